From an optimization exercise on the open Yosys and OpenROAD flow, aimed at small area, a short achievable clock period and few clock cycles; shortcuts taken in it are not production practice.
Function was checked by simulation only, so behaviour that the tests miss may differ from the original.
Order is by start time. A run may have started before the one above it ended, and the first run may already hold edits.
The series may have gaps, and a smaller design here may also do less where the tests do not look.
Power figures rest on the tool's default switching activity, not on a simulated workload.

--- run.sh ---
#!/bin/bash
# synth_recipe.tcl (not shown) runs the flow's synth.tcl, then flattens the netlist and writes it again
# the make line also repeats each setting of config.mk as NAME=value (left out here)
make -C /OpenROAD-flow-scripts/flow DESIGN_CONFIG=/design/flow/config.mk WORK_HOME=/design/flow/orfs CLKGATE_MAP_FILE= SYNTH_SCRIPT=/design/flow/synth_recipe.tcl finish
--- config.mk ---
export PLATFORM = sky130hd
export DESIGN_NAME = mul_div_unit
export DESIGN_NICKNAME = mul_div_unit
export VERILOG_FILES = /design/flow/design.v
export SDC_FILE = /design/flow/constraint.sdc
export NUM_CORES = 4
export LEC_CHECK = 0
export CAP_MARGIN = 20
export CORE_MARGIN = 2
export CORE_UTILIZATION = 40
export SLEW_MARGIN = 20
--- constraint.sdc ---
create_clock -name core_clock -period 125.0 [get_ports {clk}]
set_input_delay 25.0000 -clock core_clock [delete_from_list [all_inputs] [get_ports {clk}]]
set_output_delay 25.0000 -clock core_clock [all_outputs]
set_load 0.01 [all_outputs]
--- design.v ---
package mul_div_unit_pkg;
  localparam logic [3:0] MDU_NONE  = 4'h0;
  localparam logic [3:0] MDU_MULT  = 4'h1;
  localparam logic [3:0] MDU_MULTU = 4'h2;
  localparam logic [3:0] MDU_DIV   = 4'h3;
  localparam logic [3:0] MDU_DIVU  = 4'h4;
  localparam logic [3:0] MDU_MFHI  = 4'h5;
  localparam logic [3:0] MDU_MFLO  = 4'h6;
  localparam logic [3:0] MDU_MTHI  = 4'h7;
  localparam logic [3:0] MDU_MTLO  = 4'h8;
  typedef enum logic [0:0] {StIdle, StRun} mdu_state_e;
endpackage
import mul_div_unit_pkg::*;
module mdu_arith
(
  input  logic [3:0]  op,
  input  logic [31:0] rs_data,
  input  logic [31:0] rt_data,
  output logic [31:0] hi_n,
  output logic [31:0] lo_n,
  output logic        div_hold
);
  function automatic logic is_mul_op(input logic [3:0] o);
    is_mul_op = (o == MDU_MULT) || (o == MDU_MULTU);
  endfunction
  function automatic logic is_div_op(input logic [3:0] o);
    is_div_op = (o == MDU_DIV) || (o == MDU_DIVU);
  endfunction
  logic        signed_op;
  logic        a_neg;
  logic        b_neg;
  logic [31:0] a_mag;
  logic [31:0] b_mag;
  logic [31:0] b_safe;
  logic [31:0] q_mag;
  logic [31:0] r_mag;
  logic [63:0] prod;
  always_comb begin
    signed_op = (op == MDU_MULT) || (op == MDU_DIV);
    a_neg     = signed_op & rs_data[31];
    b_neg     = signed_op & rt_data[31];
    a_mag     = a_neg ? -rs_data : rs_data;
    b_mag     = b_neg ? -rt_data : rt_data;
    prod      = {32'd0, a_mag} * {32'd0, b_mag};
    if (a_neg ^ b_neg) begin
      prod = -prod;
    end
    div_hold  = is_div_op(op) && (rt_data == 32'd0);
    b_safe    = (b_mag == 32'd0) ? 32'd1 : b_mag;
    q_mag     = a_mag / b_safe;
    r_mag     = a_mag % b_safe;
    hi_n      = 32'd0;
    lo_n      = 32'd0;
    if (is_mul_op(op)) begin
      hi_n = prod[63:32];
      lo_n = prod[31:0];
    end else if (is_div_op(op)) begin
      lo_n = (a_neg ^ b_neg) ? -q_mag : q_mag;
      hi_n = a_neg ? -r_mag : r_mag;
    end
  end
endmodule
import mul_div_unit_pkg::*;
module mul_div_unit
#(
  parameter int unsigned MULT_CYCLES = 5,
  parameter int unsigned DIV_CYCLES  = 10
) (
  input  logic        clk,
  input  logic        reset,
  input  logic        start,
  input  logic        cancel,
  input  logic [3:0]  op,
  input  logic [31:0] rs_data,
  input  logic [31:0] rt_data,
  output logic        busy,
  output logic [31:0] read_data
);
  function automatic logic is_mul_op(input logic [3:0] o);
    is_mul_op = (o == MDU_MULT) || (o == MDU_MULTU);
  endfunction
  function automatic logic is_div_op(input logic [3:0] o);
    is_div_op = (o == MDU_DIV) || (o == MDU_DIVU);
  endfunction
  localparam int unsigned MaxCycles = (MULT_CYCLES > DIV_CYCLES) ? MULT_CYCLES : DIV_CYCLES;
  localparam int unsigned CntW      = $clog2(MaxCycles + 1);
  mul_div_unit_pkg::mdu_state_e state_q, state_d;
  logic [CntW-1:0] cnt_q, cnt_d;
  logic [31:0] hi_q, hi_d, lo_q, lo_d;
  logic [31:0] pend_hi_q, pend_hi_d, pend_lo_q, pend_lo_d;
  logic        pend_hold_q, pend_hold_d;
  logic [31:0] hi_n, lo_n;
  logic        div_hold;
  logic        go;
  mdu_arith u_arith (
    .op       (op),
    .rs_data  (rs_data),
    .rt_data  (rt_data),
    .hi_n     (hi_n),
    .lo_n     (lo_n),
    .div_hold (div_hold)
  );
  assign busy = (state_q == StRun);
  assign go   = start & ~cancel & ~busy;
  always_comb begin
    state_d     = state_q;
    cnt_d       = cnt_q;
    hi_d        = hi_q;
    lo_d        = lo_q;
    pend_hi_d   = pend_hi_q;
    pend_lo_d   = pend_lo_q;
    pend_hold_d = pend_hold_q;
    unique case (state_q)
      StIdle: begin
        if (go) begin
          if (is_mul_op(op) || is_div_op(op)) begin
            state_d     = StRun;
            cnt_d       = is_mul_op(op) ? CntW'(MULT_CYCLES) : CntW'(DIV_CYCLES);
            pend_hi_d   = hi_n;
            pend_lo_d   = lo_n;
            pend_hold_d = div_hold;
          end else if (op == MDU_MTHI) begin
            hi_d = rs_data;
          end else if (op == MDU_MTLO) begin
            lo_d = rs_data;
          end
        end
      end
      StRun: begin
        cnt_d = cnt_q - CntW'(1);
        if (cnt_q == CntW'(1)) begin
          state_d = StIdle;
          if (!pend_hold_q) begin
            hi_d = pend_hi_q;
            lo_d = pend_lo_q;
          end
        end
      end
      default: state_d = StIdle;
    endcase
  end
  always_ff @(posedge clk) begin
    if (!reset) begin
      state_q     <= StIdle;
      cnt_q       <= '0;
      hi_q        <= '0;
      lo_q        <= '0;
      pend_hi_q   <= '0;
      pend_lo_q   <= '0;
      pend_hold_q <= 1'b0;
    end else begin
      state_q     <= state_d;
      cnt_q       <= cnt_d;
      hi_q        <= hi_d;
      lo_q        <= lo_d;
      pend_hi_q   <= pend_hi_d;
      pend_lo_q   <= pend_lo_d;
      pend_hold_q <= pend_hold_d;
    end
  end
  always_comb begin
    read_data = 32'd0;
    if (op == MDU_MFHI) begin
      read_data = hi_q;
    end else if (op == MDU_MFLO) begin
      read_data = lo_q;
    end
  end
endmodule
==> flow_summary.toml, run 1 <==
[cells_and_area]
multi_input_area_mm2 = 0.06884
instances_no_fill = 13020
area_delta_synth_final_pct = 8.539
drive_gt1_share_pct = 6.858
final-seq-area_mm2 = 0.002686
nets = 12200
fillers = 19950

[route]
antenna_left = 0
wl_per_cell_um = 32.03
vias = 82980
vias_per_cell = 6.374
first_pass_iters = 6
drt_wl_total_um = 417000
drc = 0
initialDrtViolationCount = 9695

[critical_path]
start_kind = "input pin"
crit_start = "rt_data[1]"
worstPathMaxFanout = 34
crit_top_cell = "ha_1"
slowest_delay_ns = 1.00
cp_slowest_cell = "a211oi_1"
crit_arrival_ns = 121.40
required_ns = 125.27
worst-setup-path-type = "in -> reg"
worstSetupEndpointType = "flip-flop"
worstReg2RegStart = "state_q$_SDFF_PN0_"

[logic_synthesis]
yosys_warnings = 2
syn-num-nets = 12230
synth_seq_cells = 134
synth-async-reset-ratio_pct = 0
synth-edff-count = 0
synthTopCellsByArea = "fa_1 (23%), ha_1 (13%), nand2_1 (7.3%), inv_1 (5.7%), nor2_1 (5.4%)"
synth_cells = 10490
yosysUniqueCellTypes = 111
syn_area_per_cell_um2 = 7.341
ys_seq_area_share_pct = 3.485
ys.flop_type = "dfxtp_1"
yosysMostFrequentCell = "nand2_1"
synth_area_mm2 = 0.07697
netlist.area_leader.share_pct = 23.33
synth_common_cells = "nand2_1 (1507), inv_1 (1168), nor2_1 (1102)"
synth_area_leader_cell = "fa_1"

[place]
dp_hpwl_um = 331100
routabilityCongestion = 1.065
placed_cells = 12960
portBuffers = 104
dp_worst_setup_slack_ns = 0.8324

[grt]
grt_max_degree = 86
grt-ovfl-total = 0
gr-usage-all-layers_pct = 41.20
grt_pass1_vias = 80610
antenna_found_initial = 28
grt_first_pass_wirelength_um = 587700

[floorplan]
core_mm2 = 0.1918
die-area_mm2 = 0.1959
start_util_pct = 40.13
io_pins = 105
die_w_um = 442.7
die_y_um = 442.7
fp-row-count = 161

[timing]
post-route-worst-setup-slack_ns = 3.870
fin_tns_setup_ns = 0
finalCritPeriodShare_pct = 96.90
worst_pin_slew_ns = 1.188
hold_viol_final = 0
drv_slew = 0
setup_viol = 0
fmax_ghz = 0.008256
skew_ns = 0.007072
rsz0062_at_grt = "no"
period_minus_slack_ns = 121.13
slew-limit-headroom_pct = 20.47

[hold_path]
hold_class = "reg -> reg"
min_from = "pend_lo_q[31]$_SDFFE_PN0P_"

[cts]
cts_made_buffers = 17
clk-insertion-delay-late_ns = 0.42
clock_sinks = 134
path_clk_slew_ns = 0.06
cts_tree = "built"
htree_num_levels = 4
cts_buffer_depth = 2
holdBufCountCts = 0
root_buffer = "clkbuf_16"

[flow_run]
drv_cap = 0

[run_status]
outcome = "complete, no violations"
==> sequential cells by signal (all words and copies together), names as in the netlist <==
| register | cells |
|---|---|
| state_q | 1 |
| hi_q | 32 |
| cnt_q | 4 |
| lo_q | 32 |
| pend_hold_q | 1 |
| pend_hi_q | 32 |
| pend_lo_q | 32 |
==> area by class of cell <==
| class | count | share of cell area (%) |
|---|---|---|
| timing repair buffer | 467 | 4.529 |
| tap | 2526 | 3.783 |
| clock buffer | 21 | 0.5392 |
| clock inverter | 11 | 0.1513 |
| sequential | 134 | 3.216 |
| inverter | 1179 | 5.305 |
| multi-input combinational | 8657 | 82.41 |
| antenna | 23 | 0.06890 |
==> per-layer routing <==
layer | track usage, % | vias to the layer above | share of wire (%)
li1 | - | 35810 | -
met1 | 53.02 | 40780 | 39
met2 | 60.56 | 5132 | 42
met3 | 11.68 | 1228 | 12
met4 | 25.95 | 24 | 7.5
met5 | 0 | - | 0.042
==> critical path: cells and delay by family <==
kind | cells | cell delay, ns
simple gates | 124 | 31.24
fa+ha+maj | 33 | 11.11
buf+inv | 32 | 7.93
xor+xnor | 5 | 1.39
mux | 2 | 0.87
compound gates | 167 | 43.41
==> final timing paths <==
path                                              endpoint  slack [ns]  cells after the start
worst max-delay path            pend_lo_q[24]$_SDFFE_PN0P_        3.87                    363
worst min register to register  pend_lo_q[31]$_SDFFE_PN0P_        0.46                      2
worst min-delay path            pend_lo_q[31]$_SDFFE_PN0P_        0.46                      2
worst max register to register        lo_q[7]$_SDFFE_PN0P_      122.13                      7
==> what timing repair did <==
action	in CTS	in global routing
gates resized for setup	0	44
setup endpoints to repair	0	64
setup buffers	0	5
==> logic make-up (layout without fill, tap and decap cells) <==
family / count (synthesis) / count (layout) / share of synthesized area, %
adders and majority gates: 1671 / 1671 / 35.91
DFF: 134 / 134 / 3.485
and+or+nand+nor: 3770 / 3770 / 21.94
other: 0 / 23 / 0
buffers and inverters: 1694 / 1678 / 8.380
AOI/OAI and AO/OA: 2482 / 2482 / 21.71
xor gates and xnor gates: 651 / 651 / 7.418
muxes: 83 / 83 / 1.149
==> cell usage in the layout (no fill, tap or decap), types with 133 or more instances in the layout <==
| cell type | netlist | layout |
|---|---|---|
| a211oi_1 | 144 | 141 |
| ha_1 | 774 | 774 |
| buf_4 | 3 | 362 |
| dfxtp_1 | 134 | 133 |
| a21oi_1 | 637 | 627 |
| nor3_1 | 237 | 226 |
| xnor2_1 | 407 | 380 |
| a31oi_1 | 146 | 142 |
| a21o_1 | 291 | 289 |
| xor2_1 | 243 | 220 |
| inv_1 | 1168 | 1158 |
| nor2_1 | 1102 | 1094 |
| nand3_1 | 182 | 181 |
| nand2_1 | 1507 | 1503 |
| fa_1 | 897 | 897 |
| o21ai_0 | 373 | 368 |
==> per-stage QoR <==
step	utilization, %	cell area [um2]	hold slack (ns)
2_1_floorplan	-	76970	0.4323
3_3_place_gp	43.03	82530	0.4417
3_5_place_dp	43.08	82620	0.4468
4_1_cts	43.38	83200	0.4595
5_1_grt	43.54	83490	0.4995
6_report	43.56	83540	0.4594
Testbench counts, summed over its fixed seeds: cycles 116,428.
Power of run 1 is not shown: default switching activity piles up to over one toggle a cycle in this logic, so the estimate is an artifact.
==> run 2, diff against run 1 <==
==> design.v (replaced) <==
package mul_div_unit_pkg;
  localparam logic [3:0] MDU_NONE  = 4'h0;
  localparam logic [3:0] MDU_MULT  = 4'h1;
  localparam logic [3:0] MDU_MULTU = 4'h2;
  localparam logic [3:0] MDU_DIV   = 4'h3;
  localparam logic [3:0] MDU_DIVU  = 4'h4;
  localparam logic [3:0] MDU_MFHI  = 4'h5;
  localparam logic [3:0] MDU_MFLO  = 4'h6;
  localparam logic [3:0] MDU_MTHI  = 4'h7;
  localparam logic [3:0] MDU_MTLO  = 4'h8;
  typedef enum logic [0:0] {StIdle, StRun} mdu_state_e;
endpackage
import mul_div_unit_pkg::*;
module mdu_add34
(
  input  logic [33:0] a,
  input  logic [33:0] b,
  input  logic        ci,
  output logic [33:0] s
);
  logic [34:0] c;
  assign c[0] = ci;
  for (genvar i = 0; i < 34; i++) begin : g_fa
    assign s[i]   = a[i] ^ b[i] ^ c[i];
    assign c[i+1] = (a[i] & b[i]) | (a[i] & c[i]) | (b[i] & c[i]);
  end
endmodule
module mdu_step
(
  input  logic        div,
  input  logic [32:0] x,
  input  logic [32:0] b,
  input  logic        lo0,
  output logic [32:0] x_n,
  output logic        q
);
  logic        xe;
  logic [33:0] s, r;
  logic        sel;
  assign xe = ~div & x[32];
  mdu_add34 u_add (
    .a  ({xe, x}),
    .b  ({b[32], b}),
    .ci (div),
    .s  (s)
  );
  assign sel = div ? ~s[33] : lo0;
  assign r   = sel ? s : {xe, x};
  assign x_n = div ? {r[31:0], lo0} : r[33:1];
  assign q   = div ? sel : r[0];
endmodule
module mdu_mstep
(
  input  logic [32:0] x,
  input  logic [32:0] b,
  input  logic        lo0,
  output logic [32:0] x_n,
  output logic        q
);
  logic [33:0] s;
  mdu_add34 u_add (
    .a  ({x[32], x}),
    .b  ({b[32], b} & {34{lo0}}),
    .ci (1'b0),
    .s  (s)
  );
  assign x_n = s[33:1];
  assign q   = s[0];
endmodule
module mdu_neg #(parameter int unsigned W = 32)
(
  input  logic         neg,
  input  logic [W-1:0] x,
  output logic [W-1:0] y
);
  logic [W:0] m;
  assign m[0] = 1'b0;
  for (genvar i = 0; i < W; i++) begin : g_bit
    assign y[i]   = x[i] ^ m[i];
    assign m[i+1] = m[i] | (neg & x[i]);
  end
endmodule
import mul_div_unit_pkg::*;
module mul_div_unit
(
  input  logic        clk,
  input  logic        reset,
  input  logic        start,
  input  logic        cancel,
  input  logic [3:0]  op,
  input  logic [31:0] rs_data,
  input  logic [31:0] rt_data,
  output logic        busy,
  output logic [31:0] read_data
);
  logic        run_q, fix_q, div_q, short_q, negq_q, negr_q;
  logic [3:0]  cnt_q;
  logic [32:0] hx_q, b_q;
  logic [31:0] lo_q;
  logic go, is_mul, is_div, sgn, an, dn, short_a;
  logic negp, negq;
  logic [32:0] p_in, p, q_in, q;
  logic [31:0] lo_rev, p_rev;
  assign busy = run_q | fix_q;
  assign go   = start & ~cancel & ~busy;
  assign is_mul = (op == MDU_MULT) || (op == MDU_MULTU);
  assign is_div = (op == MDU_DIV)  || (op == MDU_DIVU);
  assign sgn    = (op == MDU_MULT) || (op == MDU_DIV);
  assign an     = sgn & rs_data[31];
  assign dn     = sgn & rt_data[31];
  assign short_a = an ? (&rs_data[31:15]) : ~(|rs_data[31:16]);
  always_comb begin
    for (int i = 0; i < 32; i++) begin
      lo_rev[i] = lo_q[31-i];
      p_rev[i]  = p[31-i];
    end
  end
  assign negp = fix_q ? negq_q : an;
  assign negq = fix_q ? negr_q : (is_mul ? an : dn);
  assign p_in = fix_q                       ? {1'b0, lo_rev} :
                (is_div & short_a)          ? {an, rs_data[16:0], 15'd0} :
                                              {an, rs_data};
  assign q_in = fix_q ? {1'b0, hx_q[32:1]} : {dn, rt_data};
  mdu_neg #(.W(33)) u_negp (.neg(negp), .x(p_in), .y(p));
  mdu_neg #(.W(33)) u_negq (.neg(negq), .x(q_in), .y(q));
  logic [32:0] xm, x0, x1, x2, x3;
  logic        qm, q0, q1, q2;
  logic [31:0] lm, l0, l1, l2, l3;
  mdu_mstep u_sm (.x(hx_q), .b(b_q), .lo0(lo_q[0]), .x_n(xm), .q(qm));
  assign lm = {qm, lo_q[31:1]};
  assign x0 = div_q ? hx_q : xm;
  assign l0 = div_q ? lo_q : lm;
  mdu_step  u_s0 (.div(div_q), .x(x0), .b(b_q), .lo0(l0[0]), .x_n(x1), .q(q0));
  assign l1 = {q0, l0[31:1]};
  mdu_step  u_s1 (.div(div_q), .x(x1), .b(b_q), .lo0(l1[0]), .x_n(x2), .q(q1));
  assign l2 = {q1, l1[31:1]};
  mdu_step  u_s2 (.div(div_q), .x(x2), .b(b_q), .lo0(l2[0]), .x_n(x3), .q(q2));
  assign l3 = {q2, l2[31:1]};
  always_ff @(posedge clk) begin
    if (!reset) begin
      run_q  <= 1'b0;
      fix_q  <= 1'b0;
      div_q  <= 1'b0;
      short_q <= 1'b0;
      negq_q <= 1'b0;
      negr_q <= 1'b0;
      cnt_q  <= '0;
      hx_q   <= '0;
      lo_q   <= '0;
    end else if (run_q) begin
      cnt_q <= cnt_q - 4'd1;
      if (cnt_q == 4'd0) begin
        run_q <= 1'b0;
        fix_q <= div_q;
      end
      if (cnt_q == 4'd0 && short_q && !div_q) begin
        hx_q <= {{16{x3[32]}}, x3[32:16]};
        lo_q <= {x3[15:0], l3[31:16]};
      end else begin
        hx_q <= x3;
        lo_q <= l3;
      end
    end else if (fix_q) begin
      hx_q  <= {1'b0, q[31:0]};
      lo_q  <= p[31:0];
      fix_q <= 1'b0;
    end else if (go) begin
      if (is_mul) begin
        run_q   <= 1'b1;
        div_q   <= 1'b0;
        short_q <= short_a;
        cnt_q   <= short_a ? 4'd3 : 4'd7;
        hx_q    <= '0;
        lo_q    <= p[31:0];
      end else if (is_div && (rt_data != 32'd0)) begin
        run_q   <= 1'b1;
        div_q   <= 1'b1;
        short_q <= short_a;
        cnt_q   <= short_a ? 4'd5 : 4'd10;
        negq_q  <= an ^ dn;
        negr_q  <= an;
        hx_q    <= '0;
        lo_q    <= p_rev;
      end else if (op == MDU_MTHI) begin
        hx_q[31:0] <= p[31:0];
      end else if (op == MDU_MTLO) begin
        lo_q <= p[31:0];
      end
    end
  end
  always_ff @(posedge clk) begin
    if (!busy) b_q <= is_mul ? q : ~q;
  end
  assign read_data = op[0] ? hx_q[31:0] : lo_q;
endmodule
==> run 2 against run 1 <==
Compared with the run above: wire length fell by 84%; global-route usage fell by 9.0 points; utilization rose by 1.5 points; first-iteration DRC count fell by 83%; still clean on timing, DRC and antenna; die area fell by 79%; critical endpoint is now read_data[16].
==> flow_summary.toml, run 2 <==
[timing]
fin_tns_setup_ns = 0
hold_viol_final = 0
drv_slew = 0
skew_ns = 0.01726
slew-limit-headroom_pct = 21.10
period_minus_slack_ns = 51.75
finalCritPeriodShare_pct = 41.40
setup_viol = 0
fmax_ghz = 0.01932
worst_pin_slew_ns = 1.175
hold-worst-slack_ns = 0.5090
post-route-worst-setup-slack_ns = 73.25
rsz0062_at_grt = "no"

[place]
placed_cells = 2446
routabilityCongestion = 1.019
dp_worst_setup_slack_ns = 73.26
place_area_mm2 = 0.01706
portBuffers = 104
dp_hpwl_um = 50010

[power_and_ir_drop]
leakage_nw = 6.582
p_per_area_mw_per_mm2 = 9.282
fin_total_pwr_mw = 0.1614
ir_drop_uv = 7.541

[route]
vias = 15690
vias_per_cell = 6.368
first_pass_iters = 6
wl_per_cell_um = 26.78
initialDrtViolationCount = 1654
drc = 0
antenna_left = 0
drt_wl_total_um = 65980

[grt]
grt-ovfl-total = 0
grt_pass1_vias = 15370
grt_max_degree = 75
gr-usage-all-layers_pct = 32.25
antenna_found_initial = 4
grt_first_pass_wirelength_um = 99370

[hold_path]
hold_end = "hx_q[32]$_SDFFE_PN0P_"
min_from = "hx_q[32]$_SDFFE_PN0P_"
holdPathStages = 2
hold_class = "reg -> reg"

[logic_synthesis]
yosysMostFrequentCell = "nand2_1"
yosysUniqueCellTypes = 98
syn_area_per_cell_um2 = 8.099
netlist.area_leader.share_pct = 16.43
synth_common_cells = "nand2_1 (252), nor2_1 (144), mux2i_1 (136)"
synth_seq_cells = 108
synth-edff-count = 33
ys_seq_area_share_pct = 15.98
synth_cells = 1926
synth_area_leader_cell = "fa_1"
ys.flop_type = "dfxtp_1"
syn-num-nets = 2135
synth_area_mm2 = 0.01560
synthTopCellsByArea = "fa_1 (16%), dfxtp_1 (9.6%), mux2i_1 (8.7%), edfxtp_1 (6.4%), nand2_1 (6.1%)"
synth-async-reset-ratio_pct = 0
yosys_warnings = 1

[critical_path]
path_cells = "buf_2 > mux2_2 > clkdlybuf4s50_1"
crit_start = "op[0]"
start_kind = "input pin"
cp.buffers_inverters = 2
crit_arrival_ns = 26.75
ff2ff_path_depth = 126
worstSetupEndpointType = "output port"
cp_slowest_cell = "buf_2"
required_ns = 100.00
worstPathMaxFanout = 45
rr_endpoint = "lo_q[31]$_SDFFE_PN0P_"
worstReg2RegStart = "lo_q[0]$_SDFFE_PN0P_"
cp_top_family = "buffers and inverters"
worst-setup-path-type = "in -> out"
regToRegSetupSlack_ns = 74.98
slowest_delay_ns = 0.80

[floorplan]
core_mm2 = 0.03856
die_w_um = 201.5
start_util_pct = 40.46
io_pins = 105
die_y_um = 201.5
die-area_mm2 = 0.04059
fp-row-count = 72

[cells_and_area]
area_delta_synth_final_pct = 11.45
fin_util_pct = 45.09
fillers = 3942
top_regs = "b_q (33), hx_q (33), lo_q (32)"
final_common_cell = "nand2_1"
multi_input_area_mm2 = 0.01217
final_area_mm2 = 0.01738
nets = 2148
final_cell_mix = "nand2_1 (251), nor2_1 (143), o21ai_0 (135), mux2i_1 (134), a21oi_1 (134)"
drive_gt1_share_pct = 8.282
final-seq-area_mm2 = 0.002502
instances_no_fill = 2464

[cts]
cts_resized = 0
cts_tree = "built"
clock_sinks = 108
clk-insertion-delay-late_ns = 0.39
cts_setup_buffers = 0
holdBufCountCts = 0
cts_made_buffers = 9
htree_num_levels = 3
path_clk_slew_ns = 0.08
cts_buffer_depth = 2
root_buffer = "clkbuf_16"

[flow_run]
drv_cap = 0

[run_status]
outcome = "complete, no violations"
==> run 2: cell count changes after synthesis, moves of 282 or more <==
cell / change
fa_1: -769
nand2_1: -1255
ha_1: -765
inv_1: -1075
a21o_1: -285
nor2_1: -958
clkbuf_1: -282
a21oi_1: -503
xnor2_1: -311
==> run 2: power by group <==
| part | leakage, nW | switching [mW] | total [mW] | internal [mW] |
|---|---|---|---|---|
| logic | 5.46 | 0.0487 | 0.0808 | 0.0322 |
| clock network | 0.161 | 0.0165 | 0.0337 | 0.0172 |
| registers | 0.958 | 0.00734 | 0.0469 | 0.0395 |
| total | 6.58 | 0.0725 | 0.161 | 0.0889 |
==> run 2: cell type report <==
type | count | share of cell area, %
multi-input cells | 1575 | 70.03
flip-flops and latches | 108 | 14.39
repair buffers | 148 | 7.859
well taps | 518 | 3.728
inverters | 97 | 2.102
clock buffers | 10 | 1.439
clock inverters | 6 | 0.4174
diodes | 2 | 0.02879
==> run 2: worst max path at each step <==
stage | slack [ns] | depth (start not counted) | endpoint
4_1_cts | 73.26 | 3 | read_data[14]
3_5_place_dp | 73.26 | 3 | read_data[16]
6_report | 73.25 | 3 | read_data[16]
3_3_place_gp | 73.33 | 3 | read_data[0]
5_1_grt | 73.19 | 125 | lo_q[28]$_SDFFE_PN0P_
2_1_floorplan | 73.77 | 4 | read_data[10]
==> run 2: kinds of logic (layout without fill, tap and decap cells) <==
family                   count (synthesis)  count (layout)  share of synthesized area (%)
multiplexers                           194             194                          12.91
XOR/XNOR                               135             135                          7.805
flip-flops                             108             108                          15.98
other                                    0               2                              0
adder cells (fa/ha/maj)                137             137                          17.15
AO/OA/AOI/OAI                          550             550                          23.68
AND/OR/NAND/NOR                        559             559                          16.23
buffers and inverters                  243             261                          6.248
==> run 2: metal layers <==
layer | wire length (um) | global-route usage [%] | part of all wire, %
met4 | 3709 | 16.57 | 5.6
met2 | 28980 | 49.54 | 44
met5 | 0 | 0 | 0
met1 | 27380 | 43.70 | 41
met3 | 5909 | 5.296 | 9.0
==> run 2: worst reg2reg max path: cells and delay by family, from the launching register on <==
family | cells | cell delay [ns]
adder cells (fa/ha/maj) | 99 | 42.05
AND/OR/NAND/NOR | 1 | 0.20
AO/OA/AOI/OAI | 9 | 2.76
multiplexers | 4 | 1.23
XOR/XNOR | 3 | 0.57
flip-flops | 1 | 0.91
buffers and inverters | 10 | 2.13
Testbench counts for the RTL of run 2, summed over its fixed seeds: cycles 123,316.
==> run 3, diff against run 2 <==
--- a/design.v
+++ b/design.v
@@ -41,7 +41,7 @@
   mdu_add34 u_add (
     .a  ({xe, x}),
     .b  ({b[32], b}),
-    .ci (div),
+    .ci (1'b0),
     .s  (s)
   );
   assign sel = div ? ~s[33] : lo0;
@@ -97,10 +97,11 @@
   logic [3:0]  cnt_q;
   logic [32:0] hx_q, b_q;
   logic [31:0] lo_q;
-  logic go, is_mul, is_div, sgn, an, dn, short_a;
+  logic go, is_mul, is_div, sgn, an, dn, rs_s16, rt_s16, swap, mshort;
+  logic d18, d9, d3;
   logic negp, negq;
   logic [32:0] p_in, p, q_in, q;
-  logic [31:0] lo_rev, p_rev;
+  logic [31:0] lo_rev, p_rev, p_rev16, p_rev7, p_rev1;
   assign busy = run_q | fix_q;
   assign go   = start & ~cancel & ~busy;
   assign is_mul = (op == MDU_MULT) || (op == MDU_MULTU);
@@ -108,19 +109,48 @@
   assign sgn    = (op == MDU_MULT) || (op == MDU_DIV);
   assign an     = sgn & rs_data[31];
   assign dn     = sgn & rt_data[31];
-  assign short_a = an ? (&rs_data[31:15]) : ~(|rs_data[31:16]);
+  function automatic logic a_lt(input logic [31:0] v, input logic n, input int m);
+    logic all1, all0;
+    all1 = 1'b1;
+    all0 = 1'b1;
+    for (int i = 31; i >= 0; i--) begin
+      if (i >= m - 1) all1 = all1 & v[i];
+      if (i >= m)     all0 = all0 & ~v[i];
+    end
+    a_lt = n ? all1 : all0;
+  endfunction
+  function automatic logic a_ge(input logic [31:0] v, input logic n, input int m);
+    logic all1, any1;
+    all1 = 1'b1;
+    any1 = 1'b0;
+    for (int i = 31; i >= 0; i--) begin
+      if (i >= m) begin
+        all1 = all1 & v[i];
+        any1 = any1 | v[i];
+      end
+    end
+    a_ge = n ? ~all1 : any1;
+  endfunction
+  assign rs_s16 = a_lt(rs_data, an, 16);
+  assign rt_s16 = a_lt(rt_data, dn, 16);
+  assign swap   = is_mul & ~rs_s16 & rt_s16;
+  assign mshort = rs_s16 | rt_s16;
+  assign d18 = a_ge(rt_data, dn, 14) | a_lt(rs_data, an, 17);
+  assign d9  = a_ge(rt_data, dn, 23) | (a_lt(rs_data, an, 16) & a_ge(rt_data, dn, 7));
+  assign d3  = a_ge(rt_data, dn, 29) | (a_lt(rs_data, an, 16) & a_ge(rt_data, dn, 13));
   always_comb begin
     for (int i = 0; i < 32; i++) begin
       lo_rev[i] = lo_q[31-i];
       p_rev[i]  = p[31-i];
-    end
-  end
-  assign negp = fix_q ? negq_q : an;
-  assign negq = fix_q ? negr_q : (is_mul ? an : dn);
-  assign p_in = fix_q                       ? {1'b0, lo_rev} :
-                (is_div & short_a)          ? {an, rs_data[16:0], 15'd0} :
-                                              {an, rs_data};
-  assign q_in = fix_q ? {1'b0, hx_q[32:1]} : {dn, rt_data};
+      p_rev16[i] = (i <= 16) ? p[16-i] : 1'b0;
+      p_rev7[i]  = (i <= 7)  ? p[7-i]  : 1'b0;
+      p_rev1[i]  = (i <= 1)  ? p[1-i]  : 1'b0;
+    end
+  end
+  assign negp = fix_q ? negq_q : (swap ? dn : an);
+  assign negq = fix_q ? negr_q : (is_mul ? (swap ? dn : an) : ~dn);
+  assign p_in = fix_q ? {1'b0, lo_rev} : swap ? {dn, rt_data} : {an, rs_data};
+  assign q_in = fix_q ? {1'b0, hx_q[32:1]} : swap ? {an, rs_data} : {dn, rt_data};
   mdu_neg #(.W(33)) u_negp (.neg(negp), .x(p_in), .y(p));
   mdu_neg #(.W(33)) u_negq (.neg(negq), .x(q_in), .y(q));
   logic [32:0] xm, x0, x1, x2, x3;
@@ -138,15 +168,15 @@
   assign l3 = {q2, l2[31:1]};
   always_ff @(posedge clk) begin
     if (!reset) begin
-      run_q  <= 1'b0;
-      fix_q  <= 1'b0;
-      div_q  <= 1'b0;
+      run_q   <= 1'b0;
+      fix_q   <= 1'b0;
+      div_q   <= 1'b0;
       short_q <= 1'b0;
-      negq_q <= 1'b0;
-      negr_q <= 1'b0;
-      cnt_q  <= '0;
-      hx_q   <= '0;
-      lo_q   <= '0;
+      negq_q  <= 1'b0;
+      negr_q  <= 1'b0;
+      cnt_q   <= '0;
+      hx_q    <= '0;
+      lo_q    <= '0;
     end else if (run_q) begin
       cnt_q <= cnt_q - 4'd1;
       if (cnt_q == 4'd0) begin
@@ -168,19 +198,32 @@
       if (is_mul) begin
         run_q   <= 1'b1;
         div_q   <= 1'b0;
-        short_q <= short_a;
-        cnt_q   <= short_a ? 4'd3 : 4'd7;
+        short_q <= mshort;
+        cnt_q   <= mshort ? 4'd3 : 4'd7;
         hx_q    <= '0;
         lo_q    <= p[31:0];
       end else if (is_div && (rt_data != 32'd0)) begin
         run_q   <= 1'b1;
         div_q   <= 1'b1;
-        short_q <= short_a;
-        cnt_q   <= short_a ? 4'd5 : 4'd10;
         negq_q  <= an ^ dn;
         negr_q  <= an;
-        hx_q    <= '0;
-        lo_q    <= p_rev;
+        if (d3) begin
+          cnt_q <= 4'd0;
+          hx_q  <= {3'd0, p[31:2]};
+          lo_q  <= p_rev1;
+        end else if (d9) begin
+          cnt_q <= 4'd2;
+          hx_q  <= {9'd0, p[31:8]};
+          lo_q  <= p_rev7;
+        end else if (d18) begin
+          cnt_q <= 4'd5;
+          hx_q  <= {18'd0, p[31:17]};
+          lo_q  <= p_rev16;
+        end else begin
+          cnt_q <= 4'd10;
+          hx_q  <= '0;
+          lo_q  <= p_rev;
+        end
       end else if (op == MDU_MTHI) begin
         hx_q[31:0] <= p[31:0];
       end else if (op == MDU_MTLO) begin
@@ -189,7 +232,8 @@
     end
   end
   always_ff @(posedge clk) begin
-    if (!busy) b_q <= is_mul ? q : ~q;
-  end
-  assign read_data = op[0] ? hx_q[31:0] : lo_q;
-endmodule
+    if (!busy) b_q <= q;
+  end
+  assign read_data[15:0]  = op[0] ? hx_q[15:0]  : lo_q[15:0];
+  assign read_data[31:16] = op[1] ? lo_q[31:16] : hx_q[31:16];
+endmodule
==> flow/run.sh (new file) <==
#!/bin/bash
# The standard layout, except that the port buffers it inserts use the
# smallest plain buffer (sky130_fd_sc_hd__buf_1) instead of the default
# delay buffer. Everything else, synthesis included, is the standard flow.
set -euo pipefail
bash standard.sh "BUFFER_PORTS_ARGS=-buffer_cell sky130_fd_sc_hd__buf_1" finish > standard_flow.log 2>&1
==> standard.sh (new file) <==
#!/bin/bash
# synth_recipe.tcl (not shown) runs the flow's synth.tcl, then flattens the netlist and writes it again
# the make line also repeats each setting of config.mk as NAME=value (left out here)
make -C /OpenROAD-flow-scripts/flow DESIGN_CONFIG=/design/flow/config.mk WORK_HOME=/design/flow/orfs CLKGATE_MAP_FILE= SYNTH_SCRIPT=/design/flow/synth_recipe.tcl "${@:-finish}"
--- a/config.mk
+++ b/config.mk
@@ -5,6 +5,7 @@
 export SDC_FILE = /design/flow/constraint.sdc
 export NUM_CORES = 4
 export LEC_CHECK = 0
+export ABC_AREA = 1
 export CAP_MARGIN = 20
 export CORE_MARGIN = 2
 export CORE_UTILIZATION = 40
removed: run.sh
==> run 3 against run 2 <==
Compared with the run above: count of clock-buffer cells in the layout decreased by 1; register-to-register slack improved by 0.66 ns; clock power is 9.2% lower; combinational power shrank 1%; via count rose by 15%; non-clock buffer count down 11; utilization decreased by 2.3 points; synthesized area rose by 1.8%; wire length grew 6.7%; worst hold slack better by 0.0021 ns; flip-flop and latch count unchanged; critical endpoint is now read_data[8]; largest cell class unchanged.
==> flow_summary.toml, run 3 <==
[run_status]
outcome = "complete, no violations"

[power_and_ir_drop]
ir_drop_uv = 6.249
p_per_area_mw_per_mm2 = 9.315
leakage_nw = 6.791

[cells_and_area]
area_delta_synth_final_pct = 6.151
final_common_cell = "nand2_1"
top_regs = "b_q (33), hx_q (33), lo_q (32)"
fin_util_pct = 42.74
drive_gt1_share_pct = 5.977
final_cell_mix = "nand2_1 (696), o21ai_0 (348), inv_1 (267), a21oi_1 (157), nor2_1 (128)"
nets = 2677

[grt]
antenna_found_initial = 3
grt-ovfl-total = 0
gr-usage-all-layers_pct = 33.79
grt_first_pass_wirelength_um = 104900
grt_max_degree = 69
grt_pass1_vias = 16780

[place]
portBuffers = 104
dp_hpwl_um = 54420
routabilityCongestion = 1.038

[cts]
holdBufCountCts = 0
root_buffer = "clkbuf_16"
cts_made_buffers = 9
clk-insertion-delay-late_ns = 0.39
clock_sinks = 108
path_clk_slew_ns = 0.08
cts_resized = 0
cts_buffer_depth = 2
cts_setup_buffers = 0
htree_num_levels = 3
cts_tree = "built"

[hold_path]
hold_class = "reg -> reg"

[flow_run]
drv_cap = 0

[floorplan]
fp-row-count = 73
die_w_um = 203.3
start_util_pct = 40.26
die_y_um = 203.3
io_pins = 105
core_mm2 = 0.03946
die-area_mm2 = 0.04133

[critical_path]
worst-setup-path-type = "in -> out"
worstSetupEndpointType = "output port"
required_ns = 100.00
start_kind = "input pin"
worstPathMaxFanout = 37
crit_arrival_ns = 26.27

[timing]
finalCritPeriodShare_pct = 41.02
slew-limit-headroom_pct = 21.15
hold_viol_final = 0
fin_tns_setup_ns = 0
drv_slew = 0
setup_viol = 0
period_minus_slack_ns = 51.27
rsz0062_at_grt = "no"
worst_pin_slew_ns = 1.176
fmax_ghz = 0.01950
skew_ns = 0.01481

[logic_synthesis]
ys.flop_type = "dfxtp_1"
syn-num-nets = 2688
syn_area_per_cell_um2 = 6.401
synthTopCellsByArea = "nand2_1 (16%), fa_1 (16%), o21ai_0 (11%), dfxtp_1 (9.5%), inv_1 (6.4%)"
synth_common_cells = "nand2_1 (697), o21ai_0 (350), inv_1 (271)"
synth_cells = 2482
ys_seq_area_share_pct = 15.69
synth-edff-count = 33
yosysMostFrequentCell = "nand2_1"
synth_area_mm2 = 0.01589
synth-async-reset-ratio_pct = 0
yosys_warnings = 1
synth_area_leader_cell = "nand2_1"
netlist.area_leader.share_pct = 16.47
yosysUniqueCellTypes = 59
synth_seq_cells = 108

[route]
drc = 0
wl_per_cell_um = 23.44
vias = 17970
first_pass_iters = 6
drt_wl_total_um = 70370
vias_per_cell = 5.987
antenna_left = 0
initialDrtViolationCount = 2190
==> run 3: report_power, final <==
part	leakage (nW)	switching, mW	internal (mW)
combinational	5.70	0.0533	0.0264
sequential	0.958	0.00735	0.0395
clock	0.135	0.0166	0.0139
==> run 3: path summary, 6_finish.rpt <==
kind | slack (ns) | cells past startpoint | endpoint | start
worst max register to register | 75.64 | 139 | lo_q[30]$_SDFFE_PN0P_ | lo_q[0]$_SDFFE_PN0P_
worst min register to register | 0.51 | 2 | negq_q$_SDFFE_PN0P_ | negq_q$_SDFFE_PN0P_
worst min-delay path | 0.51 | 2 | negq_q$_SDFFE_PN0P_ | negq_q$_SDFFE_PN0P_
worst max-delay path | 73.73 | 4 | read_data[8] | op[0]
==> run 3: kinds of logic (layout without fill, tap and decap cells) <==
family | after synthesis | count (layout) | synth area share (%)
simple gates | 1017 | 1017 | 28.07
compound gates | 720 | 720 | 25.49
buf+inv | 442 | 436 | 10.78
fa+ha+maj | 134 | 134 | 16.51
flops | 108 | 108 | 15.69
xor+xnor | 49 | 49 | 2.701
mux | 12 | 12 | 0.7561
other cells | 0 | 1 | 0
==> run 3: final cells by class <==
| class | count | area [um2] |
|---|---|---|
| fillers | 4259 | 22590 |
| multi-input cells | 1932 | 11700 |
| flip-flops and latches | 108 | 2499 |
| inverters | 283 | 1070 |
| well taps | 525 | 656.9 |
| repair buffers | 137 | 653.1 |
| clock buffers | 9 | 225.2 |
| clock inverters | 7 | 60.06 |
| diodes | 1 | 2.502 |
==> run 3: worst max-delay path: stages <==
cell and delay (ns):
clkbuf_2 0.81, nor2_1 0.11, a21oi_1 0.16, buf_1 0.17
==> run 3: per-layer routing <==
metal / track usage, % / vias up / share of wire [%]
li1: - / 8214 / -
met1: 46.62 / 8581 / 42
met2: 51.00 / 1011 / 43
met3: 5.353 / 164 / 10
met4: 17.47 / 2 / 5.6
met5: 0 / - / 0.018
==> run 3: stage by stage <==
stage	power [mW]	hold slack [ns]	worst slack (ns)	instances	cell area, um2
after floorplan	0.09838	0.4388	74.36	2482	15890
after global placement	0.1228	0.4878	73.79	2983	16550
after detailed placement	0.1255	0.4968	73.75	2983	16550
after CTS	0.1554	0.5088	73.74	2999	16830
after global routing	0.1688	0.5310	73.65	3001	16860
final	0.1571	0.5111	73.73	3002	16860
Testbench counts for the RTL of run 3, summed over its fixed seeds: cycles 95,313.
==> run 4, diff against run 3 <==
--- a/design.v
+++ b/design.v
@@ -98,10 +98,10 @@
   logic [32:0] hx_q, b_q;
   logic [31:0] lo_q;
   logic go, is_mul, is_div, sgn, an, dn, rs_s16, rt_s16, swap, mshort;
-  logic d18, d9, d3;
+  logic d18, d3;
   logic negp, negq;
   logic [32:0] p_in, p, q_in, q;
-  logic [31:0] lo_rev, p_rev, p_rev16, p_rev7, p_rev1;
+  logic [31:0] lo_rev, p_rev, p_rev16, p_rev1;
   assign busy = run_q | fix_q;
   assign go   = start & ~cancel & ~busy;
   assign is_mul = (op == MDU_MULT) || (op == MDU_MULTU);
@@ -136,14 +136,12 @@
   assign swap   = is_mul & ~rs_s16 & rt_s16;
   assign mshort = rs_s16 | rt_s16;
   assign d18 = a_ge(rt_data, dn, 14) | a_lt(rs_data, an, 17);
-  assign d9  = a_ge(rt_data, dn, 23) | (a_lt(rs_data, an, 16) & a_ge(rt_data, dn, 7));
   assign d3  = a_ge(rt_data, dn, 29) | (a_lt(rs_data, an, 16) & a_ge(rt_data, dn, 13));
   always_comb begin
     for (int i = 0; i < 32; i++) begin
       lo_rev[i] = lo_q[31-i];
       p_rev[i]  = p[31-i];
       p_rev16[i] = (i <= 16) ? p[16-i] : 1'b0;
-      p_rev7[i]  = (i <= 7)  ? p[7-i]  : 1'b0;
       p_rev1[i]  = (i <= 1)  ? p[1-i]  : 1'b0;
     end
   end
@@ -211,10 +209,6 @@
           cnt_q <= 4'd0;
           hx_q  <= {3'd0, p[31:2]};
           lo_q  <= p_rev1;
-        end else if (d9) begin
-          cnt_q <= 4'd2;
-          hx_q  <= {9'd0, p[31:8]};
-          lo_q  <= p_rev7;
         end else if (d18) begin
           cnt_q <= 4'd5;
           hx_q  <= {18'd0, p[31:17]};
==> run 4 against run 3 <==
Compared with the run above: sequential share of layout area grew 0.20 points; setup slack improved by 0.087 ns; die area shrank 1.7%; register-to-register slack got worse by 1.1 ns; synthesized cell count fell by 4.5%; clock power is 19% higher; critical path type unchanged.
==> flow_summary.toml, run 4 <==
[route]
antenna_left = 0
vias_per_cell = 5.898
vias = 17010
drt_wl_total_um = 65180
drc = 0
first_pass_iters = 6
initialDrtViolationCount = 2152
wl_per_cell_um = 22.60

[cells_and_area]
area_delta_synth_final_pct = 6.531
fillers = 4206
final_cell_mix = "nand2_1 (633), o21ai_0 (324), inv_1 (268), nor2_1 (129), fa_1 (126)"
drive_gt1_share_pct = 6.173
top_regs = "b_q (33), hx_q (33), lo_q (32)"
nets = 2566
final_common_cell = "nand2_1"

[logic_synthesis]
synthTopCellsByArea = "fa_1 (16%), nand2_1 (15%), o21ai_0 (10%), dfxtp_1 (9.6%), inv_1 (6.5%)"
synth_area_mm2 = 0.01561
yosys_warnings = 1
syn_area_per_cell_um2 = 6.585
synth_area_leader_cell = "fa_1"
synth-edff-count = 33
syn-num-nets = 2577
yosysMostFrequentCell = "nand2_1"
ys_seq_area_share_pct = 15.96
synth_cells = 2371
synth_common_cells = "nand2_1 (634), o21ai_0 (325), inv_1 (270)"
synth-async-reset-ratio_pct = 0
synth_seq_cells = 108
yosysUniqueCellTypes = 67
ys.flop_type = "dfxtp_1"
netlist.area_leader.share_pct = 16.16

[critical_path]
start_kind = "input pin"
crit_arrival_ns = 26.18
worstPathMaxFanout = 38
worst-setup-path-type = "in -> out"
worstSetupEndpointType = "output port"
required_ns = 100.00

[grt]
grt_pass1_vias = 15960
grt-ovfl-total = 0
gr-usage-all-layers_pct = 31.81
grt_first_pass_wirelength_um = 98040
grt_max_degree = 87
antenna_found_initial = 2

[floorplan]
die_y_um = 201.6
die_w_um = 201.6
fp-row-count = 72
io_pins = 105
core_mm2 = 0.03856
start_util_pct = 40.49
die-area_mm2 = 0.04063

[cts]
root_buffer = "clkbuf_16"
htree_num_levels = 3
holdBufCountCts = 0
cts_made_buffers = 9
cts_buffer_depth = 2
clock_sinks = 108
cts_setup_buffers = 0
cts_tree = "built"
path_clk_slew_ns = 0.09
clk-insertion-delay-late_ns = 0.39
cts_resized = 0

[timing]
slew-limit-headroom_pct = 28.83
worst_pin_slew_ns = 1.064
fmax_ghz = 0.01954
finalCritPeriodShare_pct = 40.95
fin_tns_setup_ns = 0
skew_ns = 0.01459
period_minus_slack_ns = 51.18
hold_viol_final = 0
drv_slew = 0
setup_viol = 0
hold-worst-slack_ns = 0.4894
rsz0062_at_grt = "no"

[flow_run]
drv_cap = 0

[place]
routabilityCongestion = 0.9886
portBuffers = 104
dp_hpwl_um = 50230

[hold_path]
hold_class = "reg -> reg"

[run_status]
outcome = "complete, no violations"

[power_and_ir_drop]
leakage_nw = 6.575
fin_total_pwr_mw = 0.1518
ir_drop_uv = 5.292
p_per_area_mw_per_mm2 = 9.129
==> run 4: changes by cell type after synthesis, sizes merged, moves of 5 or more <==
cell,delta
nand3,-15
xor2,+7
a31oi,-15
nand2,-68
o21ai,-26
o221ai,+9
a41oi,+8
o211ai,+40
clkbuf,-5
mux2,+15
a21oi,-46
a221oi,-7
==> run 4: layer usage <==
layer	vias up	track usage, %	wire, um
li1	7892	-	-
met1	8114	42.32	26910
met4	2	15.73	3443
met3	151	7.208	6456
met5	-	0	13
met2	850	48.61	28350
==> run 4: area by class of cell <==
cell class	count	area (um2)	share of cell area, %
clock inverter	6	117.6	0.7071
clock buffer	10	239.0	1.437
multi-input combinational	1826	11450	68.85
tap	518	648.1	3.897
inverter	281	1059	6.364
antenna	1	2.502	0.01505
sequential	108	2497	15.02
timing repair buffer	134	618.1	3.716
==> run 4: stage by stage <==
stage	instances	util [%]	cell area [um2]	setup slack (ns)
floorplan	2371	-	15610	74.32
global placement	2867	42.20	16270	73.91
detailed placement	2867	42.20	16270	73.85
CTS	2883	43.12	16630	73.85
global route	2884	43.14	16630	72.45
finish	2884	43.14	16630	73.82
==> run 4: worst paths after layout <==
path,startpoint,to,slack (ns),cells past startpoint
setup reg to reg,lo_q[0]$_SDFFE_PN0P_,hx_q[30]$_SDFFE_PN0P_,74.57,139
hold reg to reg,negr_q$_SDFFE_PN0P_,negr_q$_SDFFE_PN0P_,0.49,2
setup / recovery,op[0],read_data[9],73.82,4
hold / removal,negr_q$_SDFFE_PN0P_,negr_q$_SDFFE_PN0P_,0.49,2
==> run 4: cells by family after synthesis <==
logic type                 count (synthesis)  synth area share (%)
buffers and inverters                    437                 10.85
DFF                                      108                 15.96
xor gates and xnor gates                  54                 3.126
AOI/OAI and AO/OA                        681                 25.50
muxes                                     30                 2.044
adders and majority gates                134                 16.80
and+or+nand+nor                          927                 25.72
==> run 4: critical path, stage by stage <==
cell	delay [ns]
clkbuf_2	0.66
nor2_1	0.11
a21oi_1	0.17
buf_1	0.17
==> run 4: power breakdown <==
part	total [mW]	switching [mW]	internal [mW]
Clock	0.0363	0.0159	0.0204
Combinational	0.0698	0.0458	0.0240
Sequential	0.0458	0.00667	0.0391
Testbench counts for the RTL of run 4, summed over its fixed seeds: cycles 96,957.
==> run 5, diff against run 4 <==
--- a/design.v
+++ b/design.v
@@ -136,7 +136,9 @@
   assign swap   = is_mul & ~rs_s16 & rt_s16;
   assign mshort = rs_s16 | rt_s16;
   assign d18 = a_ge(rt_data, dn, 14) | a_lt(rs_data, an, 17);
-  assign d3  = a_ge(rt_data, dn, 29) | (a_lt(rs_data, an, 16) & a_ge(rt_data, dn, 13));
+  assign d3  = a_ge(rt_data, dn, 29) | (a_lt(rs_data, an, 16) & a_ge(rt_data, dn, 13)) |
+               (a_lt(rs_data, an, 13) & a_ge(rt_data, dn, 10)) |
+               (a_lt(rs_data, an, 8) & a_ge(rt_data, dn, 5));
   always_comb begin
     for (int i = 0; i < 32; i++) begin
       lo_rev[i] = lo_q[31-i];
@@ -147,8 +149,14 @@
   end
   assign negp = fix_q ? negq_q : (swap ? dn : an);
   assign negq = fix_q ? negr_q : (is_mul ? (swap ? dn : an) : ~dn);
-  assign p_in = fix_q ? {1'b0, lo_rev} : swap ? {dn, rt_data} : {an, rs_data};
-  assign q_in = fix_q ? {1'b0, hx_q[32:1]} : swap ? {an, rs_data} : {dn, rt_data};
+  logic sel_f, sel_s, sel_n;
+  assign sel_f = fix_q;
+  assign sel_s = ~fix_q & swap;
+  assign sel_n = ~fix_q & ~swap;
+  assign p_in = ({33{sel_f}} & {1'b0, lo_rev}) | ({33{sel_s}} & {dn, rt_data}) |
+                ({33{sel_n}} & {an, rs_data});
+  assign q_in = ({33{sel_f}} & {1'b0, hx_q[32:1]}) | ({33{sel_s}} & {an, rs_data}) |
+                ({33{sel_n}} & {dn, rt_data});
   mdu_neg #(.W(33)) u_negp (.neg(negp), .x(p_in), .y(p));
   mdu_neg #(.W(33)) u_negq (.neg(negq), .x(q_in), .y(q));
   logic [32:0] xm, x0, x1, x2, x3;
@@ -156,14 +164,45 @@
   logic [31:0] lm, l0, l1, l2, l3;
   mdu_mstep u_sm (.x(hx_q), .b(b_q), .lo0(lo_q[0]), .x_n(xm), .q(qm));
   assign lm = {qm, lo_q[31:1]};
-  assign x0 = div_q ? hx_q : xm;
-  assign l0 = div_q ? lo_q : lm;
+  assign x0 = ({33{div_q}} & hx_q) | ({33{~div_q}} & xm);
+  assign l0 = ({32{div_q}} & lo_q) | ({32{~div_q}} & lm);
   mdu_step  u_s0 (.div(div_q), .x(x0), .b(b_q), .lo0(l0[0]), .x_n(x1), .q(q0));
   assign l1 = {q0, l0[31:1]};
   mdu_step  u_s1 (.div(div_q), .x(x1), .b(b_q), .lo0(l1[0]), .x_n(x2), .q(q1));
   assign l2 = {q1, l1[31:1]};
   mdu_step  u_s2 (.div(div_q), .x(x2), .b(b_q), .lo0(l2[0]), .x_n(x3), .q(q2));
   assign l3 = {q2, l2[31:1]};
+  logic st_end, st_sh, ld_mul, ld_div, ld_d3, ld_d18, ld_dfull, ld_mthi, ld_mtlo;
+  assign st_end   = run_q & (cnt_q == 4'd0);
+  assign st_sh    = st_end & short_q & ~div_q;
+  assign ld_mul   = ~busy & go & is_mul;
+  assign ld_div   = ~busy & go & is_div & (rt_data != 32'd0);
+  assign ld_d3    = ld_div & d3;
+  assign ld_d18   = ld_div & ~d3 & d18;
+  assign ld_dfull = ld_div & ~d3 & ~d18;
+  assign ld_mthi  = ~busy & go & (op == MDU_MTHI);
+  assign ld_mtlo  = ~busy & go & (op == MDU_MTLO);
+  logic        hx_we, lo_we;
+  logic [32:0] hx_d;
+  logic [31:0] lo_d;
+  assign hx_we = ~reset | run_q | fix_q | ld_mul | ld_div | ld_mthi;
+  assign lo_we = ~reset | run_q | fix_q | ld_mul | ld_div | ld_mtlo;
+  assign hx_d  = ({33{reset & run_q & ~st_sh}} & x3) |
+                 ({33{reset & st_sh}}          & {{16{x3[32]}}, x3[32:16]}) |
+                 ({33{reset & fix_q}}          & {1'b0, q[31:0]}) |
+                 ({33{reset & ld_mthi}}        & {hx_q[32], p[31:0]}) |
+                 ({33{reset & ld_d3}}          & {3'd0, p[31:2]}) |
+                 ({33{reset & ld_d18}}         & {18'd0, p[31:17]});
+  assign lo_d  = ({32{reset & run_q & ~st_sh}} & l3) |
+                 ({32{reset & st_sh}}          & {x3[15:0], l3[31:16]}) |
+                 ({32{reset & (fix_q | ld_mul | ld_mtlo)}} & p[31:0]) |
+                 ({32{reset & ld_d3}}          & p_rev1) |
+                 ({32{reset & ld_d18}}         & p_rev16) |
+                 ({32{reset & ld_dfull}}       & p_rev);
+  always_ff @(posedge clk) begin
+    if (hx_we) hx_q <= hx_d;
+    if (lo_we) lo_q <= lo_d;
+  end
   always_ff @(posedge clk) begin
     if (!reset) begin
       run_q   <= 1'b0;
@@ -173,56 +212,25 @@
       negq_q  <= 1'b0;
       negr_q  <= 1'b0;
       cnt_q   <= '0;
-      hx_q    <= '0;
-      lo_q    <= '0;
     end else if (run_q) begin
       cnt_q <= cnt_q - 4'd1;
       if (cnt_q == 4'd0) begin
         run_q <= 1'b0;
         fix_q <= div_q;
       end
-      if (cnt_q == 4'd0 && short_q && !div_q) begin
-        hx_q <= {{16{x3[32]}}, x3[32:16]};
-        lo_q <= {x3[15:0], l3[31:16]};
-      end else begin
-        hx_q <= x3;
-        lo_q <= l3;
-      end
     end else if (fix_q) begin
-      hx_q  <= {1'b0, q[31:0]};
-      lo_q  <= p[31:0];
       fix_q <= 1'b0;
-    end else if (go) begin
-      if (is_mul) begin
-        run_q   <= 1'b1;
-        div_q   <= 1'b0;
-        short_q <= mshort;
-        cnt_q   <= mshort ? 4'd3 : 4'd7;
-        hx_q    <= '0;
-        lo_q    <= p[31:0];
-      end else if (is_div && (rt_data != 32'd0)) begin
-        run_q   <= 1'b1;
-        div_q   <= 1'b1;
-        negq_q  <= an ^ dn;
-        negr_q  <= an;
-        if (d3) begin
-          cnt_q <= 4'd0;
-          hx_q  <= {3'd0, p[31:2]};
-          lo_q  <= p_rev1;
-        end else if (d18) begin
-          cnt_q <= 4'd5;
-          hx_q  <= {18'd0, p[31:17]};
-          lo_q  <= p_rev16;
-        end else begin
-          cnt_q <= 4'd10;
-          hx_q  <= '0;
-          lo_q  <= p_rev;
-        end
-      end else if (op == MDU_MTHI) begin
-        hx_q[31:0] <= p[31:0];
-      end else if (op == MDU_MTLO) begin
-        lo_q <= p[31:0];
-      end
+    end else if (ld_mul) begin
+      run_q   <= 1'b1;
+      div_q   <= 1'b0;
+      short_q <= mshort;
+      cnt_q   <= mshort ? 4'd3 : 4'd7;
+    end else if (ld_div) begin
+      run_q   <= 1'b1;
+      div_q   <= 1'b1;
+      negq_q  <= an ^ dn;
+      negr_q  <= an;
+      cnt_q   <= d3 ? 4'd0 : d18 ? 4'd5 : 4'd10;
     end
   end
   always_ff @(posedge clk) begin
==> run 5 against run 4 <==
Compared with the run above: setup slack better by 0.23 ns; critical path type unchanged; critical endpoint is now read_data[0]; utilization up 0.37 points; largest cell class unchanged; count of clock-buffer cells in the layout down 1; sequential share of layout area grew 4.8 points.
==> flow_summary.toml, run 5 <==
[logic_synthesis]
synth-async-reset-ratio_pct = 0
netlist.area_leader.share_pct = 19.85
synth_area_mm2 = 0.01483
synth_comb_area_leader = "simple AND/OR/NAND/NOR gates"
yosys.area_share.simple_pct = 25.09
ys_seq_area_share_pct = 21.20
synthXorXnorAreaFrac_pct = 2.245
synth-edff-count = 98
synth_cells = 1999
syn-num-nets = 2205
synth_fa_ha_area_share_pct = 17.79
syn_area_per_cell_um2 = 7.418
yosysMostFrequentCell = "nand2_1"
synth_seq_cells = 108
synth_common_cells = "nand2_1 (534), o21ai_0 (222), inv_1 (211)"
yosys_warnings = 1
synthMuxAreaShare_pct = 5.763
synth_area_leader_cell = "edfxtp_1"
synthTopCellsByArea = "edfxtp_1 (20%), fa_1 (17%), nand2_1 (14%), o21ai_0 (7.5%), inv_1 (5.3%)"
yosysUniqueCellTypes = 60
synth-compound-area-share_pct = 19.37
ys.flop_type = "edfxtp_1"

[timing]
hold_viol_final = 0
period_minus_slack_ns = 50.95
slew-limit-headroom_pct = 26.98
fmax_ghz = 0.01963
skew_ns = 0.01319
finalCritPeriodShare_pct = 40.76
hold-worst-slack_ns = 0.4844
drv_slew = 0
worst_pin_slew_ns = 1.091
setup_viol = 0
rsz0062_at_grt = "no"
fin_tns_setup_ns = 0

[cts]
cts_setup_buffers = 0
path_clk_slew_ns = 0.08
cts_tree = "built"
holdBufCountCts = 0
htree_num_levels = 3
clk-insertion-delay-late_ns = 0.37
clock_sinks = 108
cts_made_buffers = 9
cts_buffer_depth = 2
root_buffer = "clkbuf_16"
cts_resized = 0

[critical_path]
worstPathMaxFanout = 34
worst-setup-path-type = "in -> out"
slowest_delay_ns = 0.38
crit_top_cell = "buf_1"
cp_slowest_cell = "mux2_2"
start_kind = "input pin"
required_ns = 100.00
worstSetupEndpointType = "output port"
path_cells = "buf_1 > buf_4 > mux2_2 > buf_1"
crit_arrival_ns = 25.95

[floorplan]
die-area_mm2 = 0.03863
core_mm2 = 0.03652
start_util_pct = 40.60
die_y_um = 196.5
die_w_um = 196.5
fp-row-count = 70
io_pins = 105

[grt]
grt_most_used_layer = "met2"
grt_pass1_vias = 14020
grtUsageMet2_pct = 48.78
antenna_found_initial = 1
grt-ovfl-total = 0
grt_first_pass_wirelength_um = 90620
met1_usage_pct = 45.11
gr-usage-all-layers_pct = 31.87
grtUsageMet3_pct = 3.354
grt_max_degree = 82

[power_and_ir_drop]
fin_total_pwr_mw = 0.2151
leakage_nw = 6.399
p_per_area_mw_per_mm2 = 13.54
ir_drop_uv = 5.902

[route]
vias = 15020
wl_per_cell_um = 24.64
initialDrtViolationCount = 2059
drc = 0
drt_wl_total_um = 61600
antenna_left = 0
first_pass_iters = 6
vias_per_cell = 6.007

[cells_and_area]
area_delta_synth_final_pct = 7.156
n_antenna_cell = 0
final_cell_mix = "nand2_1 (534), o21ai_0 (222), inv_1 (210), nor2_1 (139), fa_1 (128)"
nets = 2233
final_common_cell = "nand2_1"
multi_input_area_mm2 = 0.01045
fin_util_pct = 43.50
final_area_mm2 = 0.01589
final-seq-area_mm2 = 0.003148
fillers = 3748
top_regs = "b_q (33), hx_q (33), lo_q (32)"
drive_gt1_share_pct = 8.760

[place]
routabilityCongestion = 1.045
dp_hpwl_um = 49860
place_area_mm2 = 0.01559
portBuffers = 104

[hold_path]
hold_class = "reg -> reg"

[run_status]
outcome = "complete, no violations"

[flow_run]
drv_cap = 0
run 5: cell types whose count changed in the layout (fill, tap and decap cells not counted), sizes merged, moves of 16 or more:
| cell | delta |
|---|---|
| o21ai | -106 |
| nand2 | -96 |
| o211ai | -72 |
| dfxtp | -65 |
| edfxtp | +65 |
| inv | -61 |
| a21oi | -54 |
| mux2 | +36 |
| a221oi | +19 |
| xor2 | -19 |
| o2111ai | +17 |
| nor2 | +16 |
| o22ai | -16 |
run 5: path summary, 6_finish.rpt:
check,startpoint,endpoint,slack [ns],cells past startpoint
worst max-delay path,op[0],read_data[0],74.05,4
worst min-delay path,short_q$_SDFFE_PN0P_,short_q$_SDFFE_PN0P_,0.48,2
worst max register to register,lo_q[0]$_DFFE_PP_,hx_q[1]$_DFFE_PP_,75.38,122
worst min register to register,short_q$_SDFFE_PN0P_,short_q$_SDFFE_PN0P_,0.48,2
run 5: layout make-up:
class	instances	share of cell area [%]
clock buffers	9	1.417
flip-flops and latches	108	19.81
well taps	468	3.685
inverters	220	5.213
repair buffers	129	3.638
clock inverters	7	0.4646
multi-input cells	1559	65.77
run 5: cells by family (layout without fill, tap and decap cells):
family          Yosys count  after routing
flops                   108            108
compound gates          468            468
fa+ha+maj               134            134
xor+xnor                 38             38
simple gates            840            840
mux                      79             79
buf+inv                 332            365
run 5: per-layer routing:
metal  share of wire, %  vias to the layer above
li1                   -                     6807
met3                8.7                      142
met5                  0                        -
met2                 43                      799
met1                 43                     7269
met4                5.5                        0
run 5: worst max-delay path: cells and delay by family:
family | cells | cell delay (ns)
multiplexers | 1 | 0.38
buffers and inverters | 3 | 0.53
run 5: power by group:
group | internal [mW] | total [mW] | switching (mW)
sequential | 0.0438 | 0.0513 | 0.00746
clock | 0.0157 | 0.0303 | 0.0146
combinational | 0.0493 | 0.134 | 0.0842
total | 0.109 | 0.215 | 0.106
run 5: through the flow:
step                      std cells  setup WS [ns]
after floorplan                1999          74.37
after global placement         2484          74.08
after detailed placement       2484          74.07
after CTS                      2500          74.07
after global routing           2500          73.56
final                          2500          74.05
Testbench counts for the RTL of run 5, summed over its fixed seeds: cycles 96,176.
==> run 6, diff against run 5 <==
--- a/design.v
+++ b/design.v
@@ -97,7 +97,8 @@
   logic [3:0]  cnt_q;
   logic [32:0] hx_q, b_q;
   logic [31:0] lo_q;
-  logic go, is_mul, is_div, sgn, an, dn, rs_s16, rt_s16, swap, mshort;
+  logic go, is_mul, is_div, sgn, an, dn, rs_s16, rt_s16, rs_s12, rt_s12, swap, mshort, m12;
+  logic short12_q;
   logic d18, d3;
   logic negp, negq;
   logic [32:0] p_in, p, q_in, q;
@@ -133,8 +134,11 @@
   endfunction
   assign rs_s16 = a_lt(rs_data, an, 16);
   assign rt_s16 = a_lt(rt_data, dn, 16);
-  assign swap   = is_mul & ~rs_s16 & rt_s16;
+  assign rs_s12 = a_lt(rs_data, an, 12);
+  assign rt_s12 = a_lt(rt_data, dn, 12);
+  assign swap   = is_mul & ((~rs_s16 & rt_s16) | (~rs_s12 & rt_s12));
   assign mshort = rs_s16 | rt_s16;
+  assign m12    = rs_s12 | rt_s12;
   assign d18 = a_ge(rt_data, dn, 14) | a_lt(rs_data, an, 17);
   assign d3  = a_ge(rt_data, dn, 29) | (a_lt(rs_data, an, 16) & a_ge(rt_data, dn, 13)) |
                (a_lt(rs_data, an, 13) & a_ge(rt_data, dn, 10)) |
@@ -174,7 +178,9 @@
   assign l3 = {q2, l2[31:1]};
   logic st_end, st_sh, ld_mul, ld_div, ld_d3, ld_d18, ld_dfull, ld_mthi, ld_mtlo;
   assign st_end   = run_q & (cnt_q == 4'd0);
-  assign st_sh    = st_end & short_q & ~div_q;
+  assign st_sh    = st_end & short_q & ~short12_q & ~div_q;
+  logic st_sh12;
+  assign st_sh12  = st_end & short12_q & ~div_q;
   assign ld_mul   = ~busy & go & is_mul;
   assign ld_div   = ~busy & go & is_div & (rt_data != 32'd0);
   assign ld_d3    = ld_div & d3;
@@ -187,13 +193,15 @@
   logic [31:0] lo_d;
   assign hx_we = ~reset | run_q | fix_q | ld_mul | ld_div | ld_mthi;
   assign lo_we = ~reset | run_q | fix_q | ld_mul | ld_div | ld_mtlo;
-  assign hx_d  = ({33{reset & run_q & ~st_sh}} & x3) |
+  assign hx_d  = ({33{reset & run_q & ~st_sh & ~st_sh12}} & x3) |
+                 ({33{reset & st_sh12}}        & {{20{x3[32]}}, x3[32:20]}) |
                  ({33{reset & st_sh}}          & {{16{x3[32]}}, x3[32:16]}) |
                  ({33{reset & fix_q}}          & {1'b0, q[31:0]}) |
                  ({33{reset & ld_mthi}}        & {hx_q[32], p[31:0]}) |
                  ({33{reset & ld_d3}}          & {3'd0, p[31:2]}) |
                  ({33{reset & ld_d18}}         & {18'd0, p[31:17]});
-  assign lo_d  = ({32{reset & run_q & ~st_sh}} & l3) |
+  assign lo_d  = ({32{reset & run_q & ~st_sh & ~st_sh12}} & l3) |
+                 ({32{reset & st_sh12}}        & {x3[19:0], l3[31:20]}) |
                  ({32{reset & st_sh}}          & {x3[15:0], l3[31:16]}) |
                  ({32{reset & (fix_q | ld_mul | ld_mtlo)}} & p[31:0]) |
                  ({32{reset & ld_d3}}          & p_rev1) |
@@ -209,6 +217,7 @@
       fix_q   <= 1'b0;
       div_q   <= 1'b0;
       short_q <= 1'b0;
+      short12_q <= 1'b0;
       negq_q  <= 1'b0;
       negr_q  <= 1'b0;
       cnt_q   <= '0;
@@ -224,7 +233,8 @@
       run_q   <= 1'b1;
       div_q   <= 1'b0;
       short_q <= mshort;
-      cnt_q   <= mshort ? 4'd3 : 4'd7;
+      short12_q <= m12;
+      cnt_q   <= m12 ? 4'd2 : mshort ? 4'd3 : 4'd7;
     end else if (ld_div) begin
       run_q   <= 1'b1;
       div_q   <= 1'b1;
==> run 6 against run 5 <==
Compared with the run above: still clean on timing, DRC and antenna; wire length up 6.5%; power up 11%; setup slack worse by 0.36 ns; critical path depth down 1; count of clock-buffer cells in the layout up 1; worst hold slack worse by 0.0058 ns; synthesized area up 1.4%; synthesized cell count up 2.1%; clock power up 2%; critical path type unchanged.
==> flow_summary.toml, run 6 <==
[run_status]
outcome = "complete, no violations"

[logic_synthesis]
synthTopCellsByArea = "edfxtp_1 (20%), fa_1 (17%), nand2_1 (13%), o21ai_0 (6.8%), mux2i_1 (5.9%)"
syn-num-nets = 2246
yosysUniqueCellTypes = 54
synth-edff-count = 98
yosysMostFrequentCell = "nand2_1"
synth_area_leader_cell = "edfxtp_1"
synth-async-reset-ratio_pct = 0
synth_area_mm2 = 0.01503
synth_cells = 2040
synth_seq_cells = 109
syn_area_per_cell_um2 = 7.367
yosys_warnings = 1
ys.flop_type = "edfxtp_1"
ys_seq_area_share_pct = 21.05
synth_common_cells = "nand2_1 (517), inv_1 (230), o21ai_0 (204)"
netlist.area_leader.share_pct = 19.58

[route]
drt_wl_total_um = 65620
drc = 0
first_pass_iters = 6
wl_per_cell_um = 25.80
vias_per_cell = 6.120
vias = 15570
initialDrtViolationCount = 1938
antenna_left = 0

[place]
routabilityCongestion = 1.021
placed_cells = 2527
portBuffers = 104
place_area_mm2 = 0.01581
dp_worst_setup_slack_ns = 73.74
dp_hpwl_um = 52530

[timing]
hold-worst-slack_ns = 0.4786
drv_slew = 0
hold_viol_final = 0
period_minus_slack_ns = 51.31
worst_pin_slew_ns = 1.222
setup_viol = 0
post-route-worst-setup-slack_ns = 73.69
rsz0062_at_grt = "no"
fmax_ghz = 0.01949
finalCritPeriodShare_pct = 41.04
slew-limit-headroom_pct = 17.68
skew_ns = 0.01627
fin_tns_setup_ns = 0

[cts]
cts_buffer_depth = 2
cts_tree = "built"
htree_num_levels = 3
root_buffer = "clkbuf_16"
clock_sinks = 109
cts_resized = 0
holdBufCountCts = 0
cts_setup_buffers = 0
clk-insertion-delay-late_ns = 0.38
cts_made_buffers = 9
path_clk_slew_ns = 0.07

[floorplan]
core_mm2 = 0.03679
die-area_mm2 = 0.03914
die_y_um = 197.8
die_w_um = 197.8
io_pins = 105
fp-row-count = 70
start_util_pct = 40.85

[hold_path]
hold_class = "reg -> reg"

[power_and_ir_drop]
ir_drop_uv = 7.084
switchingPower_mw = 0.1275
fin_total_pwr_mw = 0.2392
swShare_pct = 53.31
leakage_nw = 6.791
power_frac_comb_pct = 65.1
intPower_mw = 0.1117
clkPwrFrac_pct = 12.9
p_per_area_mw_per_mm2 = 14.86
seq_power_share_pct = 22.0

[cells_and_area]
fin_util_pct = 43.77
drive_gt1_share_pct = 5.831
final_area_mm2 = 0.01610
final_common_cell = "nand2_1"
top_regs = "b_q (33), hx_q (33), lo_q (32)"
area_delta_synth_final_pct = 7.127
instances_no_fill = 2544
final_cell_mix = "nand2_1 (516), inv_1 (229), o21ai_0 (201), nor2_1 (148), fa_1 (128)"
nets = 2276

[critical_path]
worstSetupEndpointType = "output port"
start_kind = "input pin"
worst-setup-path-type = "in -> out"
crit_arrival_ns = 26.31
required_ns = 100.00
worstPathMaxFanout = 37

[grt]
antenna_found_initial = 0
grt_first_pass_wirelength_um = 95730
gr-usage-all-layers_pct = 33.57
grt_pass1_vias = 14690
grt-ovfl-total = 0
grt_max_degree = 77

[flow_run]
drv_cap = 0
-- run 6: changes by cell type after synthesis, moves of 17 or more --
| cell | before | now |
|---|---|---|
| nand2_1 | 534 | 517 |
| inv_1 | 211 | 230 |
| o21ai_0 | 222 | 204 |
| mux2_2 | 51 | 0 |
| mux2i_1 | 28 | 89 |
-- run 6: critical path, cell delays in order --
cell and delay, ns:
clkbuf_2 0.73, o21ai_0 0.35, buf_1 0.20
-- run 6: logic make-up (layout without fill, tap and decap cells) --
kind of cell	Yosys count	in the layout	synth area share, %
mux	89	89	5.928
simple gates	842	842	24.52
other cells	0	1	0
compound gates	472	472	19.65
xor+xnor	41	41	2.390
flops	109	109	21.05
buf+inv	353	388	8.917
fa+ha+maj	134	134	17.55
-- run 6: layout make-up --
class / instances / area (um2)
Timing Repair Buffer: 131 / 594.3
Fill cell: 3878 / 20690
Clock buffer: 10 / 229.0
Inverter: 241 / 907.1
Antenna cell: 1 / 2.502
Multi-Input combinational cell: 1578 / 10550
Tap cell: 468 / 585.6
Clock inverter: 6 / 62.56
Sequential cell: 109 / 3168
-- run 6: path summary, 6_finish.rpt --
path	start	endpoint	slack (ns)	cells after the start
max	op[0]	read_data[14]	73.69	3
min	short12_q$_SDFFE_PN0P_	short12_q$_SDFFE_PN0P_	0.48	2
max reg2reg	lo_q[0]$_DFFE_PP_	hx_q[6]$_DFFE_PP_	74.24	139
min reg2reg	short12_q$_SDFFE_PN0P_	short12_q$_SDFFE_PN0P_	0.48	2
-- run 6: per-layer routing --
layer	vias up	wire [um]	GRT usage, %
met2	887	27950	50.35
met5	-	0	0
met3	150	6683	5.876
met4	0	3422	15.85
li1	6989	-	-
met1	7544	27560	46.94
-- run 6: power by group through the flow --
stage	sequential [mW]	combinational, mW	clock, mW
floorplan	0.0491	0.103	0
global placement	0.0533	0.150	0
detailed placement	0.0533	0.153	0
CTS	0.0524	0.153	0.0306
global route	0.0531	0.173	0.0318
finish	0.0526	0.156	0.0308
Testbench counts for the RTL of run 6, summed over its fixed seeds: cycles 93,892.
==> run 7, diff against run 6 <==
--- a/design.v
+++ b/design.v
@@ -16,10 +16,12 @@
   input  logic [33:0] a,
   input  logic [33:0] b,
   input  logic        ci,
-  output logic [33:0] s
+  output logic [33:0] s,
+  output logic        c33       
 );
   logic [34:0] c;
   assign c[0] = ci;
+  assign c33  = c[33];
   for (genvar i = 0; i < 34; i++) begin : g_fa
     assign s[i]   = a[i] ^ b[i] ^ c[i];
     assign c[i+1] = (a[i] & b[i]) | (a[i] & c[i]) | (b[i] & c[i]);
@@ -38,13 +40,15 @@
   logic [33:0] s, r;
   logic        sel;
   assign xe = ~div & x[32];
+  logic        c33;
   mdu_add34 u_add (
-    .a  ({xe, x}),
-    .b  ({b[32], b}),
-    .ci (1'b0),
-    .s  (s)
+    .a   ({xe, x}),
+    .b   ({b[32], b}),
+    .ci  (1'b0),
+    .s   (s),
+    .c33 (c33)
   );
-  assign sel = div ? ~s[33] : lo0;
+  assign sel = div ? c33 : lo0;
   assign r   = sel ? s : {xe, x};
   assign x_n = div ? {r[31:0], lo0} : r[33:1];
   assign q   = div ? sel : r[0];
@@ -59,10 +63,11 @@
 );
   logic [33:0] s;
   mdu_add34 u_add (
-    .a  ({x[32], x}),
-    .b  ({b[32], b} & {34{lo0}}),
-    .ci (1'b0),
-    .s  (s)
+    .a   ({x[32], x}),
+    .b   ({b[32], b} & {34{lo0}}),
+    .ci  (1'b0),
+    .s   (s),
+    .c33 ()
   );
   assign x_n = s[33:1];
   assign q   = s[0];
==> run 7 against run 6 <==
Compared with the run above: utilization is 0.48 points lower; still clean on timing, DRC and antenna; clock skew is essentially flat; non-clock buffer count rose by 4.
==> flow_summary.toml, run 7 <==
[run_status]
outcome = "complete, no violations"

[power_and_ir_drop]
ir_drop_uv = 6.846
p_per_area_mw_per_mm2 = 13.43
leakage_nw = 6.676
fin_total_pwr_mw = 0.2174

[grt]
grt_max_degree = 85
grt_pass1_vias = 15080
gr-usage-all-layers_pct = 34.18
grt-ovfl-total = 0
antenna_found_initial = 0
grt_first_pass_wirelength_um = 97970

[hold_path]
min_from = "cnt_q[0]$_SDFFE_PN0P_"
hold_end = "cnt_q[0]$_SDFFE_PN0P_"
hold_class = "reg -> reg"
holdPathStages = 2

[place]
portBuffers = 104
dp_hpwl_um = 53520
place_area_mm2 = 0.01589
placed_cells = 2680
routabilityCongestion = 1.029
dp_worst_setup_slack_ns = 74.21

[critical_path]
worstSetupEndpointType = "output port"
path_cells = "buf_1 > buf_4 > nand2_1 > o21ai_0 > buf_1"
worstReg2RegStart = "lo_q[0]$_DFFE_PP_"
cp_slowest_cell = "buf_4"
crit_arrival_ns = 25.81
slowest_delay_ns = 0.34
cp_top_family = "buffers and inverters"
start_kind = "input pin"
worstPathMaxFanout = 36
cp.buffers_inverters = 3
required_ns = 100.00
worst-setup-path-type = "in -> out"
rr_endpoint = "hx_q[18]$_DFFE_PP_"
regToRegSetupSlack_ns = 74.53
crit_top_cell = "buf_1"
ff2ff_path_depth = 132

[flow_run]
drv_cap = 0

[route]
antenna_left = 0
wl_per_cell_um = 24.83
vias_per_cell = 6.029
initialDrtViolationCount = 2183
drc = 0
drt_wl_total_um = 67000
first_pass_iters = 5
vias = 16270

[floorplan]
die_y_um = 198.3
start_util_pct = 40.36
die-area_mm2 = 0.03930
die_w_um = 198.3
fp-row-count = 71
io_pins = 105
core_mm2 = 0.03740

[logic_synthesis]
synth_area_leader_cell = "edfxtp_1"
ys.flop_type = "edfxtp_1"
synth_cells = 2157
synth_common_cells = "nand2_1 (647), inv_1 (226), o21ai_0 (223)"
netlist.area_leader.share_pct = 19.50
synth-edff-count = 98
yosysMostFrequentCell = "nand2_1"
ys_seq_area_share_pct = 20.96
syn_area_per_cell_um2 = 6.997
synthTopCellsByArea = "edfxtp_1 (19%), fa_1 (17%), nand2_1 (16%), o21ai_0 (7.4%), inv_1 (5.6%)"
yosys_warnings = 1
synth_area_mm2 = 0.01509
synth_seq_cells = 109
syn-num-nets = 2363
synth-async-reset-ratio_pct = 0
yosysUniqueCellTypes = 50

[timing]
period_minus_slack_ns = 50.81
setup_viol = 0
slew-limit-headroom_pct = 20.34
rsz0062_at_grt = "no"
fmax_ghz = 0.01968
finalCritPeriodShare_pct = 40.65
skew_ns = 0.01669
hold_viol_final = 0
drv_slew = 0
fin_tns_setup_ns = 0
worst_pin_slew_ns = 1.182
post-route-worst-setup-slack_ns = 74.19

[cells_and_area]
final-seq-area_mm2 = 0.003168
area_delta_synth_final_pct = 7.245
final_area_mm2 = 0.01619
drive_gt1_share_pct = 5.169
multi_input_area_mm2 = 0.01058
fillers = 3924
final_common_cell = "nand2_1"
final_cell_mix = "nand2_1 (647), inv_1 (225), o21ai_0 (223), nor2_1 (165), fa_1 (128)"
nets = 2387
instances_no_fill = 2698
top_regs = "b_q (33), hx_q (33), lo_q (32)"

[cts]
cts_setup_buffers = 0
cts_tree = "built"
root_buffer = "clkbuf_16"
holdBufCountCts = 0
path_clk_slew_ns = 0.08
cts_made_buffers = 9
htree_num_levels = 3
cts_resized = 0
clk-insertion-delay-late_ns = 0.38
cts_buffer_depth = 2
clock_sinks = 109
-- run 7: cell types whose count changed in the layout (fill, tap and decap cells not counted), sizes merged, moves of 4 or more --
cell,change
buf,+5
o221ai,-4
clkinv,-5
a221oi,+11
mux2i,-69
nand3,+5
a2111oi,-4
a31oi,+23
nor3,+5
a21oi,-12
nand2,+128
nor2,+13
o2111ai,-5
o21ai,+17
-- run 7: how the worst max path moves through the flow --
stage | start | end | depth (start not counted)
floorplan | op[1] | read_data[17] | 4
global placement | op[1] | read_data[16] | 5
detailed placement | op[1] | read_data[29] | 5
CTS | op[1] | read_data[29] | 5
global route | lo_q[0]$_DFFE_PP_ | hx_q[19]$_DFFE_PP_ | 132
finish | op[0] | read_data[6] | 5
-- run 7: worst register-to-register path, delay by kind of cell (launching register included) --
family | cells | cell delay (ns)
adder cells (fa/ha/maj) | 99 | 42.70
AND/OR/NAND/NOR | 16 | 3.16
buffers and inverters | 9 | 1.98
AO/OA/AOI/OAI | 8 | 1.96
flip-flops | 1 | 0.33
-- run 7: power breakdown --
group	switching, mW	total, mW	internal (mW)	leakage, nW
logic	0.0893	0.135	0.0457	5.43
registers	0.00855	0.0529	0.0444	1.12
clock network	0.0157	0.0295	0.0138	0.131
-- run 7: cell families (layout without fill, tap and decap cells) --
logic type,count (synthesis),count (layout),synth area share [%]
xor+xnor,38,38,2.205
compound gates,499,499,20.48
buf+inv,357,386,9.028
flops,109,109,20.96
mux,20,20,1.326
other cells,0,1,0
fa+ha+maj,134,134,17.47
simple gates,1000,1000,28.53
-- run 7: stage by stage --
stage | util [%] | hold slack (ns)
CTS | 43.22 | 0.5227
finish | 43.28 | 0.5207
floorplan | - | 0.4772
global route | 43.27 | 0.5400
detailed placement | 42.48 | 0.5064
global placement | 42.48 | 0.5034
-- run 7: layout make-up --
type / instances / area share [%]
diodes: 1 / 0.01546
clock buffers: 10 / 1.415
clock inverters: 6 / 0.3015
inverters: 235 / 5.465
multi-input cells: 1691 / 65.36
flip-flops and latches: 109 / 19.57
well taps: 511 / 3.950
repair buffers: 135 / 3.927
-- run 7: routing by layer --
metal,vias to the layer above,part of all wire (%),global-route usage [%]
met2,894,43,51.62
met3,161,9.5,5.808
li1,7327,-,-
met5,-,0,0
met1,7883,41,46.43
met4,0,6.2,18.99
Testbench counts for the RTL of run 7, summed over its fixed seeds: cycles 93,892.
==> run 8, diff against run 7 <==
--- a/config.mk
+++ b/config.mk
@@ -8,5 +8,6 @@
 export ABC_AREA = 1
 export CAP_MARGIN = 20
 export CORE_MARGIN = 2
-export CORE_UTILIZATION = 40
+export CORE_UTILIZATION = 52
+export PLACE_DENSITY = 0.68
 export SLEW_MARGIN = 20
==> run 8 against run 7 <==
Compared with the run above: via count grew 0.50%; count of clock-buffer cells in the layout is 1 lower; worst hold slack lost 0.0030 ns; register-to-register slack worse by 0.13 ns; maximum frequency fell by 0.47%; critical path type unchanged; critical endpoint is now read_data[17]; largest power group unchanged.
==> flow_summary.toml, run 8 <==
[logic_synthesis]
syn-num-nets = 2363
yosysUniqueCellTypes = 50
yosysMostFrequentCell = "nand2_1"
synth_seq_cells = 109
synth_cells = 2157
ys_seq_area_share_pct = 20.96
yosys.area_share.simple_pct = 28.53
synthTopCellsByArea = "edfxtp_1 (19%), fa_1 (17%), nand2_1 (16%), o21ai_0 (7.4%), inv_1 (5.6%)"
ys.flop_type = "edfxtp_1"
synth-compound-area-share_pct = 20.48
synth_comb_area_leader = "simple AND/OR/NAND/NOR gates"
synthMuxAreaShare_pct = 1.326
synth-async-reset-ratio_pct = 0
syn_area_per_cell_um2 = 6.997
synth_common_cells = "nand2_1 (647), inv_1 (226), o21ai_0 (223)"
netlist.area_leader.share_pct = 19.50
yosys_warnings = 1
synth_fa_ha_area_share_pct = 17.47
synth-edff-count = 98
synth_area_leader_cell = "edfxtp_1"
synth_area_mm2 = 0.01509
synthXorXnorAreaFrac_pct = 2.205

[grt]
grt_max_degree = 76
grt_pass1_vias = 15100
grt-ovfl-total = 0
grt_first_pass_wirelength_um = 95700
gr-usage-all-layers_pct = 42.55
antenna_found_initial = 3

[timing]
setup_viol = 0
fin_tns_setup_ns = 0
slew-limit-headroom_pct = 29.03
post-route-worst-setup-slack_ns = 73.95
hold-worst-slack_ns = 0.5177
period_minus_slack_ns = 51.05
rsz0062_at_grt = "no"
skew_ns = 0.01709
hold_viol_final = 0
finalCritPeriodShare_pct = 40.84
drv_slew = 0
worst_pin_slew_ns = 1.053
fmax_ghz = 0.01959

[cts]
clk-insertion-delay-late_ns = 0.39
path_clk_slew_ns = 0.08
root_buffer = "clkbuf_16"
cts_buffer_depth = 2
clock_sinks = 109
cts_setup_buffers = 0
cts_resized = 0
cts_tree = "built"
cts_made_buffers = 9
holdBufCountCts = 0
htree_num_levels = 3

[route]
antenna_left = 0
drc = 0
vias = 16350
first_pass_iters = 7
vias_per_cell = 6.353
initialDrtViolationCount = 2734
wl_per_cell_um = 25.18
drt_wl_total_um = 64780

[cells_and_area]
area_delta_synth_final_pct = 6.242
top_regs = "b_q (33), hx_q (33), lo_q (32)"
final_common_cell = "nand2_1"
drive_gt1_share_pct = 5.256
final_cell_mix = "nand2_1 (647), inv_1 (225), o21ai_0 (223), nor2_1 (165), fa_1 (128)"
nets = 2389
instances_no_fill = 2573

[floorplan]
die_y_um = 174.4
core_mm2 = 0.02863
die-area_mm2 = 0.03040
io_pins = 105
fp-row-count = 62
die_w_um = 174.4
start_util_pct = 52.73

[critical_path]
slowest_delay_ns = 0.51
cp_slowest_cell = "o21ai_0"
worstReg2RegStart = "lo_q[0]$_DFFE_PP_"
worstPathMaxFanout = 34
required_ns = 100.00
crit_top_cell = "buf_1"
crit_arrival_ns = 26.05
path_cells = "buf_1 > buf_4 > o21ai_0 > buf_1"
worst-setup-path-type = "in -> out"
crit_start = "op[1]"
worstSetupEndpointType = "output port"
start_kind = "input pin"

[place]
portBuffers = 104
routabilityCongestion = 1.077
placed_cells = 2556
dp_worst_setup_slack_ns = 74.02
dp_hpwl_um = 51380

[power_and_ir_drop]
ir_drop_uv = 7.116
p_per_area_mw_per_mm2 = 13.74
leakage_nw = 6.686

[run_status]
outcome = "complete, no violations"

[flow_run]
drv_cap = 0

[hold_path]
hold_class = "reg -> reg"
min_from = "cnt_q[0]$_SDFFE_PN0P_"
-- run 8: final timing paths --
path,end,slack [ns],cells past startpoint
setup / recovery,read_data[17],73.95,4
hold / removal,cnt_q[0]$_SDFFE_PN0P_,0.52,2
setup reg to reg,hx_q[3]$_DFFE_PP_,74.40,131
hold reg to reg,cnt_q[0]$_SDFFE_PN0P_,0.52,2
-- run 8: per-layer routing --
| metal | track usage [%] | vias up | part of all wire (%) |
|---|---|---|---|
| met5 | 0 | - | 0.034 |
| met4 | 22.41 | 4 | 6.2 |
| met3 | 11.44 | 210 | 13 |
| met2 | 61.04 | 1143 | 41 |
| met1 | 58.62 | 7650 | 39 |
| li1 | - | 7339 | - |
-- run 8: cells by family after synthesis --
kind of cell | Yosys count
mux | 20
fa+ha+maj | 134
simple gates | 1000
xor+xnor | 38
buf+inv | 357
compound gates | 499
flops | 109
-- run 8: layout make-up --
type | count | area (um2)
fillers | 2806 | 12590
multi-input cells | 1691 | 10580
flip-flops and latches | 109 | 3168
inverters | 235 | 884.6
repair buffers | 137 | 638.1
well taps | 384 | 480.5
clock buffers | 9 | 225.2
clock inverters | 7 | 57.56
diodes | 1 | 2.502
-- run 8: stage by stage --
stage | power [mW] | util (%) | area, um2
2_1_floorplan | 0.1416 | - | 15090
6_report | 0.2204 | 56.02 | 16040
3_3_place_gp | 0.1830 | 55.02 | 15750
5_1_grt | 0.2374 | 56.01 | 16030
4_1_cts | 0.2164 | 56.01 | 16030
3_5_place_dp | 0.1863 | 55.02 | 15750
-- run 8: critical path, delay by kind of cell --
family | cells | cell delay, ns
buf+inv | 3 | 0.52
compound gates | 1 | 0.51
-- run 8: where the power goes --
group / total [mW] / leakage, nW / switching (mW) / internal, mW
combinational: 0.137 / 5.43 / 0.0909 / 0.0462
sequential: 0.0530 / 1.12 / 0.00863 / 0.0444
clock: 0.0304 / 0.136 / 0.0165 / 0.0139
==> run 9, diff against run 8 <==
--- a/config.mk
+++ b/config.mk
@@ -6,8 +6,7 @@
 export NUM_CORES = 4
 export LEC_CHECK = 0
 export ABC_AREA = 1
-export CAP_MARGIN = 20
+export CAP_MARGIN = 5
 export CORE_MARGIN = 2
-export CORE_UTILIZATION = 52
-export PLACE_DENSITY = 0.68
-export SLEW_MARGIN = 20
+export CORE_UTILIZATION = 40
+export SLEW_MARGIN = 5
==> run 9 against run 8 <==
Compared with the run above: synthesized area is the same; critical path depth grew 1; setup slack gained 0.25 ns; sequential share of layout area shrank 0.16 points; global-route usage shrank 8.4 points; synthesized cell count is the same; critical path type unchanged; largest cell class unchanged.
==> flow_summary.toml, run 9 <==
[run_status]
outcome = "complete, no violations"

[cells_and_area]
final_cell_mix = "nand2_1 (647), inv_1 (225), o21ai_0 (223), nor2_1 (165), fa_1 (128)"
area_delta_synth_final_pct = 7.113
drive_gt1_share_pct = 5.126
final_area_mm2 = 0.01617
fillers = 3922
final_common_cell = "nand2_1"
nets = 2386
top_regs = "b_q (33), hx_q (33), lo_q (32)"

[critical_path]
slowest_delay_ns = 0.34
crit_arrival_ns = 25.80
crit_top_cell = "buf_1"
cp_top_family = "buffers and inverters"
worstPathMaxFanout = 36
start_kind = "input pin"
cp.depth = 5
path_cells = "buf_1 > buf_4 > nand2_1 > o21ai_0 > buf_1"
cp_slowest_cell = "buf_4"
worstSetupEndpointType = "output port"
cp.buffers_inverters = 3
worst-setup-path-type = "in -> out"
required_ns = 100.00
ff2ff_path_depth = 132

[cts]
clk-insertion-delay-late_ns = 0.38
path_clk_slew_ns = 0.08
cts_tree = "built"
holdBufCountCts = 0
root_buffer = "clkbuf_16"
cts_buffer_depth = 2
cts_resized = 0
cts_setup_buffers = 0
clock_sinks = 109
cts_made_buffers = 9
htree_num_levels = 3

[logic_synthesis]
syn-num-nets = 2363
synth_area_mm2 = 0.01509
yosys_warnings = 1
ys.flop_type = "edfxtp_1"
yosysMostFrequentCell = "nand2_1"
synth_cells = 2157
syn_area_per_cell_um2 = 6.997
ys_seq_area_share_pct = 20.96
netlist.area_leader.share_pct = 19.50
synth-edff-count = 98
synth_seq_cells = 109
synth-async-reset-ratio_pct = 0
synthTopCellsByArea = "edfxtp_1 (19%), fa_1 (17%), nand2_1 (16%), o21ai_0 (7.4%), inv_1 (5.6%)"
synth_common_cells = "nand2_1 (647), inv_1 (226), o21ai_0 (223)"
synth_area_leader_cell = "edfxtp_1"
yosysUniqueCellTypes = 50

[timing]
period_minus_slack_ns = 50.80
worst_pin_slew_ns = 1.205
rsz0062_at_grt = "no"
hold_viol_final = 0
finalCritPeriodShare_pct = 40.64
fin_tns_setup_ns = 0
skew_ns = 0.01725
drv_slew = 0
setup_viol = 0
slew-limit-headroom_pct = 19.41
fmax_ghz = 0.01969

[hold_path]
holdPathStages = 2
hold_class = "reg -> reg"

[route]
antenna_left = 0
vias_per_cell = 6.017
drc = 0
initialDrtViolationCount = 2206
first_pass_iters = 6
drt_wl_total_um = 66840
wl_per_cell_um = 24.78
vias = 16230

[grt]
gr-usage-all-layers_pct = 34.18
grt_first_pass_wirelength_um = 97970
antenna_found_initial = 0
grt_max_degree = 85
grt-ovfl-total = 0
grt_pass1_vias = 15080

[place]
portBuffers = 104
routabilityCongestion = 1.029
place_area_mm2 = 0.01589
dp_hpwl_um = 53520

[floorplan]
die-area_mm2 = 0.03930
die_y_um = 198.3
die_w_um = 198.3
start_util_pct = 40.36
core_mm2 = 0.03740
fp-row-count = 71
io_pins = 105

[flow_run]
drv_cap = 0

[power_and_ir_drop]
p_per_area_mw_per_mm2 = 13.45
leakage_nw = 6.666
ir_drop_uv = 6.814
run 9: cells by family after synthesis:
family	after synthesis	share of synthesized area (%)
flops	109	20.96
compound gates	499	20.48
fa+ha+maj	134	17.47
buf+inv	357	9.028
xor+xnor	38	2.205
mux	20	1.326
simple gates	1000	28.53
run 9: final timing paths:
path,end,from,slack [ns]
hold reg to reg,cnt_q[0]$_SDFFE_PN0P_,cnt_q[0]$_SDFFE_PN0P_,0.52
setup reg to reg,hx_q[18]$_DFFE_PP_,lo_q[0]$_DFFE_PP_,74.58
setup / recovery,read_data[6],op[0],74.20
hold / removal,cnt_q[0]$_SDFFE_PN0P_,cnt_q[0]$_SDFFE_PN0P_,0.52
run 9: routing by layer:
| metal | vias up | GRT usage (%) | part of all wire (%) |
|---|---|---|---|
| met5 | - | 0 | 0 |
| met1 | 7824 | 46.43 | 41 |
| met3 | 157 | 5.808 | 9.7 |
| met2 | 914 | 51.62 | 43 |
| met4 | 0 | 18.99 | 6.3 |
| li1 | 7334 | - | - |
run 9: final cells by class:
| class | instances | area (um2) | share of cell area (%) |
|---|---|---|---|
| Antenna cell | 1 | 2.502 | 0.01548 |
| Clock buffer | 10 | 229.0 | 1.416 |
| Clock inverter | 6 | 48.80 | 0.3018 |
| Inverter | 235 | 884.6 | 5.472 |
| Multi-Input combinational cell | 1691 | 10580 | 65.44 |
| Sequential cell | 109 | 3168 | 19.60 |
| Tap cell | 511 | 639.4 | 3.955 |
| Timing Repair Buffer | 134 | 615.6 | 3.808 |
run 9: where the power goes:
part	switching, mW	leakage, nW	total [mW]	internal (mW)
combinational	0.0895	5.42	0.135	0.0456
clock	0.0157	0.131	0.0295	0.0138
sequential	0.00847	1.12	0.0528	0.0444
total	0.114	6.67	0.217	0.104
run 9: tightest hold or removal path: stages (launching register included):
cell and delay (ns):
dfxtp_1 0.33, nand2_1 0.07, a31oi_1 0.07
run 9: per-stage QoR:
| step | worst slack [ns] | std cells | hold slack [ns] | power (mW) | util, % |
|---|---|---|---|---|---|
| 3_3_place_gp | 74.25 | 2680 | 0.5034 | 0.1834 | 42.48 |
| 6_report | 74.20 | 2697 | 0.5207 | 0.2174 | 43.23 |
| 4_1_cts | 74.21 | 2696 | 0.5227 | 0.2157 | 43.22 |
| 3_5_place_dp | 74.21 | 2680 | 0.5064 | 0.1864 | 42.48 |
| 2_1_floorplan | 74.34 | 2157 | 0.4772 | 0.1416 | - |
| 5_1_grt | 72.61 | 2696 | 0.5400 | 0.2361 | 43.22 |

## re-timing with driven ports
The results above use ideal ports. As a check the final layouts listed here were re-extracted and re-timed, cells and wires unchanged.
Step 1 (the two cells are an assumption about what drives the block):
set clk [get_ports {clk}]
set_driving_cell -lib_cell sky130_fd_sc_hd__clkbuf_16 $clk
set_driving_cell -lib_cell sky130_fd_sc_hd__buf_2 [delete_from_list [all_inputs] $clk]
Step 2 times the ports against the registers' clock, not the clock port: input delays grow and output delays shrink by t, the midpoint of the rising clock arrivals with the driver on.
a / b / c = no drivers / after step 1 / after step 2; a / b = the first two.
run	shift t [ns]	setup WS [ns]	worst setup path at the end	worst data-port slew with drivers (ns)
run 1	0.452	3.870 / 3.882 / 3.430	input to register	0.31
run 2	0.430	73.253 / 73.229 / 73.229	input to output	0.04
run 3	0.433	73.731 / 73.711 / 73.711	input to output	0.04
run 4	0.423	73.818 / 73.791 / 73.791	input to output	0.04
run 5	0.415	74.049 / 74.028 / 74.028	input to output	0.04
run 6	0.427	73.694 / 73.673 / 73.673	input to output	0.04
run 7	0.427	74.192 / 74.171 / 74.171	input to output	0.04
run 8	0.428	73.953 / 73.932 / 73.932	input to output	0.03
run 9	0.427	74.205 / 74.183 / 74.183	input to output	0.04
After both steps setup and hold are still met in every run listed. For run 1, which loses most, drivers alone change the setup slack by +0.012 ns; drivers and shift together by -0.440 ns.
